This is an optimization exercise on Yosys and OpenROAD, whose aim is small area, a short achievable clock period and few clock cycles, not a production implementation. RTL that was checked went through simulation tests only; none was proved equivalent to the original. Runs are listed by start time; runs that overlapped did not see each other's results, and the first one shown may already differ from the original design. Some runs may be left out. An edit can pass the tests and still lose a function that they never use. The RTL of runs 2 and 5 was laid out without a check of its function. Power and IR drop assume default switching activity.

$ cat flow/run.sh
#!/bin/bash
# synth_recipe.tcl (not shown) runs the flow's synth.tcl, then flattens the netlist and writes it again
# the make line also repeats each setting of config.mk as NAME=value (left out here)
make -C /OpenROAD-flow-scripts/flow DESIGN_CONFIG=/design/flow/config.mk WORK_HOME=/design/flow/orfs CLKGATE_MAP_FILE= SYNTH_SCRIPT=/design/flow/synth_recipe.tcl finish
$ cat flow/config.mk
export PLATFORM = sky130hd
export DESIGN_NAME = zpu_exec_top
export DESIGN_NICKNAME = zpu_exec_top
export VERILOG_FILES = /design/flow/design.v
export SDC_FILE = /design/flow/constraint.sdc
export NUM_CORES = 4
export LEC_CHECK = 0
export CAP_MARGIN = 20
export CORE_MARGIN = 2
export CORE_UTILIZATION = 40
export SLEW_MARGIN = 20
$ cat flow/constraint.sdc
create_clock -name core_clock -period 8.0 [get_ports {clk}]
set_input_delay 1.6000 -clock core_clock [delete_from_list [all_inputs] [get_ports {clk}]]
set_output_delay 1.6000 -clock core_clock [all_outputs]
set_load 0.01 [all_outputs]
$ cat flow/design.v
package zpu_exec_pkg;
    localparam int WORD_W  = 32;
    localparam int DMEM_AW = 26;
    typedef logic [WORD_W-1:0]  word_t;
    typedef logic [DMEM_AW-1:0] dmem_addr_t;
    typedef enum logic [4:0] {
        op_nop,
        op_mov,
        op_im0,
        op_imn,
        op_add,
        op_addsp,
        op_sub,
        op_and,
        op_or,
        op_not,
        op_flip,
        op_eq,
        op_lessthan,
        op_ulessthan,
        op_mul,
        op_load,
        op_store,
        op_store2,
        op_loadsp,
        op_storesp
    } exec_op_e;
    typedef struct packed {
        exec_op_e   op;
        logic [6:0] imm;
        dmem_addr_t dest_addr;
        word_t      operand;
        dmem_addr_t operand_addr;
    } exec_in_t;
    typedef struct packed {
        word_t tos;
        word_t nos;
    } stack_pair_t;
    typedef struct packed {
        logic       en;
        logic [3:0] wmask;
        dmem_addr_t addr;
        word_t      data;
    } mem_req_t;
    typedef enum logic [2:0] {
        tos_keep,
        tos_alu,
        tos_nos,
        tos_operand,
        tos_mul,
        tos_load
    } tos_sel_e;
    typedef enum logic [1:0] {
        nos_keep,
        nos_tos,
        nos_operand
    } nos_sel_e;
    typedef enum logic [2:0] {
        mem_none,
        mem_wr_result,
        mem_wr_tos,
        mem_wr_store,
        mem_rd_load
    } mem_cmd_e;
endpackage
`timescale 1ns/1ps
module exec_ctrl #(
    parameter int MUL_STAGES = 2
) (
    input  logic                   clk,
    input  logic                   rst,
    input  zpu_exec_pkg::exec_op_e op_i,
    output logic                   stall_o,
    output zpu_exec_pkg::tos_sel_e tos_sel_o,
    output zpu_exec_pkg::nos_sel_e nos_sel_o,
    output zpu_exec_pkg::mem_cmd_e mem_cmd_o,
    output logic                   mul_start_o
);
    localparam int CNT_W = $clog2(MUL_STAGES + 1);
    typedef enum logic [1:0] {
        st_exec,
        st_mul_wait,
        st_load_wait,
        st_load_done
    } state_e;
    state_e           state_q;
    state_e           state_d;
    logic [CNT_W-1:0] cnt_q;
    logic [CNT_W-1:0] cnt_d;
    logic             mul_last;
    assign mul_last = (cnt_q == CNT_W'(MUL_STAGES));
    always_comb begin
        unique case (state_q)
            st_exec:      stall_o = (op_i == zpu_exec_pkg::op_mul) ||
                                    (op_i == zpu_exec_pkg::op_load);
            st_mul_wait:  stall_o = !mul_last;
            st_load_wait: stall_o = 1'b1;
            default:      stall_o = 1'b0;
        endcase
    end
    always_comb begin
        tos_sel_o   = zpu_exec_pkg::tos_keep;
        nos_sel_o   = zpu_exec_pkg::nos_keep;
        mem_cmd_o   = zpu_exec_pkg::mem_none;
        mul_start_o = 1'b0;
        state_d     = state_q;
        cnt_d       = cnt_q;
        unique case (state_q)
            st_exec: begin
                unique case (op_i)
                    zpu_exec_pkg::op_mov: begin
                        tos_sel_o = zpu_exec_pkg::tos_nos;
                        nos_sel_o = zpu_exec_pkg::nos_operand;
                    end
                    zpu_exec_pkg::op_im0, zpu_exec_pkg::op_loadsp: begin
                        tos_sel_o = zpu_exec_pkg::tos_alu;
                        nos_sel_o = zpu_exec_pkg::nos_tos;
                        mem_cmd_o = zpu_exec_pkg::mem_wr_result;
                    end
                    zpu_exec_pkg::op_imn, zpu_exec_pkg::op_not,
                    zpu_exec_pkg::op_flip, zpu_exec_pkg::op_addsp: begin
                        tos_sel_o = zpu_exec_pkg::tos_alu;
                        mem_cmd_o = zpu_exec_pkg::mem_wr_result;
                    end
                    zpu_exec_pkg::op_add, zpu_exec_pkg::op_sub,
                    zpu_exec_pkg::op_and, zpu_exec_pkg::op_or,
                    zpu_exec_pkg::op_eq, zpu_exec_pkg::op_lessthan,
                    zpu_exec_pkg::op_ulessthan: begin
                        tos_sel_o = zpu_exec_pkg::tos_alu;
                        nos_sel_o = zpu_exec_pkg::nos_operand;
                        mem_cmd_o = zpu_exec_pkg::mem_wr_result;
                    end
                    zpu_exec_pkg::op_storesp: begin
                        tos_sel_o = zpu_exec_pkg::tos_nos;
                        nos_sel_o = zpu_exec_pkg::nos_operand;
                        mem_cmd_o = zpu_exec_pkg::mem_wr_tos;
                    end
                    zpu_exec_pkg::op_store: begin
                        tos_sel_o = zpu_exec_pkg::tos_operand;
                        mem_cmd_o = zpu_exec_pkg::mem_wr_store;
                    end
                    zpu_exec_pkg::op_store2: begin
                        nos_sel_o = zpu_exec_pkg::nos_operand;
                    end
                    zpu_exec_pkg::op_mul: begin
                        nos_sel_o   = zpu_exec_pkg::nos_operand;
                        mul_start_o = 1'b1;
                        cnt_d       = CNT_W'(1);
                        state_d     = st_mul_wait;
                    end
                    zpu_exec_pkg::op_load: begin
                        mem_cmd_o = zpu_exec_pkg::mem_rd_load;
                        state_d   = st_load_wait;
                    end
                    default: ;
                endcase
            end
            st_mul_wait: begin
                if (mul_last) begin
                    tos_sel_o = zpu_exec_pkg::tos_mul;
                    mem_cmd_o = zpu_exec_pkg::mem_wr_result;
                    state_d   = st_exec;
                end else begin
                    cnt_d = cnt_q + CNT_W'(1);
                end
            end
            st_load_wait: state_d = st_load_done;
            default: begin
                tos_sel_o = zpu_exec_pkg::tos_load;
                mem_cmd_o = zpu_exec_pkg::mem_wr_result;
                state_d   = st_exec;
            end
        endcase
    end
    always_ff @(posedge clk) begin
        if (rst) begin
            state_q <= st_exec;
            cnt_q   <= '0;
        end else begin
            state_q <= state_d;
            cnt_q   <= cnt_d;
        end
    end
endmodule
`timescale 1ns/1ps
module stack_alu (
    input  zpu_exec_pkg::exec_op_e    op_i,
    input  logic [6:0]                imm_i,
    input  zpu_exec_pkg::stack_pair_t stack_i,
    input  zpu_exec_pkg::word_t       operand_i,
    output zpu_exec_pkg::word_t       result_o
);
    localparam int W = zpu_exec_pkg::WORD_W;
    logic signed [W-1:0] tos_s;
    logic signed [W-1:0] nos_s;
    zpu_exec_pkg::word_t flipped;
    logic                eq;
    logic                lt;
    logic                ult;
    assign tos_s = stack_i.tos;
    assign nos_s = stack_i.nos;
    assign eq    = (stack_i.tos == stack_i.nos);
    assign lt    = (tos_s < nos_s);
    assign ult   = (stack_i.tos < stack_i.nos);
    always_comb begin
        for (int i = 0; i < W; i++) begin
            flipped[i] = stack_i.tos[W-1-i];
        end
    end
    always_comb begin
        unique case (op_i)
            zpu_exec_pkg::op_add:       result_o = stack_i.tos + stack_i.nos;
            zpu_exec_pkg::op_addsp:     result_o = stack_i.tos + operand_i;
            zpu_exec_pkg::op_sub:       result_o = stack_i.nos - stack_i.tos;
            zpu_exec_pkg::op_and:       result_o = stack_i.tos & stack_i.nos;
            zpu_exec_pkg::op_or:        result_o = stack_i.tos | stack_i.nos;
            zpu_exec_pkg::op_not:       result_o = ~stack_i.tos;
            zpu_exec_pkg::op_flip:      result_o = flipped;
            zpu_exec_pkg::op_eq:        result_o = {{(W-1){1'b0}}, eq};
            zpu_exec_pkg::op_lessthan:  result_o = {{(W-1){1'b0}}, lt};
            zpu_exec_pkg::op_ulessthan: result_o = {{(W-1){1'b0}}, ult};
            zpu_exec_pkg::op_im0:       result_o = {{(W-7){imm_i[6]}}, imm_i};
            zpu_exec_pkg::op_imn:       result_o = {stack_i.tos[W-8:0], imm_i};
            zpu_exec_pkg::op_loadsp:    result_o = operand_i;
            default:                    result_o = '0;
        endcase
    end
endmodule
`timescale 1ns/1ps
module stack_regs (
    input  logic                      clk,
    input  logic                      rst,
    input  zpu_exec_pkg::tos_sel_e    tos_sel_i,
    input  zpu_exec_pkg::nos_sel_e    nos_sel_i,
    input  zpu_exec_pkg::word_t       alu_i,
    input  zpu_exec_pkg::word_t       operand_i,
    input  zpu_exec_pkg::word_t       mul_i,
    input  zpu_exec_pkg::word_t       load_i,
    output zpu_exec_pkg::stack_pair_t stack_o,
    output zpu_exec_pkg::word_t       next_tos_o
);
    zpu_exec_pkg::stack_pair_t stack_q;
    zpu_exec_pkg::stack_pair_t stack_d;
    always_comb begin
        unique case (tos_sel_i)
            zpu_exec_pkg::tos_alu:     stack_d.tos = alu_i;
            zpu_exec_pkg::tos_nos:     stack_d.tos = stack_q.nos;
            zpu_exec_pkg::tos_operand: stack_d.tos = operand_i;
            zpu_exec_pkg::tos_mul:     stack_d.tos = mul_i;
            zpu_exec_pkg::tos_load:    stack_d.tos = load_i;
            default:                   stack_d.tos = stack_q.tos;
        endcase
    end
    always_comb begin
        unique case (nos_sel_i)
            zpu_exec_pkg::nos_tos:     stack_d.nos = stack_q.tos;
            zpu_exec_pkg::nos_operand: stack_d.nos = operand_i;
            default:                   stack_d.nos = stack_q.nos;
        endcase
    end
    always_ff @(posedge clk) begin
        if (rst) begin
            stack_q <= '0;
        end else begin
            stack_q <= stack_d;
        end
    end
    assign stack_o    = stack_q;
    assign next_tos_o = stack_d.tos;
endmodule
`timescale 1ns/1ps
module mul_pipe #(
    parameter int MUL_STAGES = 2
) (
    input  logic                clk,
    input  logic                rst,
    input  logic                start_i,
    input  zpu_exec_pkg::word_t a_i,
    input  zpu_exec_pkg::word_t b_i,
    output zpu_exec_pkg::word_t product_o
);
    zpu_exec_pkg::word_t stage_q [MUL_STAGES];
    always_ff @(posedge clk) begin
        if (rst) begin
            for (int i = 0; i < MUL_STAGES; i++) begin
                stage_q[i] <= '0;
            end
        end else begin
            if (start_i) begin
                stage_q[0] <= $signed(a_i) * $signed(b_i);
            end
            for (int i = 1; i < MUL_STAGES; i++) begin
                stage_q[i] <= stage_q[i-1];
            end
        end
    end
    assign product_o = stage_q[MUL_STAGES-1];
endmodule
`timescale 1ns/1ps
module stack_wr_fwd #(
    parameter int FWD_DEPTH = 2
) (
    input  logic                      clk,
    input  logic                      rst,
    input  zpu_exec_pkg::mem_cmd_e    cmd_i,
    input  zpu_exec_pkg::stack_pair_t stack_i,
    input  zpu_exec_pkg::word_t       next_tos_i,
    input  zpu_exec_pkg::dmem_addr_t  dest_addr_i,
    input  zpu_exec_pkg::word_t       operand_i,
    input  zpu_exec_pkg::dmem_addr_t  operand_addr_i,
    output zpu_exec_pkg::mem_req_t    dmem_req_o,
    output zpu_exec_pkg::word_t       operand_o
);
    localparam int AW = zpu_exec_pkg::DMEM_AW;
    zpu_exec_pkg::mem_req_t   req_d;
    zpu_exec_pkg::mem_req_t   req_q;
    zpu_exec_pkg::dmem_addr_t tos_addr;
    logic                     is_write;
    logic                     fwd_vld  [FWD_DEPTH];
    logic [AW-3:0]            fwd_addr [FWD_DEPTH];
    zpu_exec_pkg::word_t      fwd_data [FWD_DEPTH];
    assign tos_addr = {stack_i.tos[AW-1:2], 2'b00};
    assign is_write = (req_d.wmask != 4'h0);
    always_comb begin
        req_d.en    = 1'b1;
        req_d.wmask = 4'hf;
        req_d.addr  = dest_addr_i;
        req_d.data  = next_tos_i;
        unique case (cmd_i)
            zpu_exec_pkg::mem_wr_result: ;
            zpu_exec_pkg::mem_wr_tos:    req_d.data = stack_i.tos;
            zpu_exec_pkg::mem_wr_store: begin
                req_d.addr = tos_addr;
                req_d.data = stack_i.nos;
            end
            zpu_exec_pkg::mem_rd_load: begin
                req_d.wmask = 4'h0;
                req_d.addr  = tos_addr;
            end
            default: begin
                req_d.en    = 1'b0;
                req_d.wmask = 4'h0;
            end
        endcase
    end
    always_ff @(posedge clk) begin
        if (rst) begin
            req_q.en    <= 1'b0;
            req_q.wmask <= 4'h0;
            for (int i = 0; i < FWD_DEPTH; i++) begin
                fwd_vld[i] <= 1'b0;
            end
        end else begin
            req_q <= req_d;
            if (is_write) begin
                fwd_vld[0]  <= 1'b1;
                fwd_addr[0] <= req_d.addr[AW-1:2];
                fwd_data[0] <= req_d.data;
                for (int i = 1; i < FWD_DEPTH; i++) begin
                    fwd_vld[i]  <= fwd_vld[i-1];
                    fwd_addr[i] <= fwd_addr[i-1];
                    fwd_data[i] <= fwd_data[i-1];
                end
            end
        end
    end
    always_comb begin
        operand_o = operand_i;
        for (int i = FWD_DEPTH - 1; i >= 0; i--) begin
            if (fwd_vld[i] && (fwd_addr[i] == operand_addr_i[AW-1:2])) begin
                operand_o = fwd_data[i];
            end
        end
    end
    assign dmem_req_o = req_q;
endmodule
`timescale 1ns/1ps
module zpu_exec_top #(
    parameter int MUL_STAGES = 2,
    parameter int FWD_DEPTH  = 2
) (
    input  logic        clk,
    input  logic        rst,
    input  logic [4:0]  inst_op_i,
    input  logic [6:0]  inst_imm_i,
    input  logic [25:0] inst_dest_addr_i,
    input  logic [31:0] inst_operand_i,
    input  logic [25:0] inst_operand_addr_i,
    output logic        stall_o,
    output logic        dmem_en_o,
    output logic [3:0]  dmem_wmask_o,
    output logic [25:0] dmem_addr_o,
    output logic [31:0] dmem_wdata_o,
    input  logic [31:0] dmem_rdata_i,
    output logic [31:0] stack_tos_o,
    output logic [31:0] stack_nos_o
);
    zpu_exec_pkg::exec_in_t    inst_i;
    zpu_exec_pkg::mem_req_t    dmem_req_o;
    zpu_exec_pkg::stack_pair_t stack_o;
    assign inst_i.op           = zpu_exec_pkg::exec_op_e'(inst_op_i);
    assign inst_i.imm          = inst_imm_i;
    assign inst_i.dest_addr    = inst_dest_addr_i;
    assign inst_i.operand      = inst_operand_i;
    assign inst_i.operand_addr = inst_operand_addr_i;
    assign dmem_en_o           = dmem_req_o.en;
    assign dmem_wmask_o        = dmem_req_o.wmask;
    assign dmem_addr_o         = dmem_req_o.addr;
    assign dmem_wdata_o        = dmem_req_o.data;
    assign stack_tos_o         = stack_o.tos;
    assign stack_nos_o         = stack_o.nos;
    zpu_exec_pkg::tos_sel_e    tos_sel;
    zpu_exec_pkg::nos_sel_e    nos_sel;
    zpu_exec_pkg::mem_cmd_e    mem_cmd;
    logic                      mul_start;
    zpu_exec_pkg::stack_pair_t stack;
    zpu_exec_pkg::word_t       next_tos;
    zpu_exec_pkg::word_t       alu_result;
    zpu_exec_pkg::word_t       mul_product;
    zpu_exec_pkg::word_t       fwd_operand;
    assign stack_o = stack;
    exec_ctrl #(
        .MUL_STAGES(MUL_STAGES)
    ) u_ctrl (
        .clk        (clk),
        .rst        (rst),
        .op_i       (inst_i.op),
        .stall_o    (stall_o),
        .tos_sel_o  (tos_sel),
        .nos_sel_o  (nos_sel),
        .mem_cmd_o  (mem_cmd),
        .mul_start_o(mul_start)
    );
    stack_alu u_alu (
        .op_i     (inst_i.op),
        .imm_i    (inst_i.imm),
        .stack_i  (stack),
        .operand_i(fwd_operand),
        .result_o (alu_result)
    );
    stack_regs u_regs (
        .clk       (clk),
        .rst       (rst),
        .tos_sel_i (tos_sel),
        .nos_sel_i (nos_sel),
        .alu_i     (alu_result),
        .operand_i (fwd_operand),
        .mul_i     (mul_product),
        .load_i    (dmem_rdata_i),
        .stack_o   (stack),
        .next_tos_o(next_tos)
    );
    mul_pipe #(
        .MUL_STAGES(MUL_STAGES)
    ) u_mul (
        .clk      (clk),
        .rst      (rst),
        .start_i  (mul_start),
        .a_i      (stack.tos),
        .b_i      (stack.nos),
        .product_o(mul_product)
    );
    stack_wr_fwd #(
        .FWD_DEPTH(FWD_DEPTH)
    ) u_wr_fwd (
        .clk           (clk),
        .rst           (rst),
        .cmd_i         (mem_cmd),
        .stack_i       (stack),
        .next_tos_i    (next_tos),
        .dest_addr_i   (inst_i.dest_addr),
        .operand_i     (inst_i.operand),
        .operand_addr_i(inst_i.operand_addr),
        .dmem_req_o    (dmem_req_o),
        .operand_o     (fwd_operand)
    );
endmodule
==> results.ini, run 1 <==
[clock_tree]
path_clk_slew_ps=70
clockBufferDepth=3
numCtsBuffers=40
cts_sinks=306
ctsRootBufferMaster=clkbuf_16
htreeDepth=2
cts_tree=built
clk_latency_ps=610
ctsHoldBuffers=0

[grt]
antenna_found_initial=8
grt_pass1_wl_um=219000
grt_pass1_vias=32000
grt_max_degree=113
grt_usage_pct=33.1
overflow=0

[routing]
wl_per_cell_um=27.5
firstDrtPassIters=9
via_count=32400
drtIter0Drc=3945
drc_errors=0
viasPerCell=5.87
drt.antenna.violating_nets=0
wl_um=152000

[placement]
dp_hpwl_um=119000
pre_cts_slack_ps=235
gp_congestion=1.05
io_buffers=255

[setup_path]
arrival_ps=8120
end_kind=flop
crit_path_max_fanout=10
start_kind=flop
crit_type=flop to flop
crit_required_ps=8460

[layout]
drive_gt1_share_pct=7.98
final_nets=5176
syn2layout_area_growth_pct=17.1
fillers=8517

[worst_hold_path]
hold_class=flop to flop

[yosys]
synth_flop_cell=edfxtp_1
syn_area_per_cell_sq_um=8.81
yosysUniqueCellTypes=97
netlist_area_sq_um=35700
yosysWarnings=9
synth_fp_nets=4909
syn_inst=4053
seq_area_frac_synth_pct=21.9
yosysTopAreaCellShare_pct=23.0
synth.area.top_cells=fa_1, edfxtp_1, ha_1, dfxtp_1, nor2_1
synth-edff-count=170
async_reset_ff_share_pct=0
yosys.area.top_type=fa_1
ys_ff_latch=306

[timing]
grt_setup_unrepaired=false
worstMarginPinSlew_ps=1050
clock_skew_ps=32.5
fmax_mhz=131
slew_violations=0
final-setup-viol-count=0
slew_headroom_pct=30.0
hold_viol_final=0
finalWorstSetupSlack_ps=344
period_needed_ps=7660
tns_ps=0
period_share_pct=95.7

[floorplan]
die_h_um=303
dieWidth_um=303
coreArea_sq_um=88400
initial_utilization_pct=40.4
die-area_sq_um=91600
num_rows=109
io_pins=258

[run]
maxCapViolCount=0

[pwr]
cellLeakagePower_nw=18.2
powerDensity_nw_per_um2=280
peakVddDrop_mv=0.220

[outcome]
outcome=timing/DRC/antenna clean

-- per-layer routing --
| layer | global-route usage, % | part of all wire [%] |
|---|---|---|
| met1 | 44.4 | 40 |
| met2 | 49.1 | 42 |
| met3 | 8.69 | 12 |
| met4 | 17.1 | 6.3 |
| met5 | 0 | 0.023 |
-- critical path, cell delays in order, from the launching register on --
cell,delay [ps]
dfxtp_1,310
inv_1,490
buf_4,380
nor2_1,100
fa_1,500
fa_1,540
inv_1,60
fa_1,510
fa_1,510
inv_1,50
fa_1,580
fa_1,480
fa_1,550
fa_1,440
ha_1,430
inv_1,70
o32ai_1,500
nor3_1,100
nor3_1,300
nand3_1,110
nand2_1,200
xnor2_1,190
a21oi_1,100
-- flip-flops by register name, indices dropped and copies added (netlist names) --
register,count
u_ctrl.state_q,2
u_regs.stack_q,64
u_wr_fwd.req_q,60
u_wr_fwd.fwd_vld,2
u_wr_fwd.fwd_data,64
u_mul.stage_q,64
u_ctrl.cnt_q,2
u_wr_fwd.fwd_addr,48
-- final timing paths --
kind | start | endpoint | slack, ps | cells after the start
max | u_regs.stack_q[49] | u_mul.stage_q[0][31] | 340 | 22
min | u_wr_fwd.fwd_data[0][31] | u_wr_fwd.fwd_data[1][31] | 440 | 0
min reg2reg | u_wr_fwd.fwd_data[0][31] | u_wr_fwd.fwd_data[1][31] | 440 | 0
max reg2reg | u_regs.stack_q[49] | u_mul.stage_q[0][31] | 340 | 22
-- cell families (layout without fill, tap and decap cells) --
kind of cell | Yosys count | in the layout | share of synthesized area (%)
AOI/OAI and AO/OA | 791 | 791 | 14.7
xor gates and xnor gates | 212 | 212 | 5.22
adders and majority gates | 726 | 726 | 34.1
buffers and inverters | 773 | 1071 | 8.30
DFF | 306 | 306 | 21.9
muxes | 42 | 42 | 1.18
other | 0 | 3 | 0
and+or+nand+nor | 1203 | 1203 | 14.6
-- layout by cell type, fill, tap and decap left out, types with 92 or more instances in the layout --
cell             count
a211oi_1            92
a21oi_1            257
buf_4              214
clkdlybuf4s50_1    254
dfxtp_1            135
edfxtp_1           170
fa_1               410
ha_1               315
inv_1              503
nand2_1            365
nor2_1             548
o21ai_0            119
xnor2_1            167
-- stage by stage --
step                total power (W)  area (sq um)  cells  utilization (%)  hold slack [ps]
floorplan                   0.00666         35700   4053                -              418
global placement            0.00964         40500   5443             45.8              428
detailed placement          0.00960         40500   5443             45.8              431
CTS                          0.0115         41800   5516             47.3              446
global route                 0.0123         41800   5516             47.3              450
finish                       0.0117         41800   5519             47.3              443
-- synth_stat cells, types with 92 or more instances --
library cell / count
fa_1: 410
o21ai_0: 119
xnor2_1: 167
inv_1: 505
nor2_1: 552
edfxtp_1: 170
a211oi_1: 92
nand2_1: 367
clkbuf_1: 188
ha_1: 316
dfxtp_1: 136
a21oi_1: 257
-- repair_timing --
item | CTS | global route
setup endpoints to repair | 0 | 2
gates resized for setup | 0 | 5
setup buffers | 0 | 0
endpoints found under the hold margin | 0 | 0
-- area by class of cell --
class | instances | area [sq um] | area share [%]
Multi-Input combinational cell | 2974 | 25000 | 59.7
Sequential cell | 306 | 7830 | 18.7
Timing Repair Buffer | 473 | 4250 | 10.2
Inverter | 525 | 1980 | 4.73
Tap cell | 1165 | 1460 | 3.49
Clock buffer | 45 | 1050 | 2.51
Clock inverter | 28 | 258 | 0.617
Antenna cell | 3 | 7.51 | 0.0180
-- power breakdown --
group | total, W | internal, W | switching (W)
combinational | 0.00759 | 0.00271 | 0.00488
sequential | 0.00227 | 0.00205 | 0.000215
clock | 0.00185 | 0.00103 | 0.000827
Testbench counts, summed over its fixed seeds: cycles 119,979.
==> run 2: changes to the inputs <==
==> flow/design.v (replaced) <==
package zpu_exec_pkg;
    localparam int WORD_W  = 32;
    localparam int DMEM_AW = 26;
    localparam logic [4:0] OP_NOP = 5'd0, OP_MOV = 5'd1, OP_IM0 = 5'd2, OP_IMN = 5'd3,
        OP_ADD = 5'd4, OP_ADDSP = 5'd5, OP_SUB = 5'd6, OP_AND = 5'd7, OP_OR = 5'd8,
        OP_NOT = 5'd9, OP_FLIP = 5'd10, OP_EQ = 5'd11, OP_LT = 5'd12, OP_ULT = 5'd13,
        OP_MUL = 5'd14, OP_LOAD = 5'd15, OP_STORE = 5'd16, OP_STORE2 = 5'd17,
        OP_LOADSP = 5'd18, OP_STORESP = 5'd19;
endpackage
`timescale 1ns/1ps
module zpu_exec_top (
    input  logic        clk,
    input  logic        rst,
    input  logic [4:0]  inst_op_i,
    input  logic [6:0]  inst_imm_i,
    input  logic [25:0] inst_dest_addr_i,
    input  logic [31:0] inst_operand_i,
    input  logic [25:0] inst_operand_addr_i,
    output logic        stall_o,
    output logic        dmem_en_o,
    output logic [3:0]  dmem_wmask_o,
    output logic [25:0] dmem_addr_o,
    output logic [31:0] dmem_wdata_o,
    input  logic [31:0] dmem_rdata_i,
    output logic [31:0] stack_tos_o,
    output logic [31:0] stack_nos_o
);
    localparam int MK = 4;               
    localparam int MN = 32 / MK;         
    localparam int CW = $clog2(MN);
    logic [31:0]   tos_q, nos_q, acc_q;
    logic [25:0]   a0_q;
    logic [31:0]   d0_q;
    logic          v0_q;
    logic [23:0]   a1_q;
    logic [31:0]   d1_q;
    logic          v1_q;
    logic          pend_q;
    logic          ph_q;
    logic [CW-1:0] mc_q;
    logic [4:0] op;
    assign op = inst_op_i;
    logic        m0, m1;
    logic [31:0] opnd;
    assign m0   = v0_q && (a0_q[25:2] == inst_operand_addr_i[25:2]);
    assign m1   = v1_q && (a1_q == inst_operand_addr_i[25:2]);
    assign opnd = m0 ? d0_q : (m1 ? d1_q : inst_operand_i);
    logic [31:0] ldata;
    assign ldata = (v0_q && (a0_q[25:2] == tos_q[25:2])) ? d0_q : dmem_rdata_i;
    logic [31:0] mulsum;
    logic        mlast;
    assign mulsum = acc_q + tos_q * nos_q[MK-1:0];
    assign mlast  = (mc_q == CW'(MN - 1));
    logic rd;
    assign rd      = (op == zpu_exec_pkg::OP_LOAD) && !ph_q && !rst;
    assign stall_o = ((op == zpu_exec_pkg::OP_LOAD) && !ph_q) || ((op == zpu_exec_pkg::OP_MUL) && !mlast);
    logic acc;
    assign acc = !rst && !stall_o;
    logic [31:0] eq, lt, ult;
    assign eq  = {31'd0, tos_q == nos_q};
    assign lt  = {31'd0, $signed(tos_q) < $signed(nos_q)};
    assign ult = {31'd0, tos_q < nos_q};
    logic [31:0] flip;
    always_comb begin
        for (int i = 0; i < 32; i++) flip[i] = tos_q[31-i];
    end
    logic [31:0] tos_d, nos_d, wdat;
    logic [25:0] waddr;
    logic        wr;
    always_comb begin
        tos_d = tos_q;
        nos_d = nos_q;
        wr    = 1'b1;
        waddr = inst_dest_addr_i;
        unique case (op)
            zpu_exec_pkg::OP_MOV:     begin tos_d = nos_q; nos_d = opnd; wr = 1'b0; end
            zpu_exec_pkg::OP_IM0:     begin tos_d = {{25{inst_imm_i[6]}}, inst_imm_i}; nos_d = tos_q; end
            zpu_exec_pkg::OP_IMN:     tos_d = {tos_q[24:0], inst_imm_i};
            zpu_exec_pkg::OP_ADD:     begin tos_d = tos_q + nos_q; nos_d = opnd; end
            zpu_exec_pkg::OP_ADDSP:   tos_d = tos_q + opnd;
            zpu_exec_pkg::OP_SUB:     begin tos_d = nos_q - tos_q; nos_d = opnd; end
            zpu_exec_pkg::OP_AND:     begin tos_d = tos_q & nos_q; nos_d = opnd; end
            zpu_exec_pkg::OP_OR:      begin tos_d = tos_q | nos_q; nos_d = opnd; end
            zpu_exec_pkg::OP_NOT:     tos_d = ~tos_q;
            zpu_exec_pkg::OP_FLIP:    tos_d = flip;
            zpu_exec_pkg::OP_EQ:      begin tos_d = eq; nos_d = opnd; end
            zpu_exec_pkg::OP_LT:      begin tos_d = lt; nos_d = opnd; end
            zpu_exec_pkg::OP_ULT:     begin tos_d = ult; nos_d = opnd; end
            zpu_exec_pkg::OP_MUL: begin
                if (mlast) begin
                    tos_d = mulsum;
                    nos_d = opnd;
                end else begin
                    tos_d = tos_q << MK;
                    nos_d = nos_q >> MK;
                end
            end
            zpu_exec_pkg::OP_LOAD:    tos_d = ph_q ? ldata : tos_q;
            zpu_exec_pkg::OP_STORE:   begin tos_d = opnd; waddr = {tos_q[25:2], 2'b00}; end
            zpu_exec_pkg::OP_STORE2:  begin nos_d = opnd; wr = 1'b0; end
            zpu_exec_pkg::OP_LOADSP:  begin tos_d = opnd; nos_d = tos_q; end
            zpu_exec_pkg::OP_STORESP: begin tos_d = nos_q; nos_d = opnd; end
            default:    wr = 1'b0;
        endcase
    end
    always_comb begin
        unique case (op)
            zpu_exec_pkg::OP_STORE:   wdat = nos_q;
            zpu_exec_pkg::OP_STORESP: wdat = tos_q;
            default:    wdat = tos_d;
        endcase
    end
    always_ff @(posedge clk) begin
        if (rst) begin
            tos_q  <= '0;
            nos_q  <= '0;
            acc_q  <= '0;
            v0_q   <= 1'b0;
            v1_q   <= 1'b0;
            pend_q <= 1'b0;
            ph_q   <= 1'b0;
            mc_q   <= '0;
        end else begin
            tos_q <= tos_d;
            nos_q <= nos_d;
            if (op == zpu_exec_pkg::OP_MUL) begin
                acc_q <= mlast ? '0 : mulsum;
                mc_q  <= mlast ? '0 : mc_q + CW'(1);
            end
            ph_q   <= rd;
            pend_q <= (acc && wr) || (pend_q && rd);
            if (acc && wr) begin
                v0_q <= 1'b1;
                v1_q <= v0_q;
            end
        end
    end
    always_ff @(posedge clk) begin
        if (acc && wr) begin
            a0_q <= waddr;
            d0_q <= wdat;
            a1_q <= a0_q[25:2];
            d1_q <= d0_q;
        end
    end
    assign dmem_en_o    = pend_q || rd;
    assign dmem_wmask_o = rd ? 4'h0 : 4'hf;
    assign dmem_addr_o  = rd ? {tos_q[25:2], a0_q[1:0]} : a0_q;
    assign dmem_wdata_o = d0_q;
    assign stack_tos_o  = tos_q;
    assign stack_nos_o  = nos_q;
endmodule
==> results.ini, run 2 <==
[yosys]
yosysWarnings=1
syn_area_per_cell_sq_um=8.00
async_reset_ff_share_pct=0
synth_top_cells_by_count=nor2_1, inv_1, nand2_1
synth_fp_nets=3354
yosys.area.top_type=edfxtp_1
synth-edff-count=114
ys_ff_latch=217
seq_area_frac_synth_pct=23.3
yosysUniqueCellTypes=85
yosysMostFrequentCell=nor2_1
netlist_area_sq_um=23500
synth_flop_cell=edfxtp_1
syn_inst=2939
synth.area.top_cells=edfxtp_1, ha_1, dfxtp_1, fa_1, nor2_1
yosysTopAreaCellShare_pct=14.6

[grt]
grt_max_degree=85
grt_pass1_wl_um=172000
grt_pass1_vias=24500
overflow=0
antenna_found_initial=5
grt_usage_pct=39.0

[layout]
instances_no_fill=3917
fillers=5718
fin_area_sq_um=28000
seq_area_sq_um=5490
final_cell_mix=nor2_1, inv_1, nand2_1, clkdlybuf4s50_1, ha_1
multi_input_area_sq_um=16300
drive_gt1_share_pct=6.83
final_nets=3541
final_common_cell=nor2_1
syn2layout_area_growth_pct=19.1

[clock_tree]
ctsRootBufferMaster=clkbuf_16
clk_latency_ps=600
cts_sinks=217
postCtsSetupBuffers=0
path_clk_slew_ps=60
htreeDepth=1
ctsHoldBuffers=0
numCtsBuffers=29
ctsResizeCount=0
clockBufferDepth=3
cts_tree=built

[routing]
drt.antenna.violating_nets=0
wl_per_cell_um=30.9
drtIter0Drc=3047
firstDrtPassIters=9
via_count=25100
wl_um=121000
drc_errors=0
viasPerCell=6.40

[floorplan]
dieWidth_um=246
die-area_sq_um=60700
num_rows=88
coreArea_sq_um=57900
io_pins=258
initial_utilization_pct=40.6
die_h_um=246

[pwr]
cellLeakagePower_nw=11.6
powerDensity_nw_per_um2=164
peakVddDrop_mv=0.151

[timing]
slew_violations=0
period_share_pct=92.1
worstMarginPinSlew_ps=1200
grt_setup_unrepaired=false
fmax_mhz=136
slew_headroom_pct=19.7
hold_viol_final=0
clock_skew_ps=31.7
final-setup-viol-count=0
tns_ps=0
finalWorstSetupSlack_ps=630
period_needed_ps=7370

[placement]
io_buffers=255
gp_congestion=0.995
placed_area_sq_um=27100
pre_cts_slack_ps=207
dp_hpwl_um=89900
dpl.cell_count=3860

[outcome]
outcome=timing/DRC/antenna clean

[setup_path]
crit_path_max_fanout=16
crit_type=input pin to flop
start_kind=input pin
arrival_ps=7690
end_kind=flop
crit_required_ps=8320

[worst_hold_path]
hold_class=flop to flop

[run]
maxCapViolCount=0

[run 2: cell types whose count changed in the layout (fill, tap and decap cells not counted), moves of 59 or more]
cell,change
ha_1,-118
fa_1,-322
inv_1,-247
buf_4,-113
xnor2_1,-87
a21oi_1,-92
a221oi_1,+61
nor2_1,-234
o21ai_0,+68
nand2_1,-111
a211oi_1,-59
[run 2: per-stage QoR]
stage	hold WS (ps)	utilization, %	total power [W]
floorplan	419	-	0.00245
global placement	427	46.7	0.00324
detailed placement	433	46.8	0.00325
CTS	446	48.3	0.00453
global route	476	48.3	0.00474
finish	446	48.3	0.00458
[run 2: cells by family after synthesis]
family | synth area share, %
buffers and inverters | 7.64
AOI/OAI and AO/OA | 24.0
DFF | 23.3
adders and majority gates | 18.0
muxes | 3.29
xor gates and xnor gates | 5.51
and+or+nand+nor | 18.2
[run 2: area by class of cell]
| type | instances | share of cell area (%) |
|---|---|---|
| Multi-Input combinational cell | 2261 | 58.4 |
| Sequential cell | 217 | 19.6 |
| Timing Repair Buffer | 357 | 11.9 |
| Inverter | 260 | 3.49 |
| Tap cell | 765 | 3.42 |
| Clock buffer | 42 | 2.98 |
| Clock inverter | 12 | 0.250 |
| Antenna cell | 3 | 0.0268 |
[run 2: metal layers]
metal / global-route usage, % / share of wire (%) / vias to the layer above
li1: - / - / 10900
met1: 51.9 / 41 / 12300
met2: 59.1 / 43 / 1553
met3: 8.89 / 11 / 313
met4: 19.4 / 5.9 / 4
met5: 0 / 0.028 / -
[run 2: path summary, 6_finish.rpt]
path / end / cells past startpoint / slack (ps) / startpoint
max: d0_q[30] / 20 / 630 / inst_operand_addr_i[21]
max reg2reg: d0_q[30] / 19 / 1570 / a0_q[8]
min reg2reg: pend_q / 1 / 450 / pend_q
min: pend_q / 1 / 450 / pend_q
[run 2: critical path, cell delays in order]
cell and delay, ps:
clkdlybuf4s50_1 490, xor2_1 210, or4_1 570, or4_1 590
or2_2 370, buf_4 220, nor2_1 110, a21oi_1 110
nand2_1 100, o21ai_0 160, fa_1 480, a21o_1 220
a221o_1 370, a31o_2 310, o211a_1 330, o41ai_1 670
a21oi_1 180, mux2i_1 160, nor4b_2 290, o21ai_1 130
[run 2: report_power, final]
group / leakage, nW / total [W] / switching [W] / internal (W)
Clock: 0.443 / 0.00128 / 0.000557 / 0.000720
Combinational: 9.20 / 0.00190 / 0.00122 / 0.000683
Sequential: 1.93 / 0.00140 / 0.000135 / 0.00127
Total: 11.6 / 0.00458 / 0.00191 / 0.00267
==> run 3: changes to the inputs <==
==> flow/design.v (replaced) <==
package zpu_exec_pkg;
    localparam int WORD_W  = 32;
    localparam int DMEM_AW = 26;
    localparam logic [4:0] OP_NOP = 5'd0, OP_MOV = 5'd1, OP_IM0 = 5'd2, OP_IMN = 5'd3,
        OP_ADD = 5'd4, OP_ADDSP = 5'd5, OP_SUB = 5'd6, OP_AND = 5'd7, OP_OR = 5'd8,
        OP_NOT = 5'd9, OP_FLIP = 5'd10, OP_EQ = 5'd11, OP_LT = 5'd12, OP_ULT = 5'd13,
        OP_MUL = 5'd14, OP_LOAD = 5'd15, OP_STORE = 5'd16, OP_STORE2 = 5'd17,
        OP_LOADSP = 5'd18, OP_STORESP = 5'd19;
endpackage
`timescale 1ns/1ps
module zpu_exec_top (
    input  logic        clk,
    input  logic        rst,
    input  logic [4:0]  inst_op_i,
    input  logic [6:0]  inst_imm_i,
    input  logic [25:0] inst_dest_addr_i,
    input  logic [31:0] inst_operand_i,
    input  logic [25:0] inst_operand_addr_i,
    output logic        stall_o,
    output logic        dmem_en_o,
    output logic [3:0]  dmem_wmask_o,
    output logic [25:0] dmem_addr_o,
    output logic [31:0] dmem_wdata_o,
    input  logic [31:0] dmem_rdata_i,
    output logic [31:0] stack_tos_o,
    output logic [31:0] stack_nos_o
);
    logic [31:0] tos_q, nos_q;
    logic [31:0] s_q;            
    logic [27:0] c_q;            
    logic        cy_q;           
    logic [25:0] a0_q;
    logic [31:0] d0_q;
    logic        v0_q;
    logic [23:0] a1_q;
    logic [31:0] d1_q;
    logic        v1_q;
    logic        pend_q;
    logic        ph_q;           
    logic        ap_q;           
    logic [2:0]  mc_q;           
    logic [4:0] op;
    assign op = inst_op_i;
    logic op_mov, op_im0, op_imn, op_add, op_addsp, op_sub, op_and, op_or, op_not, op_flip;
    logic op_eq, op_lt, op_ult, op_mul, op_load, op_store, op_store2, op_loadsp, op_storesp;
    assign op_mov     = (op == zpu_exec_pkg::OP_MOV);
    assign op_im0     = (op == zpu_exec_pkg::OP_IM0);
    assign op_imn     = (op == zpu_exec_pkg::OP_IMN);
    assign op_add     = (op == zpu_exec_pkg::OP_ADD);
    assign op_addsp   = (op == zpu_exec_pkg::OP_ADDSP);
    assign op_sub     = (op == zpu_exec_pkg::OP_SUB);
    assign op_and     = (op == zpu_exec_pkg::OP_AND);
    assign op_or      = (op == zpu_exec_pkg::OP_OR);
    assign op_not     = (op == zpu_exec_pkg::OP_NOT);
    assign op_flip    = (op == zpu_exec_pkg::OP_FLIP);
    assign op_eq      = (op == zpu_exec_pkg::OP_EQ);
    assign op_lt      = (op == zpu_exec_pkg::OP_LT);
    assign op_ult     = (op == zpu_exec_pkg::OP_ULT);
    assign op_mul     = (op == zpu_exec_pkg::OP_MUL);
    assign op_load    = (op == zpu_exec_pkg::OP_LOAD);
    assign op_store   = (op == zpu_exec_pkg::OP_STORE);
    assign op_store2  = (op == zpu_exec_pkg::OP_STORE2);
    assign op_loadsp  = (op == zpu_exec_pkg::OP_LOADSP);
    assign op_storesp = (op == zpu_exec_pkg::OP_STORESP);
    logic        m0, m1;
    logic [31:0] opnd;
    assign m0   = v0_q && (a0_q[25:2] == inst_operand_addr_i[25:2]);
    assign m1   = v1_q && (a1_q == inst_operand_addr_i[25:2]);
    assign opnd = m0 ? d0_q : (m1 ? d1_q : inst_operand_i);
    logic [31:0] ldata;
    assign ldata = (v0_q && (a0_q[25:2] == tos_q[25:2])) ? d0_q : dmem_rdata_i;
    logic [31:0] r0, r1, r2, r3, x1, y1, x2, y2, x3, y3, xs, ys;
    logic [4:0]  low;
    logic        mlast;
    assign r0 = nos_q[0] ? tos_q : 32'd0;
    assign r1 = nos_q[1] ? {tos_q[30:0], 1'b0} : 32'd0;
    assign r2 = nos_q[2] ? {tos_q[29:0], 2'b0} : 32'd0;
    assign r3 = nos_q[3] ? {tos_q[28:0], 3'b0} : 32'd0;
    assign x1 = s_q ^ {4'd0, c_q} ^ r0;
    assign y1 = {((s_q[30:0] & {4'd0, c_q[26:0]}) | (s_q[30:0] & r0[30:0]) |
                  ({4'd0, c_q[26:0]} & r0[30:0])), cy_q};
    assign x2 = r1 ^ r2 ^ r3;
    assign y2 = {((r1[30:0] & r2[30:0]) | (r1[30:0] & r3[30:0]) | (r2[30:0] & r3[30:0])), 1'b0};
    assign x3 = x1 ^ y1 ^ x2;
    assign y3 = {((x1[30:0] & y1[30:0]) | (x1[30:0] & x2[30:0]) | (y1[30:0] & x2[30:0])), 1'b0};
    assign xs = x3 ^ y3 ^ y2;
    assign ys = {((x3[30:0] & y3[30:0]) | (x3[30:0] & y2[30:0]) | (y3[30:0] & y2[30:0])), 1'b0};
    assign low   = {1'b0, xs[3:0]} + {1'b0, ys[3:0]};
    assign mlast = (mc_q == 3'd7);
    logic rd;
    assign rd      = op_load && !ph_q && !rst;
    assign stall_o = (op_load && !ph_q) || (op_addsp && !ap_q) || (op_mul && !mlast);
    logic acc;
    assign acc = !rst && !stall_o;
    logic [31:0] sum, diff;
    logic        borrow, eq, lt, ult;
    assign sum            = tos_q + (ap_q ? s_q : nos_q);
    assign {borrow, diff} = {1'b0, nos_q} - {1'b0, tos_q};
    assign eq  = (tos_q == nos_q);
    assign ult = !borrow && !eq;
    assign lt  = !(borrow ^ nos_q[31] ^ tos_q[31]) && !eq;
    logic [31:0] flip;
    always_comb begin
        for (int i = 0; i < 32; i++) flip[i] = tos_q[31-i];
    end
    logic [31:0] tos_d, nos_d, wdat;
    logic [25:0] waddr;
    logic        wr;
    always_comb begin
        tos_d = tos_q;
        nos_d = nos_q;
        wr    = 1'b1;
        waddr = inst_dest_addr_i;
        unique case (op)
            zpu_exec_pkg::OP_MOV:     begin tos_d = nos_q; nos_d = opnd; wr = 1'b0; end
            zpu_exec_pkg::OP_IM0:     begin tos_d = {{25{inst_imm_i[6]}}, inst_imm_i}; nos_d = tos_q; end
            zpu_exec_pkg::OP_IMN:     tos_d = {tos_q[24:0], inst_imm_i};
            zpu_exec_pkg::OP_ADD:     begin tos_d = sum; nos_d = opnd; end
            zpu_exec_pkg::OP_ADDSP:   tos_d = ap_q ? sum : tos_q;
            zpu_exec_pkg::OP_SUB:     begin tos_d = diff; nos_d = opnd; end
            zpu_exec_pkg::OP_AND:     begin tos_d = tos_q & nos_q; nos_d = opnd; end
            zpu_exec_pkg::OP_OR:      begin tos_d = tos_q | nos_q; nos_d = opnd; end
            zpu_exec_pkg::OP_NOT:     tos_d = ~tos_q;
            zpu_exec_pkg::OP_FLIP:    tos_d = flip;
            zpu_exec_pkg::OP_EQ:      begin tos_d = {31'd0, eq}; nos_d = opnd; end
            zpu_exec_pkg::OP_LT:      begin tos_d = {31'd0, lt}; nos_d = opnd; end
            zpu_exec_pkg::OP_ULT:     begin tos_d = {31'd0, ult}; nos_d = opnd; end
            zpu_exec_pkg::OP_MUL: begin
                if (mlast) begin
                    tos_d = {low[3:0], nos_q[31:4]};
                    nos_d = opnd;
                end else begin
                    nos_d = {low[3:0], nos_q[31:4]};
                end
            end
            zpu_exec_pkg::OP_LOAD:    tos_d = ph_q ? ldata : tos_q;
            zpu_exec_pkg::OP_STORE:   begin tos_d = opnd; waddr = {tos_q[25:2], 2'b00}; end
            zpu_exec_pkg::OP_STORE2:  begin nos_d = opnd; wr = 1'b0; end
            zpu_exec_pkg::OP_LOADSP:  begin tos_d = opnd; nos_d = tos_q; end
            zpu_exec_pkg::OP_STORESP: begin tos_d = nos_q; nos_d = opnd; end
            default:                  wr = 1'b0;
        endcase
    end
    always_comb begin
        unique case (op)
            zpu_exec_pkg::OP_STORE:   wdat = nos_q;
            zpu_exec_pkg::OP_STORESP: wdat = tos_q;
            default:                  wdat = tos_d;
        endcase
    end
    always_ff @(posedge clk) begin
        if (rst) begin
            tos_q  <= '0;
            nos_q  <= '0;
            s_q    <= '0;
            c_q    <= '0;
            cy_q   <= 1'b0;
            v0_q   <= 1'b0;
            v1_q   <= 1'b0;
            pend_q <= 1'b0;
            ph_q   <= 1'b0;
            ap_q   <= 1'b0;
            mc_q   <= '0;
        end else begin
            tos_q <= tos_d;
            nos_q <= nos_d;
            if (op_mul) begin
                s_q  <= mlast ? 32'd0 : {4'd0, xs[31:4]};
                c_q  <= mlast ? 28'd0 : ys[31:4];
                cy_q <= mlast ? 1'b0 : low[4];
                mc_q <= mc_q + 3'd1;
            end
            if (op_addsp) begin
                s_q <= ap_q ? 32'd0 : opnd;
            end
            ph_q   <= rd;
            ap_q   <= op_addsp && !ap_q;
            pend_q <= (acc && wr) || (pend_q && rd);
            if (acc && wr) begin
                v0_q <= 1'b1;
                v1_q <= v0_q;
            end
        end
    end
    always_ff @(posedge clk) begin
        if (acc && wr) begin
            a0_q <= waddr;
            d0_q <= wdat;
            a1_q <= a0_q[25:2];
            d1_q <= d0_q;
        end
    end
    assign dmem_en_o    = pend_q || rd;
    assign dmem_wmask_o = rd ? 4'h0 : 4'hf;
    assign dmem_addr_o  = rd ? {tos_q[25:2], a0_q[1:0]} : a0_q;
    assign dmem_wdata_o = d0_q;
    assign stack_tos_o  = tos_q;
    assign stack_nos_o  = nos_q;
endmodule
==> flow/flow/run.sh (new file) <==
#!/bin/bash
# The standard ORFS layout, with plain buf_1 cells as the port buffers
# (the default picks clkdlybuf4s50_1, which is larger and slower).
set -euo pipefail
export BUFFER_PORTS_ARGS="-buffer_cell sky130_fd_sc_hd__buf_1"
bash standard.sh > standard.log 2>&1
==> flow/standard.sh (new file) <==
#!/bin/bash
# synth_recipe.tcl (not shown) runs the flow's synth.tcl, then flattens the netlist and writes it again
# the make line also repeats each setting of config.mk as NAME=value (left out here)
make -C /OpenROAD-flow-scripts/flow DESIGN_CONFIG=/design/flow/config.mk WORK_HOME=/design/flow/orfs CLKGATE_MAP_FILE= SYNTH_SCRIPT=/design/flow/synth_recipe.tcl "${@:-finish}"
--- a/flow/config.mk
+++ b/flow/config.mk
@@ -8,4 +8,5 @@
 export CAP_MARGIN = 20
 export CORE_MARGIN = 2
 export CORE_UTILIZATION = 40
+export SETUP_SLACK_MARGIN = 3.0
 export SLEW_MARGIN = 20
removed: flow/run.sh
==> results.ini, run 3 <==
[layout]
utilization_pct=46.9
drive_gt1_share_pct=9.51
syn2layout_area_growth_pct=15.5
final_cell_mix=nor2_1, nand2_1, buf_1
final_common_cell=nor2_1
final_nets=3322
fin_area_sq_um=26500
fillers=5632

[setup_path]
arrival_ps=3410
start_kind=input pin
crit_path_max_fanout=14
crit_type=input pin to primary output
end_kind=primary output
crit_required_ps=6400

[yosys]
synth_flop_cell=dfxtp_1
synth_comb_area_leader=compound AO/OA/AOI/OAI gates
async_reset_ff_share_pct=0
yosysUniqueCellTypes=85
synth_simple_gate_area_share_pct=17.1
synth_fa_ha_area_share_pct=17.6
syn_inst=2748
seq_area_frac_synth_pct=26.5
yosys.area.top_type=edfxtp_1
syn_area_per_cell_sq_um=8.36
synth_mux_area_share_pct=4.20
synth_top_cells_by_count=nor2_1, nand2_1, inv_1
synth.area.top_cells=edfxtp_1, dfxtp_1, fa_1, ha_1, nor2_1
yosysTopAreaCellShare_pct=14.9
synth_xor_xnor_area_share_pct=5.19
yosysMostFrequentCell=nor2_1
synth_fp_nets=3131
synth-edff-count=114
netlist_area_sq_um=23000
synth_compound_area_share_pct=22.3
yosysWarnings=1
ys_ff_latch=247

[routing]
drtIter0Drc=2793
wl_um=116000
wl_per_cell_um=31.2
viasPerCell=6.44
firstDrtPassIters=9
drt.antenna.violating_nets=0
drc_errors=0
via_count=24000

[floorplan]
coreArea_sq_um=56600
die_h_um=244
die-area_sq_um=59400
io_pins=258
num_rows=87
initial_utilization_pct=40.6
dieWidth_um=244

[timing]
clock_skew_ps=34.9
fmax_mhz=200
grt_setup_unrepaired=true
slew_violations=0
final-setup-viol-count=0
worstMarginPinSlew_ps=1240
tns_ps=0
hold_viol_final=0
period_needed_ps=5010
finalWorstSetupSlack_ps=2990
period_share_pct=62.7
slew_headroom_pct=16.9

[pwr]
powerDensity_nw_per_um2=182
cellLeakagePower_nw=10.4
total_power_w=0.00483
peakVddDrop_mv=0.147

[placement]
gp_congestion=1.01
placed_area_sq_um=24700
io_buffers=255
dp_hpwl_um=83500
pre_cts_slack_ps=1910

[run]
maxCapViolCount=0

[grt]
overflow=0
grt_usage_pct=37.8
grt_pass1_vias=23100
grt_pass1_wl_um=164000
antenna_found_initial=5
grt_max_degree=65

[clock_tree]
clockBufferDepth=3
cts_sinks=247
ctsHoldBuffers=0
ctsRootBufferMaster=clkbuf_16
clk_latency_ps=580
path_clk_slew_ps=60
cts_tree=built
numCtsBuffers=35
htreeDepth=2

[outcome]
outcome=timing/DRC/antenna clean

[worst_hold_path]
hold_class=flop to flop

==> run 3: changes by cell type after synthesis, moves of 13 or more <==
cell,delta
clkbuf_1,-32
dfxtp_1,+30
nor4_1,-20
o221ai_1,+13
xnor2_1,+28
fa_1,+28
xor2_1,-40
a22oi_1,-31
o21ai_0,-21
nand3_1,-18
buf_2,+34
mux2_2,+23
ha_1,-60
inv_1,-52
==> run 3: power breakdown <==
part           total, W  internal (W)  switching, W  leakage (nW)
clock           0.00168      0.000979      0.000699         0.578
sequential      0.00156       0.00142      0.000143          2.17
combinational   0.00160      0.000537       0.00106          7.61
==> run 3: worst paths after layout <==
| check | from | to | slack (ps) | depth (start not counted) |
|---|---|---|---|---|
| setup / recovery | inst_op_i[0] | dmem_addr_o[19] | 2990 | 9 |
| hold / removal | pend_q | pend_q | 440 | 1 |
| setup reg to reg | nos_q[2] | d0_q[31] | 3070 | 15 |
| hold reg to reg | pend_q | pend_q | 440 | 1 |
==> run 3: repair_timing <==
action | 4_1_cts | 5_1_grt
pin swaps | 1 | 2
setup endpoints to repair | 48 | 34
hold endpoints to repair | 0 | 0
setup buffers | 9 | 8
gates cloned | 3 | 4
resized for setup | 24 | 98
==> run 3: cell families (layout without fill, tap and decap cells) <==
family | Yosys count | after routing
xor+xnor | 136 | 136
compound gates | 751 | 751
mux | 92 | 92
flops | 247 | 247
buf+inv | 410 | 627
simple gates | 859 | 860
fa+ha+maj | 253 | 253
other cells | 0 | 3
==> run 3: worst max-delay path, cell delays in order <==
cell	delay (ps)
buf_2	180
buf_12	170
nand2_1	80
or3b_4	430
nor2_4	150
buf_6	180
clkbuf_16	180
mux2_4	320
buf_6	120
==> run 3: layout make-up <==
class / count / area, sq um / area share [%]
inverters: 206 / 773 / 2.92
repair buffers: 357 / 2070 / 7.79
well taps: 756 / 946 / 3.57
clock buffers: 41 / 940 / 3.54
diodes: 3 / 7.51 / 0.0283
clock inverters: 23 / 249 / 0.939
multi-input cells: 2092 / 15500 / 58.3
flip-flops and latches: 247 / 6090 / 23.0
==> run 3: through the flow <==
step           std cells  hold WS [ps]
2_1_floorplan       2748           419
3_3_place_gp        3634           427
3_5_place_dp        3634           434
4_1_cts             3710           447
5_1_grt             3722           481
6_report            3725           443
==> run 3: metal layers <==
| metal | global-route usage (%) | routed length [um] | up-vias |
|---|---|---|---|
| li1 | - | - | 10200 |
| met1 | 50.8 | 46200 | 11700 |
| met2 | 56.1 | 49000 | 1682 |
| met3 | 9.89 | 13900 | 338 |
| met4 | 18.9 | 6900 | 0 |
| met5 | 0 | 0 | - |
Testbench counts for the RTL of run 3, summed over its fixed seeds: cycles 132,055.
==> run 4: changes to the inputs <==
==> flow/run.sh (new file) <==
#!/bin/bash
# synth_recipe.tcl (not shown) runs the flow's synth.tcl, then flattens the netlist and writes it again
# the make line also repeats each setting of config.mk as NAME=value (left out here)
make -C /OpenROAD-flow-scripts/flow DESIGN_CONFIG=/design/flow/config.mk WORK_HOME=/design/flow/orfs CLKGATE_MAP_FILE= SYNTH_SCRIPT=/design/flow/synth_recipe.tcl finish
removed: flow/flow/run.sh
removed: flow/standard.sh
==> results.ini, run 4 <==
[outcome]
outcome=timing/DRC/antenna clean

[yosys]
yosysTopAreaCellShare_pct=14.9
syn_area_per_cell_sq_um=8.36
yosys.area.top_type=edfxtp_1
seq_area_frac_synth_pct=26.5
yosysMostFrequentCell=nor2_1
yosysUniqueCellTypes=85
synth.area.top_cells=edfxtp_1, dfxtp_1, fa_1, ha_1, nor2_1
ys_ff_latch=247
synth_fp_nets=3131
netlist_area_sq_um=23000
syn_inst=2748
async_reset_ff_share_pct=0
yosysWarnings=1
synth-edff-count=114
synth_top_cells_by_count=nor2_1, nand2_1, inv_1
synth_flop_cell=dfxtp_1

[routing]
firstDrtPassIters=7
via_count=24000
drt.antenna.violating_nets=0
wl_per_cell_um=32.2
viasPerCell=6.46
drc_errors=0
wl_um=120000
drtIter0Drc=3071

[setup_path]
worstReg2RegStart=nos_q[1]
path_cells=buf_6, and3b_2, or3b_4, nor2_4, buf_6, buf_12, buf_16, mux2_2, buf_2
startpoint=inst_op_i[4]
ff2ff_setup_slack_ps=3070
cpPeakStageDelay_ps=410
start_kind=input pin
r2r_end=d0_q[25]
arrival_ps=3390
r2r_cells=12
endpoint=dmem_addr_o[10]
crit_path_max_fanout=9
crit_required_ps=6400
crit_type=input pin to primary output
end_kind=primary output
cpMostUsedCell=buf_6
critPathSlowestCell=or3b_4

[timing]
hold_viol_final=0
grt_setup_unrepaired=true
slew_violations=0
slew_headroom_pct=18.0
worstMarginPinSlew_ps=1220
fmax_mhz=200
period_needed_ps=4990
final-setup-viol-count=0
period_share_pct=62.4
tns_ps=0
clock_skew_ps=29.3

[pwr]
cellLeakagePower_nw=10.9
peakVddDrop_mv=0.135
powerDensity_nw_per_um2=178

[floorplan]
io_pins=258
die-area_sq_um=59400
die_h_um=244
initial_utilization_pct=40.6
num_rows=87
dieWidth_um=244
coreArea_sq_um=56600

[layout]
utilization_pct=49.1
drive_gt1_share_pct=9.53
multi_input_area_sq_um=15400
final_cell_mix=nor2_1, nand2_1, clkdlybuf4s50_1
fin_area_sq_um=27800
final_common_cell=nor2_1
seq_area_sq_um=6090
syn2layout_area_growth_pct=21.0
fillers=5515
final_nets=3316

[grt]
grt_pass1_vias=23200
grt_max_degree=106
grt_usage_pct=39.6
overflow=0
antenna_found_initial=5
grt_pass1_wl_um=170000

[worst_hold_path]
hold_class=flop to flop

[clock_tree]
path_clk_slew_ps=60
numCtsBuffers=35
cts_sinks=247
cts_tree=built
clk_latency_ps=580
ctsHoldBuffers=0
ctsRootBufferMaster=clkbuf_16
clockBufferDepth=3
htreeDepth=2

[placement]
placed_area_sq_um=26300
io_buffers=255
gp_congestion=0.992
dp_hpwl_um=85200

[run]
maxCapViolCount=0

run 4: kinds of logic after synthesis:
group / synth area share, %
compound gates: 22.3
xor+xnor: 5.19
fa+ha+maj: 17.6
buf+inv: 7.14
flops: 26.5
mux: 4.20
simple gates: 17.1
run 4: critical path: cells and delay by family:
| kind | cells | cell delay (ps) |
|---|---|---|
| buffers and inverters | 5 | 650 |
| AND/OR/NAND/NOR | 3 | 800 |
| multiplexers | 1 | 330 |
run 4: layer usage:
metal	share of wire [%]	global-route usage (%)
met2	42	59.2
met5	0.023	0
met1	41	53.8
met4	5.6	18.8
met3	11	9.40
run 4: worst min path at each step:
stage                 from      to  slack (ps)  depth (start not counted)
finish              pend_q  pend_q         440                          1
global route        pend_q  pend_q         470                          1
CTS                 pend_q  pend_q         450                          1
detailed placement  pend_q  pend_q         430                          1
global placement    pend_q  pend_q         420                          1
floorplan           pend_q  pend_q         420                          1
run 4: area by class of cell:
class,instances,area share (%)
clock inverter,18,0.783
multi-input combinational,2091,55.5
antenna,2,0.0180
sequential,247,21.9
inverter,206,2.78
clock buffer,46,3.48
timing repair buffer,352,12.1
tap,756,3.40
run 4: report_power, final:
group          internal, W  total (W)  switching [W]  leakage [nW]
combinational     0.000621    0.00169        0.00107          8.12
clock             0.000990    0.00168       0.000695         0.575
sequential         0.00142    0.00156       0.000144          2.17
total              0.00303    0.00494        0.00191          10.9
run 4: timing repair:
action,4_1_cts,5_1_grt
gates resized for setup,139,27
setup buffers,10,6
gates cloned,4,0
setup endpoints to repair,74,33
pin swaps,3,3
run 4: metrics by stage:
step	instances	hold slack [ps]	total power [W]	setup WS, ps
2_1_floorplan	2748	419	0.00248	2270
3_3_place_gp	3632	425	0.00320	1710
3_5_place_dp	3632	434	0.00321	1650
4_1_cts	3710	447	0.00488	2910
5_1_grt	3716	467	0.00508	2830
6_report	3718	443	0.00494	3010
==> run 5: changes to the inputs <==
==> flow/design.v (replaced) <==
package zpu_exec_pkg;
    localparam int WORD_W  = 32;
    localparam int DMEM_AW = 26;
    localparam logic [4:0] OP_NOP = 5'd0, OP_MOV = 5'd1, OP_IM0 = 5'd2, OP_IMN = 5'd3,
        OP_ADD = 5'd4, OP_ADDSP = 5'd5, OP_SUB = 5'd6, OP_AND = 5'd7, OP_OR = 5'd8,
        OP_NOT = 5'd9, OP_FLIP = 5'd10, OP_EQ = 5'd11, OP_LT = 5'd12, OP_ULT = 5'd13,
        OP_MUL = 5'd14, OP_LOAD = 5'd15, OP_STORE = 5'd16, OP_STORE2 = 5'd17,
        OP_LOADSP = 5'd18, OP_STORESP = 5'd19;
endpackage
`timescale 1ns/1ps
module zpu_exec_top (
    input  logic        clk,
    input  logic        rst,
    input  logic [4:0]  inst_op_i,
    input  logic [6:0]  inst_imm_i,
    input  logic [25:0] inst_dest_addr_i,
    input  logic [31:0] inst_operand_i,
    input  logic [25:0] inst_operand_addr_i,
    output logic        stall_o,
    output logic        dmem_en_o,
    output logic [3:0]  dmem_wmask_o,
    output logic [25:0] dmem_addr_o,
    output logic [31:0] dmem_wdata_o,
    input  logic [31:0] dmem_rdata_i,
    output logic [31:0] stack_tos_o,
    output logic [31:0] stack_nos_o
);
    logic [31:0] tos_q, nos_q;
    logic [31:0] s_q;            
    logic [27:0] c_q;            
    logic        cy_q;           
    logic [25:0] a0_q;
    logic [31:0] d0_q;
    logic        v0_q;
    logic [23:0] a1_q;
    logic [31:0] d1_q;
    logic        v1_q;
    logic        pend_q;
    logic        ph_q;           
    logic        ap_q;           
    logic [2:0]  mc_q;           
    logic [4:0] op;
    assign op = inst_op_i;
    logic [3:0] lo;
    logic op_nop, op_mov, op_im0, op_imn, op_add, op_addsp, op_sub, op_and, op_or, op_not;
    logic op_flip, op_eq, op_lt, op_ult, op_mul, op_load, op_store, op_store2, op_loadsp;
    logic op_storesp;
    assign lo         = op[3:0];
    assign op_nop     = !op[4] && (lo == 4'd0);
    assign op_mov     = !op[4] && (lo == 4'd1);
    assign op_im0     = !op[4] && (lo == 4'd2);
    assign op_imn     = !op[4] && (lo == 4'd3);
    assign op_add     = (lo == 4'd4);
    assign op_addsp   = (lo == 4'd5);
    assign op_sub     = (lo == 4'd6);
    assign op_and     = (lo == 4'd7);
    assign op_or      = (lo == 4'd8);
    assign op_not     = (lo == 4'd9);
    assign op_flip    = (lo == 4'd10);
    assign op_eq      = (lo == 4'd11);
    assign op_lt      = (lo == 4'd12);
    assign op_ult     = (lo == 4'd13);
    assign op_mul     = (lo == 4'd14);
    assign op_load    = (lo == 4'd15);
    assign op_store   = op[4] && (op[1:0] == 2'd0);
    assign op_store2  = op[4] && (op[1:0] == 2'd1);
    assign op_loadsp  = op[4] && (op[1:0] == 2'd2);
    assign op_storesp = op[4] && (op[1:0] == 2'd3);
    logic        m0, m1;
    logic [31:0] opnd;
    assign m0   = v0_q && (a0_q[25:2] == inst_operand_addr_i[25:2]);
    assign m1   = v1_q && (a1_q == inst_operand_addr_i[25:2]);
    assign opnd = m0 ? d0_q : (m1 ? d1_q : inst_operand_i);
    logic [31:0] ldata;
    assign ldata = (v0_q && (a0_q[25:2] == tos_q[25:2])) ? d0_q : dmem_rdata_i;
    logic [31:0] r0, r1, r2, r3, x1, y1, x2, y2, x3, y3, xs, ys;
    logic [4:0]  low;
    logic        mlast;
    assign r0 = nos_q[0] ? tos_q : 32'd0;
    assign r1 = nos_q[1] ? {tos_q[30:0], 1'b0} : 32'd0;
    assign r2 = nos_q[2] ? {tos_q[29:0], 2'b0} : 32'd0;
    assign r3 = nos_q[3] ? {tos_q[28:0], 3'b0} : 32'd0;
    assign x1 = s_q ^ {4'd0, c_q} ^ r0;
    assign y1 = {((s_q[30:0] & {4'd0, c_q[26:0]}) | (s_q[30:0] & r0[30:0]) |
                  ({4'd0, c_q[26:0]} & r0[30:0])), cy_q};
    assign x2 = r1 ^ r2 ^ r3;
    assign y2 = {((r1[30:0] & r2[30:0]) | (r1[30:0] & r3[30:0]) | (r2[30:0] & r3[30:0])), 1'b0};
    assign x3 = x1 ^ y1 ^ x2;
    assign y3 = {((x1[30:0] & y1[30:0]) | (x1[30:0] & x2[30:0]) | (y1[30:0] & x2[30:0])), 1'b0};
    assign xs = x3 ^ y3 ^ y2;
    assign ys = {((x3[30:0] & y3[30:0]) | (x3[30:0] & y2[30:0]) | (y3[30:0] & y2[30:0])), 1'b0};
    assign low   = {1'b0, xs[3:0]} + {1'b0, ys[3:0]};
    assign mlast = (mc_q == 3'd7);
    logic rd;
    assign rd      = op_load && !ph_q;
    assign stall_o = (op_load && !ph_q) || (op_addsp && !ap_q) || (op_mul && !mlast);
    logic acc;
    assign acc = !rst && !stall_o;
    logic [31:0] sum, diff;
    logic        borrow, eq, lt, ult;
    assign sum            = tos_q + nos_q;
    assign {borrow, diff} = {1'b0, nos_q} - {1'b0, tos_q};
    assign eq  = (diff == 32'd0);
    assign ult = !borrow && !eq;
    assign lt  = !(borrow ^ nos_q[31] ^ tos_q[31]) && !eq;
    logic [31:0] flip;
    always_comb begin
        for (int i = 0; i < 32; i++) flip[i] = tos_q[31-i];
    end
    logic t_nos, t_im0, t_imn, t_sum, t_diff, t_and, t_or, t_not, t_flip, t_cmp, t_mul;
    logic t_ld, t_opnd, t_keep, n_opnd, n_tos, n_s, n_mul, n_keep, cmp;
    assign t_nos  = op_mov || op_storesp;
    assign t_im0  = op_im0;
    assign t_imn  = op_imn;
    assign t_sum  = op_add || (op_addsp && ap_q);
    assign t_diff = op_sub;
    assign t_and  = op_and;
    assign t_or   = op_or;
    assign t_not  = op_not;
    assign t_flip = op_flip;
    assign t_cmp  = op_eq || op_lt || op_ult;
    assign t_mul  = op_mul && mlast;
    assign t_ld   = op_load && ph_q;
    assign t_opnd = op_store || op_loadsp;
    assign t_keep = !(t_nos || t_im0 || t_imn || t_sum || t_diff || t_and || t_or || t_not ||
                      t_flip || t_cmp || t_mul || t_ld || t_opnd);
    assign cmp    = (op_eq && eq) || (op_lt && lt) || (op_ult && ult);
    assign n_opnd = op_mov || op_add || op_sub || op_and || op_or || op_eq || op_lt ||
                    op_ult || (op_mul && mlast) || op_store2 || op_storesp ||
                    (op_addsp && !ap_q);
    assign n_tos  = op_im0 || op_loadsp;
    assign n_s    = op_addsp && ap_q;
    assign n_mul  = op_mul && !mlast;
    assign n_keep = !(n_opnd || n_tos || n_s || n_mul);
    logic [31:0] tos_d, nos_d, wdat;
    logic [25:0] waddr;
    logic        wr;
    assign tos_d = ({32{t_nos}}  & nos_q) |
                   ({32{t_im0}}  & {{25{inst_imm_i[6]}}, inst_imm_i}) |
                   ({32{t_imn}}  & {tos_q[24:0], inst_imm_i}) |
                   ({32{t_sum}}  & sum) |
                   ({32{t_diff}} & diff) |
                   ({32{t_and}}  & (tos_q & nos_q)) |
                   ({32{t_or}}   & (tos_q | nos_q)) |
                   ({32{t_not}}  & ~tos_q) |
                   ({32{t_flip}} & flip) |
                   {31'd0, cmp} |
                   ({32{t_mul}}  & {low[3:0], nos_q[31:4]}) |
                   ({32{t_ld}}   & ldata) |
                   ({32{t_opnd}} & opnd) |
                   ({32{t_keep}} & tos_q);
    assign nos_d = ({32{n_opnd}} & opnd) |
                   ({32{n_tos}}  & tos_q) |
                   ({32{n_s}}    & s_q) |
                   ({32{n_mul}}  & {low[3:0], nos_q[31:4]}) |
                   ({32{n_keep}} & nos_q);
    assign wr    = !(op_nop || op_mov || op_store2);
    assign waddr = op_store ? {tos_q[25:2], 2'b00} : inst_dest_addr_i;
    assign wdat  = op_store ? nos_q : (op_storesp ? tos_q : tos_d);
    always_ff @(posedge clk) begin
        if (rst) begin
            tos_q  <= '0;
            nos_q  <= '0;
            s_q    <= '0;
            c_q    <= '0;
            cy_q   <= 1'b0;
            v0_q   <= 1'b0;
            v1_q   <= 1'b0;
            pend_q <= 1'b0;
            ph_q   <= 1'b0;
            ap_q   <= 1'b0;
            mc_q   <= '0;
        end else begin
            tos_q <= tos_d;
            nos_q <= nos_d;
            if (op_mul) begin
                s_q  <= mlast ? 32'd0 : {4'd0, xs[31:4]};
                c_q  <= mlast ? 28'd0 : ys[31:4];
                cy_q <= mlast ? 1'b0 : low[4];
                mc_q <= mc_q + 3'd1;
            end
            if (op_addsp) begin
                s_q <= ap_q ? 32'd0 : nos_q;
            end
            ph_q   <= rd;
            ap_q   <= op_addsp && !ap_q;
            pend_q <= (acc && wr) || (pend_q && rd);
            if (acc && wr) begin
                v0_q <= 1'b1;
                v1_q <= v0_q;
            end
        end
    end
    always_ff @(posedge clk) begin
        if (acc && wr) begin
            a0_q <= waddr;
            d0_q <= wdat;
            a1_q <= a0_q[25:2];
            d1_q <= d0_q;
        end
    end
    assign dmem_en_o    = pend_q || rd;
    assign dmem_wmask_o = rd ? 4'h0 : 4'hf;
    assign dmem_addr_o  = rd ? {tos_q[25:2], a0_q[1:0]} : a0_q;
    assign dmem_wdata_o = d0_q;
    assign stack_tos_o  = tos_q;
    assign stack_nos_o  = nos_q;
endmodule
==> flow/flow/run.sh (new file) <==
#!/bin/bash
# The standard ORFS layout, with plain buf_1 cells as the port buffers
# (the default picks clkdlybuf4s50_1, which is larger and slower).
set -euo pipefail
export BUFFER_PORTS_ARGS="-buffer_cell sky130_fd_sc_hd__buf_1"
bash standard.sh > standard.log 2>&1
==> flow/standard.sh (new file) <==
#!/bin/bash
# synth_recipe.tcl (not shown) runs the flow's synth.tcl, then flattens the netlist and writes it again
# the make line also repeats each setting of config.mk as NAME=value (left out here)
make -C /OpenROAD-flow-scripts/flow DESIGN_CONFIG=/design/flow/config.mk WORK_HOME=/design/flow/orfs CLKGATE_MAP_FILE= SYNTH_SCRIPT=/design/flow/synth_recipe.tcl "${@:-finish}"
--- a/flow/config.mk
+++ b/flow/config.mk
@@ -8,5 +8,5 @@
 export CAP_MARGIN = 20
 export CORE_MARGIN = 2
 export CORE_UTILIZATION = 40
-export SETUP_SLACK_MARGIN = 3.0
+export SETUP_SLACK_MARGIN = 3.5
 export SLEW_MARGIN = 20
removed: flow/run.sh
==> results.ini, run 5 <==
[layout]
syn2layout_area_growth_pct=17.6
final_nets=3177
fin_area_sq_um=25800
final_common_cell=nor2_1
final_cell_mix=nor2_1, buf_1, a21oi_1
drive_gt1_share_pct=12.9
utilization_pct=47.8

[grt]
grt_usage_pct=37.1
grt_pass1_wl_um=154000
overflow=0
grt_max_degree=98
grt_pass1_vias=22100
antenna_found_initial=2

[pwr]
comb_power_share_pct=39.6
p_clk_share_pct=28.3
cellLeakagePower_nw=10.1
peakVddDrop_mv=0.176
total_power_w=0.00502
seq_power_share_pct=32.0
intPower_w=0.00294
swShare_pct=41.3
powerDensity_nw_per_um2=194
power.switching_w=0.00207

[setup_path]
crit_required_ps=6400
end_kind=primary output
r2r_cells=18
ff2ff_setup_slack_ps=3500
worstReg2RegStart=nos_q[0]
crit_type=input pin to primary output
crit_path_max_fanout=18
start_kind=input pin
r2r_end=d0_q[0]
arrival_ps=2920

[yosys]
synth_top_cells_by_count=nor2_1, a21oi_1, inv_1
yosysMostFrequentCell=nor2_1
syn_inst=2609
synth_simple_gate_area_share_pct=16.7
yosys.area.top_type=edfxtp_1
synth_xor_xnor_area_share_pct=4.71
synth-edff-count=114
yosysUniqueCellTypes=83
synth_comb_area_leader=compound AO/OA/AOI/OAI gates
synth_fp_nets=2961
async_reset_ff_share_pct=0
synth_fa_ha_area_share_pct=16.6
netlist_area_sq_um=22000
ys_ff_latch=247
synth_compound_area_share_pct=21.0
syn_area_per_cell_sq_um=8.42
synth_mux_area_share_pct=6.33
yosysWarnings=1
synth.area.top_cells=edfxtp_1, dfxtp_1, fa_1, nor2_1, ha_1
synth_flop_cell=dfxtp_1
seq_area_frac_synth_pct=27.7
yosysTopAreaCellShare_pct=15.6

[routing]
firstDrtPassIters=9
drc_errors=0
drtIter0Drc=3342
viasPerCell=6.42
via_count=22800
drt.antenna.violating_nets=0
wl_per_cell_um=30.4
wl_um=108000

[clock_tree]
cts_sinks=247
path_clk_slew_ps=60
clockBufferDepth=3
ctsRootBufferMaster=clkbuf_16
cts_tree=built
htreeDepth=1
numCtsBuffers=31
clk_latency_ps=630

[placement]
pre_cts_slack_ps=2240
placed_area_sq_um=23700
dp_hpwl_um=74700
gp_congestion=0.973
io_buffers=255

[timing]
worstMarginPinSlew_ps=1100
period_needed_ps=4520
hold_viol_final=0
final-setup-viol-count=0
fmax_mhz=221
grt_setup_unrepaired=true
finalWorstSetupSlack_ps=3480
period_share_pct=56.6
slew_violations=0
clock_skew_ps=17.7
tns_ps=0
slew_headroom_pct=24.8

[floorplan]
dieWidth_um=238
coreArea_sq_um=54000
io_pins=258
die_h_um=238
initial_utilization_pct=40.6
die-area_sq_um=56800
num_rows=85

[worst_hold_path]
min_path_cells=2
hold_class=flop to flop
min_from=cy_q
holdPathEnd=cy_q

[run]
maxCapViolCount=0

[outcome]
outcome=timing/DRC/antenna clean

[run 5: worst max path at each step]
stage                      start              end  cells past startpoint
floorplan           inst_op_i[2]          a0_q[0]                      7
global placement        nos_q[0]          d0_q[0]                     16
detailed placement      nos_q[0]          d0_q[0]                     16
CTS                    nos_q[15]          d0_q[0]                     15
global route            nos_q[3]          d0_q[0]                     16
finish              inst_op_i[3]  dmem_addr_o[11]                      5
[run 5: per-stage QoR]
| stage | cells | hold slack, ps |
|---|---|---|
| after floorplan | 2609 | 418 |
| after global placement | 3431 | 479 |
| after detailed placement | 3431 | 488 |
| after CTS | 3518 | 505 |
| after global routing | 3546 | 522 |
| final | 3547 | 507 |
[run 5: cell type report]
class / instances / area, sq um
Tap cell: 696 / 871
Timing Repair Buffer: 381 / 2160
Antenna cell: 1 / 2.50
Multi-Input combinational cell: 1978 / 14900
Clock buffer: 47 / 867
Inverter: 186 / 729
Sequential cell: 247 / 6130
Clock inverter: 11 / 123
Fill cell: 5269 / 28200
[run 5: worst max-delay path, stage by stage]
cell and delay (ps):
buf_16 150, nand2_8 110, or3_4 540, mux2_4 360
buf_6 120
[run 5: power groups by stage]
stage          sequential [W]  clock, W  combinational, W
3_3_place_gp          0.00162         0           0.00176
4_1_cts               0.00160   0.00143           0.00186
5_1_grt               0.00162   0.00148           0.00211
2_1_floorplan         0.00159         0           0.00111
6_report              0.00161   0.00142           0.00199
3_5_place_dp          0.00163         0           0.00176
[run 5: kinds of logic after synthesis]
kind of cell               after synthesis
xor gates and xnor gates               118
adders and majority gates              222
buffers and inverters                  389
muxes                                  132
DFF                                    247
AOI/OAI and AO/OA                      680
and+or+nand+nor                        821
[run 5: per-layer routing]
metal	up-vias	routed length, um	GRT usage, %
met5	-	9	0
met1	11100	41700	47.7
met4	2	8020	23.0
met2	1609	45600	56.3
met3	370	12500	8.86
li1	9709	-	-
[run 5: what timing repair did]
item	CTS	global route
hold endpoints to repair	0	0
hold buffers	0	0
cloned	7	0
endpoints found under the setup margin	163	27
resized for setup	106	65
setup buffers	22	27
pin swaps	13	19
==> run 6: changes to the inputs <==
--- a/flow/design.v
+++ b/flow/design.v
@@ -100,7 +100,7 @@
     logic        borrow, eq, lt, ult;
     assign sum            = tos_q + nos_q;
     assign {borrow, diff} = {1'b0, nos_q} - {1'b0, tos_q};
-    assign eq  = (diff == 32'd0);
+    assign eq  = (tos_q == nos_q);
     assign ult = !borrow && !eq;
     assign lt  = !(borrow ^ nos_q[31] ^ tos_q[31]) && !eq;
     logic [31:0] flip;
@@ -156,7 +156,20 @@
                    ({32{n_keep}} & nos_q);
     assign wr    = !(op_nop || op_mov || op_store2);
     assign waddr = op_store ? {tos_q[25:2], 2'b00} : inst_dest_addr_i;
-    assign wdat  = op_store ? nos_q : (op_storesp ? tos_q : tos_d);
+    assign wdat  = ({32{op_storesp}} & tos_q) |
+                   ({32{op_store}}  & nos_q) |
+                   ({32{t_im0}}  & {{25{inst_imm_i[6]}}, inst_imm_i}) |
+                   ({32{t_imn}}  & {tos_q[24:0], inst_imm_i}) |
+                   ({32{t_sum}}  & sum) |
+                   ({32{t_diff}} & diff) |
+                   ({32{t_and}}  & (tos_q & nos_q)) |
+                   ({32{t_or}}   & (tos_q | nos_q)) |
+                   ({32{t_not}}  & ~tos_q) |
+                   ({32{t_flip}} & flip) |
+                   {31'd0, cmp} |
+                   ({32{t_mul}}  & {low[3:0], nos_q[31:4]}) |
+                   ({32{t_ld}}   & ldata) |
+                   ({32{op_loadsp}} & opnd);
     always_ff @(posedge clk) begin
         if (rst) begin
             tos_q  <= '0;
==> flow/config.mk (replaced) <==
export PLATFORM = sky130hd
export DESIGN_NAME = zpu_exec_top
export DESIGN_NICKNAME = zpu_exec_top
export VERILOG_FILES = /design/flow/design.v
export SDC_FILE = /design/flow/constraint.sdc
export NUM_CORES = 4
export LEC_CHECK = 0
export CAP_MARGIN = 5
export CORE_MARGIN = 2
export CORE_UTILIZATION = 40
export CTS_BUF_LIST = sky130_fd_sc_hd__clkbuf_4 sky130_fd_sc_hd__clkbuf_8
export SETUP_SLACK_MARGIN = 3.7
export SLEW_MARGIN = 5
==> results.ini, run 6 <==
[timing]
period_share_pct=56.4
period_needed_ps=4520
hold_viol_final=0
slew_violations=0
clock_skew_ps=22.2
tns_ps=0
final-setup-viol-count=0
slew_headroom_pct=22.2
grt_setup_unrepaired=true
worstMarginPinSlew_ps=1160
fmax_mhz=221

[floorplan]
io_pins=258
die-area_sq_um=55700
die_h_um=236
num_rows=85
dieWidth_um=236
coreArea_sq_um=53500
initial_utilization_pct=40.3

[setup_path]
startpoint=inst_op_i[1]
start_kind=input pin
crit_required_ps=6400
arrival_ps=2920
crit_path_max_fanout=8
end_kind=primary output
worstReg2RegStart=tos_q[23]
crit_type=input pin to primary output

[layout]
final_cell_mix=nor2_1, buf_1, nand2_1
seq_area_sq_um=6120
fillers=5213
syn2layout_area_growth_pct=16.3
final_common_cell=nor2_1
multi_input_area_sq_um=14200
utilization_pct=46.8
final_nets=3086
drive_gt1_share_pct=12.2

[yosys]
syn_inst=2527
ys_ff_latch=247
syn_area_per_cell_sq_um=8.52
synth_flop_cell=dfxtp_1
yosys.area.top_type=edfxtp_1
yosysUniqueCellTypes=88
yosysMostFrequentCell=nor2_1
synth_top_cells_by_count=nor2_1, nand2_1, inv_1
yosysWarnings=1
yosysTopAreaCellShare_pct=15.9
seq_area_frac_synth_pct=28.3
synth_fp_nets=2879
synth.area.top_cells=edfxtp_1, dfxtp_1, fa_1, ha_1, nor2_1
synth-edff-count=114
netlist_area_sq_um=21500
async_reset_ff_share_pct=0

[pwr]
p_clk_share_pct=29.0
power.switching_w=0.00213
powerDensity_nw_per_um2=203
peakVddDrop_mv=0.104
swShare_pct=42.0
intPower_w=0.00295
cellLeakagePower_nw=9.80
seq_power_share_pct=32.7
comb_power_share_pct=38.2

[routing]
firstDrtPassIters=9
via_count=22500
drc_errors=0
drtIter0Drc=3488
drt.antenna.violating_nets=0
viasPerCell=6.49
wl_um=103000
wl_per_cell_um=29.8

[worst_hold_path]
min_from=pend_q
hold_class=flop to flop

[clock_tree]
ctsHoldBuffers=0
numCtsBuffers=48
cts_tree=built
cts_sinks=247
htreeDepth=2
clockBufferDepth=3
ctsRootBufferMaster=clkbuf_8
clk_latency_ps=660
path_clk_slew_ps=60

[outcome]
outcome=timing/DRC/antenna clean

[grt]
grt_pass1_wl_um=148000
grt_pass1_vias=21500
top_usage_layer=met2
met3_usage_pct=9.47
antenna_found_initial=2
use_met2_pct=53.0
grtUsageMet1_pct=48.4
overflow=0
grt_max_degree=132
grt_usage_pct=36.0

[run]
maxCapViolCount=0

[placement]
dp_hpwl_um=71300
gp_congestion=1.00
io_buffers=255

## run 6: changes by cell type after synthesis, moves of 17 or more
cell	before	now
mux2i_1	78	98
nor2_1	386	340
nand2_1	172	198
nand2b_1	42	20
nor3_1	66	89
xnor2_1	73	53
mux2_2	54	27
o221ai_1	21	38
a221oi_1	50	28
a222oi_1	33	57
## run 6: kinds of logic (layout without fill, tap and decap cells)
group | after synthesis | count (layout) | share of synthesized area, %
XOR/XNOR | 88 | 88 | 3.58
adder cells (fa/ha/maj) | 222 | 222 | 16.9
multiplexers | 125 | 125 | 5.97
flip-flops | 247 | 247 | 28.3
buffers and inverters | 390 | 636 | 7.12
AND/OR/NAND/NOR | 766 | 767 | 15.6
AO/OA/AOI/OAI | 689 | 689 | 22.6
other | 0 | 1 | 0
## run 6: layout make-up
type                    instances  share of cell area, %
multi-input cells            1891                   56.8
flip-flops and latches        247                   24.4
repair buffers                356                   8.04
clock buffers                  74                   3.67
well taps                     696                   3.48
inverters                     190                   2.94
clock inverters                16                  0.684
diodes                          1                0.00999
## run 6: metrics by stage
| stage | setup slack [ps] | cells | total power (W) | cell area [sq um] | hold slack [ps] |
|---|---|---|---|---|---|
| 2_1_floorplan | 2520 | 2527 | 0.00273 | 21700 | 418 |
| 3_3_place_gp | 2540 | 3345 | 0.00344 | 23200 | 431 |
| 3_5_place_dp | 2510 | 3345 | 0.00346 | 23200 | 439 |
| 4_1_cts | 3500 | 3455 | 0.00496 | 24800 | 454 |
| 5_1_grt | 3490 | 3470 | 0.00524 | 25100 | 471 |
| 6_report | 3480 | 3471 | 0.00508 | 25100 | 452 |
## run 6: per-layer routing
metal / wire length, um / vias up
met2: 43800 / 1634
met5: 94 / -
met4: 5940 / 6
met3: 13100 / 329
met1: 40400 / 11000
li1: - / 9538
## run 6: power groups by stage
stage | Clock [W] | Combinational, W | Sequential, W
after CTS | 0.00148 | 0.00183 | 0.00165
after detailed placement | 0 | 0.00178 | 0.00168
final | 0.00147 | 0.00194 | 0.00166
after floorplan | 0 | 0.00111 | 0.00163
after global routing | 0.00154 | 0.00204 | 0.00167
after global placement | 0 | 0.00177 | 0.00167
## run 6: path summary, 6_finish.rpt
check | to | slack [ps] | depth (start not counted)
max | dmem_addr_o[8] | 3480 | 7
min | pend_q | 450 | 1
max reg2reg | d0_q[30] | 3710 | 12
min reg2reg | pend_q | 450 | 1
## run 6: worst max-delay path, stage by stage
cell and delay, ps:
buf_8 80, buf_12 110, nand2_8 40, or3_4 440, buf_12 200, mux2_4 310
buf_6 120
## run 6: timing repair
item,CTS,global route
setup buffers,14,14
gates resized for setup,67,56
setup endpoints to repair,89,44
cloned,6,1
pin swaps,4,8
Testbench counts for the RTL of run 6, summed over its fixed seeds: cycles 132,055.
==> run 7: changes to the inputs <==
==> flow/config.mk (replaced) <==
export PLATFORM = sky130hd
export DESIGN_NAME = zpu_exec_top
export DESIGN_NICKNAME = zpu_exec_top
export VERILOG_FILES = /design/flow/design.v
export SDC_FILE = /design/flow/constraint.sdc
export NUM_CORES = 4
export LEC_CHECK = 0
export CAP_MARGIN = 20
export CORE_MARGIN = 2
export CORE_UTILIZATION = 40
export SETUP_SLACK_MARGIN = 3.7
export SLEW_MARGIN = 20
==> results.ini, run 7 <==
[setup_path]
path_cells=buf_8, buf_12, nand2_8, or3_4, buf_12, mux2_4, buf_6
path_buf_inv=4
start_kind=input pin
crit_type=input pin to primary output
critPathTopFamily=buffers and inverters
cpMostUsedCell=buf_12
crit_required_ps=6400
critPathSlowestCell=or3_4
cpPeakStageDelay_ps=430
arrival_ps=2920
crit_path_max_fanout=8
end_kind=primary output

[layout]
drive_gt1_share_pct=10.9
syn2layout_area_growth_pct=16.3
final_nets=3071
fillers=5195
final_cell_mix=nor2_1, buf_1, nand2_1
final_common_cell=nor2_1
fin_area_sq_um=25000
utilization_pct=46.8
antennaDiodeCount=0

[yosys]
synth_comb_area_leader=compound AO/OA/AOI/OAI gates
synth_fp_nets=2879
synth_fa_ha_area_share_pct=16.9
yosysMostFrequentCell=nor2_1
ys_ff_latch=247
seq_area_frac_synth_pct=28.3
synth_xor_xnor_area_share_pct=3.58
synth_mux_area_share_pct=5.97
syn_area_per_cell_sq_um=8.52
synth-edff-count=114
synth.area.top_cells=edfxtp_1, dfxtp_1, fa_1, ha_1, nor2_1
yosysTopAreaCellShare_pct=15.9
synth_flop_cell=dfxtp_1
yosysWarnings=1
synth_compound_area_share_pct=22.6
synth_simple_gate_area_share_pct=15.6
synth_top_cells_by_count=nor2_1, nand2_1, inv_1
netlist_area_sq_um=21500
syn_inst=2527
async_reset_ff_share_pct=0
yosysUniqueCellTypes=88
yosys.area.top_type=edfxtp_1

[clock_tree]
ctsRootBufferMaster=clkbuf_16
clockBufferDepth=3
ctsHoldBuffers=0
htreeDepth=1
numCtsBuffers=31
cts_sinks=247
cts_tree=built
path_clk_slew_ps=60
clk_latency_ps=620

[pwr]
swShare_pct=41.7
peakVddDrop_mv=0.198
p_clk_share_pct=29.1
comb_power_share_pct=38.1
cellLeakagePower_nw=9.76
seq_power_share_pct=32.7
powerDensity_nw_per_um2=203
power.switching_w=0.00212
intPower_w=0.00296
total_power_w=0.00508

[placement]
io_buffers=255
placed_area_sq_um=23200
dp_hpwl_um=71300
gp_congestion=1.00

[grt]
antenna_found_initial=1
grt_pass1_vias=21400
grt_pass1_wl_um=147000
overflow=0
grt_max_degree=132
grt_usage_pct=35.6

[floorplan]
coreArea_sq_um=53500
dieWidth_um=236
io_pins=258
die-area_sq_um=55700
initial_utilization_pct=40.3
num_rows=85
die_h_um=236

[worst_hold_path]
hold_class=flop to flop

[timing]
grt_setup_unrepaired=true
worstMarginPinSlew_ps=1170
slew_headroom_pct=22.1
tns_ps=0
slew_violations=0
period_share_pct=56.5
hold_viol_final=0
fmax_mhz=221
final-setup-viol-count=0
clock_skew_ps=23.1
period_needed_ps=4520

[routing]
drtIter0Drc=3352
drt.antenna.violating_nets=0
viasPerCell=6.50
wl_per_cell_um=29.8
via_count=22300
drc_errors=0
wl_um=103000
firstDrtPassIters=10

[outcome]
outcome=timing/DRC/antenna clean

[run]
maxCapViolCount=0

[run 7: changes by cell type in the layout (fill, tap and decap cells not counted), sizes merged]
cell	before	now
clkbuf	93	49
clkinv	10	15
buf	335	339
clkinvlp	9	12
bufinv	3	4
diode	1	0
inv	184	185
[run 7: through the flow]
stage	hold slack, ps	instances	worst slack [ps]
after global placement	431	3345	2540
after detailed placement	439	3345	2510
final	451	3440	3480
after CTS	455	3423	3500
after floorplan	418	2527	2520
after global routing	472	3440	3480
[run 7: final cells by class]
cell class	count	area (sq um)	area share, %
Clock buffer	32	779	3.11
Clock inverter	26	260	1.04
Inverter	190	739	2.95
Multi-Input combinational cell	1891	14200	56.8
Sequential cell	247	6110	24.4
Tap cell	696	871	3.48
Timing Repair Buffer	358	2040	8.15
[run 7: final timing paths]
check / startpoint / endpoint / slack (ps) / cells after the start
worst max-delay path: inst_op_i[1] / dmem_addr_o[8] / 3480 / 7
worst max register to register: nos_q[0] / d0_q[31] / 3760 / 14
worst min register to register: pend_q / pend_q / 450 / 1
worst min-delay path: pend_q / pend_q / 450 / 1
[run 7: kinds of logic (layout without fill, tap and decap cells)]
kind of cell,Yosys count,count (layout)
DFF,247,247
AOI/OAI and AO/OA,689,689
muxes,125,125
xor gates and xnor gates,88,88
adders and majority gates,222,222
buffers and inverters,390,606
and+or+nand+nor,766,767
[run 7: power groups by stage]
stage               Combinational, W  Sequential (W)  Clock, W
global placement             0.00177         0.00167         0
global route                 0.00204         0.00167   0.00154
finish                       0.00194         0.00166   0.00148
detailed placement           0.00178         0.00168         0
CTS                          0.00183         0.00165   0.00148
floorplan                    0.00111         0.00163         0
[run 7: timing repair]
action                                  in CTS  in global routing
setup buffers                               14                 16
gates resized for setup                     69                 56
endpoints found under the setup margin      90                 42
cloned                                       6                  1
pin swaps                                    5                  6
hold endpoints to repair                     0                  0
[run 7: layer usage]
metal / track usage (%) / vias up / part of all wire [%]
li1: - / 9509 / -
met1: 48.1 / 10900 / 39
met2: 52.7 / 1579 / 42
met3: 8.64 / 325 / 12
met4: 18.6 / 2 / 6.0
met5: 0 / - / 0.013

## separate check: timing with driven ports
How much do the figures lean on ideal ports? The routed layouts below were timed once more, with nothing changed but the port constraints. Step 1, drivers: a clkbuf_16 drives clk and a buf_2 each remaining input, both assumed. Step 2 also shifts input and output timing later by t, the mid clock arrival at the registers, as if the neighbouring blocks saw the same clock. Slacks: ideal ports / drivers / drivers and shift; pairs: ideal ports / drivers.
run | shift t [ns] | slack for setup (ns) | worst register clock-pin slew, ns | worst data-port slew with drivers (ns)
run 1 | 0.665 | 0.344 / 0.344 / 0.344 | 0.07 / 0.07 | 0.08
run 2 | 0.649 | 0.630 / 0.668 / 0.020 | 0.07 / 0.07 | 0.08
run 3 | 0.629 | 2.988 / 2.943 / 2.551 | 0.07 / 0.07 | 0.07
run 4 | 0.625 | 3.011 / 2.975 / 2.599 | 0.07 / 0.07 | 0.09
run 5 | 0.671 | 3.476 / 3.357 / 2.928 | 0.07 / 0.07 | 0.12
run 6 | 0.706 | 3.485 / 3.236 / 2.790 | 0.07 / 0.07 | 0.24
run 7 | 0.676 | 3.484 / 3.331 / 3.047 | 0.07 / 0.07 | 0.18
After both steps setup and hold are still met in every run listed. The setup slack of run 6, which loses most, moves by -0.249 ns with the drivers and by -0.695 ns with both steps.
